From an optimization exercise on the open Yosys and OpenROAD flow, aimed at small area and a short achievable clock period; shortcuts taken in it are not production practice. Only simulation tests tie the RTL to the original design; equivalence was not proved. The runs stand in the order in which they began. Some may have run side by side, so a run need not build on the results above it, and the first need not be the original design. Not every run is shown, and edits may drop behaviour that the tests do not exercise. Power is estimated from default activity; no workload was simulated.

--- design/flow/run.sh ---
#!/bin/bash
# synth_recipe.tcl (not shown) runs the flow's synth.tcl, then flattens the netlist and writes it again
# the make line also repeats each setting of config.mk as NAME=value (left out here)
make -C /OpenROAD-flow-scripts/flow DESIGN_CONFIG=/design/flow/config.mk WORK_HOME=/design/flow/orfs CLKGATE_MAP_FILE= SYNTH_SCRIPT=/design/flow/synth_recipe.tcl finish
--- design/flow/config.mk ---
export PLATFORM = sky130hd
export DESIGN_NAME = fetchStage
export DESIGN_NICKNAME = fetchStage
export VERILOG_FILES = /design/flow/design.v
export SDC_FILE = /design/flow/constraint.sdc
export NUM_CORES = 4
export LEC_CHECK = 0
export CAP_MARGIN = 20
export CORE_MARGIN = 2
export CORE_UTILIZATION = 40
export PLACE_DENSITY = 0.45
export SLEW_MARGIN = 20
--- design/flow/constraint.sdc ---
create_clock -name core_clock -period 9.0 [get_ports {clk}]
set_input_delay 1.8000 -clock core_clock [delete_from_list [all_inputs] [get_ports {clk}]]
set_output_delay 1.8000 -clock core_clock [all_outputs]
set_load 0.01 [all_outputs]
--- design/flow/design.v ---
localparam int instrW   = 16;
localparam int regAddrW = 3;
localparam int opcW     = 5;
localparam int memAddrW = 8;
localparam int memWords = 1 << memAddrW;
localparam logic [instrW-1:0] nopInstr = 16'h0800;
localparam logic [opcW-1:0] opHalt  = 5'b00000;
localparam logic [opcW-1:0] opNop   = 5'b00001;
localparam logic [opcW-1:0] opJ     = 5'b00100;
localparam logic [opcW-1:0] opJr    = 5'b00101;
localparam logic [opcW-1:0] opJal   = 5'b00110;
localparam logic [opcW-1:0] opJalr  = 5'b00111;
localparam logic [opcW-1:0] opAddi  = 5'b01000;
localparam logic [opcW-1:0] opSubi  = 5'b01001;
localparam logic [opcW-1:0] opBeqz  = 5'b01100;
localparam logic [opcW-1:0] opBnez  = 5'b01101;
localparam logic [opcW-1:0] opSt    = 5'b10000;
localparam logic [opcW-1:0] opLd    = 5'b10001;
localparam logic [opcW-1:0] opAluR  = 5'b11011;   
localparam logic [1:0] destRs  = 2'b00;   
localparam logic [1:0] destRdR = 2'b01;   
localparam logic [1:0] destR7  = 2'b10;   
localparam logic [1:0] destRdI = 2'b11;   
localparam logic [2:0] immNone   = 3'd0;
localparam logic [2:0] imm5Sext  = 3'd1;
localparam logic [2:0] imm5Zext  = 3'd2;
localparam logic [2:0] imm8Sext  = 3'd3;
localparam logic [2:0] imm11Sext = 3'd4;
`timescale 1ns/10ps
module progCounter (
    input  logic                        clk,
    input  logic                        arstN,
    input  logic                        stall,
    input  logic                        halt,
    input  logic                        pcSel,
    input  logic                        regJmp,
    input  logic                        jFlag,
    input  logic [15:0]                 brnchAddr,
    input  logic [15:0]                 imm,
    input  logic [15:0]                 rs,
    output logic [15:0]                 pc
);
localparam int instrW   = 16;
localparam int regAddrW = 3;
localparam int opcW     = 5;
localparam int memAddrW = 8;
localparam int memWords = 1 << memAddrW;
localparam logic [instrW-1:0] nopInstr = 16'h0800;
localparam logic [opcW-1:0] opHalt  = 5'b00000;
localparam logic [opcW-1:0] opNop   = 5'b00001;
localparam logic [opcW-1:0] opJ     = 5'b00100;
localparam logic [opcW-1:0] opJr    = 5'b00101;
localparam logic [opcW-1:0] opJal   = 5'b00110;
localparam logic [opcW-1:0] opJalr  = 5'b00111;
localparam logic [opcW-1:0] opAddi  = 5'b01000;
localparam logic [opcW-1:0] opSubi  = 5'b01001;
localparam logic [opcW-1:0] opBeqz  = 5'b01100;
localparam logic [opcW-1:0] opBnez  = 5'b01101;
localparam logic [opcW-1:0] opSt    = 5'b10000;
localparam logic [opcW-1:0] opLd    = 5'b10001;
localparam logic [opcW-1:0] opAluR  = 5'b11011;   
localparam logic [1:0] destRs  = 2'b00;   
localparam logic [1:0] destRdR = 2'b01;   
localparam logic [1:0] destR7  = 2'b10;   
localparam logic [1:0] destRdI = 2'b11;   
localparam logic [2:0] immNone   = 3'd0;
localparam logic [2:0] imm5Sext  = 3'd1;
localparam logic [2:0] imm5Zext  = 3'd2;
localparam logic [2:0] imm8Sext  = 3'd3;
localparam logic [2:0] imm11Sext = 3'd4;
    logic [instrW-1:0] pcInc;
    logic [instrW-1:0] nextPc;
    assign pcInc = pc + instrW'(2);
    always_comb begin
        if (halt || stall) begin
            nextPc = pc;
        end else if (pcSel) begin
            nextPc = brnchAddr;   
        end else if (regJmp) begin
            nextPc = rs + imm;
        end else if (jFlag) begin
            nextPc = pcInc + imm;
        end else begin
            nextPc = pcInc;
        end
    end
    always_ff @(posedge clk or negedge arstN) begin
        if (!arstN) begin
            pc <= '0;
        end else begin
            pc <= nextPc;
        end
    end
endmodule
`timescale 1ns/10ps
module instrMem (
    input  logic                        clk,
    input  logic                        arstN,
    input  logic [15:0]                 pc,
    input  logic                        loadEn,
    input  logic [15:0]                 loadAddr,
    input  logic [15:0]                 loadData,
    output logic [15:0]                 rawInstr
);
localparam int instrW   = 16;
localparam int regAddrW = 3;
localparam int opcW     = 5;
localparam int memAddrW = 8;
localparam int memWords = 1 << memAddrW;
localparam logic [instrW-1:0] nopInstr = 16'h0800;
localparam logic [opcW-1:0] opHalt  = 5'b00000;
localparam logic [opcW-1:0] opNop   = 5'b00001;
localparam logic [opcW-1:0] opJ     = 5'b00100;
localparam logic [opcW-1:0] opJr    = 5'b00101;
localparam logic [opcW-1:0] opJal   = 5'b00110;
localparam logic [opcW-1:0] opJalr  = 5'b00111;
localparam logic [opcW-1:0] opAddi  = 5'b01000;
localparam logic [opcW-1:0] opSubi  = 5'b01001;
localparam logic [opcW-1:0] opBeqz  = 5'b01100;
localparam logic [opcW-1:0] opBnez  = 5'b01101;
localparam logic [opcW-1:0] opSt    = 5'b10000;
localparam logic [opcW-1:0] opLd    = 5'b10001;
localparam logic [opcW-1:0] opAluR  = 5'b11011;   
localparam logic [1:0] destRs  = 2'b00;   
localparam logic [1:0] destRdR = 2'b01;   
localparam logic [1:0] destR7  = 2'b10;   
localparam logic [1:0] destRdI = 2'b11;   
localparam logic [2:0] immNone   = 3'd0;
localparam logic [2:0] imm5Sext  = 3'd1;
localparam logic [2:0] imm5Zext  = 3'd2;
localparam logic [2:0] imm8Sext  = 3'd3;
localparam logic [2:0] imm11Sext = 3'd4;
    logic [instrW-1:0] mem [memWords];
    always_ff @(posedge clk) begin
        if (loadEn) begin
            mem[loadAddr[memAddrW-1:0]] <= loadData;
        end
    end
    assign rawInstr = mem[pc[memAddrW:1]];   
endmodule
`timescale 1ns/10ps
module ctrlDecode (
    input  logic [15:0]                 instr,
    output logic                        regWrite,
    output logic                        memEnable,
    output logic                        memWr,
    output logic                        val2Reg,
    output logic                        aluSel,
    output logic                        regJmp,
    output logic                        jFlag,
    output logic                        bFlag,
    output logic                        halt,
    output logic                        ctrlErr,
    output logic                        readsRs,
    output logic                        readsRt,
    output logic [1:0]                  linkReg,
    output logic [2:0]                  immSel,
    output logic [2:0]                  writeRegAddr,
    output logic                        valid
);
localparam int instrW   = 16;
localparam int regAddrW = 3;
localparam int opcW     = 5;
localparam int memAddrW = 8;
localparam int memWords = 1 << memAddrW;
localparam logic [instrW-1:0] nopInstr = 16'h0800;
localparam logic [opcW-1:0] opHalt  = 5'b00000;
localparam logic [opcW-1:0] opNop   = 5'b00001;
localparam logic [opcW-1:0] opJ     = 5'b00100;
localparam logic [opcW-1:0] opJr    = 5'b00101;
localparam logic [opcW-1:0] opJal   = 5'b00110;
localparam logic [opcW-1:0] opJalr  = 5'b00111;
localparam logic [opcW-1:0] opAddi  = 5'b01000;
localparam logic [opcW-1:0] opSubi  = 5'b01001;
localparam logic [opcW-1:0] opBeqz  = 5'b01100;
localparam logic [opcW-1:0] opBnez  = 5'b01101;
localparam logic [opcW-1:0] opSt    = 5'b10000;
localparam logic [opcW-1:0] opLd    = 5'b10001;
localparam logic [opcW-1:0] opAluR  = 5'b11011;   
localparam logic [1:0] destRs  = 2'b00;   
localparam logic [1:0] destRdR = 2'b01;   
localparam logic [1:0] destR7  = 2'b10;   
localparam logic [1:0] destRdI = 2'b11;   
localparam logic [2:0] immNone   = 3'd0;
localparam logic [2:0] imm5Sext  = 3'd1;
localparam logic [2:0] imm5Zext  = 3'd2;
localparam logic [2:0] imm8Sext  = 3'd3;
localparam logic [2:0] imm11Sext = 3'd4;
    logic [1:0] destSel;
    always_comb begin
        regWrite  = 1'b0;
        memEnable = 1'b0;
        memWr     = 1'b0;
        val2Reg   = 1'b0;
        aluSel    = 1'b0;
        regJmp    = 1'b0;
        jFlag     = 1'b0;
        bFlag     = 1'b0;
        halt      = 1'b0;
        ctrlErr   = 1'b0;
        readsRs   = 1'b0;
        readsRt   = 1'b0;
        linkReg   = 2'b00;
        immSel    = immNone;
        destSel   = destRdR;
        valid     = 1'b1;
        case (instr[15:11])
            opHalt: halt = 1'b1;
            opNop:  valid = 1'b0;
            opAddi, opSubi: begin
                regWrite = 1'b1;
                aluSel   = 1'b1;
                readsRs  = 1'b1;
                immSel   = imm5Sext;
                destSel  = destRdI;
            end
            opSt: begin
                memEnable = 1'b1;
                memWr     = 1'b1;
                aluSel    = 1'b1;
                readsRs   = 1'b1;
                readsRt   = 1'b1;   
                immSel    = imm5Sext;
            end
            opLd: begin
                memEnable = 1'b1;
                val2Reg   = 1'b1;
                regWrite  = 1'b1;
                aluSel    = 1'b1;
                readsRs   = 1'b1;
                immSel    = imm5Sext;
                destSel   = destRdI;
            end
            opBeqz, opBnez: begin
                bFlag   = 1'b1;   
                readsRs = 1'b1;
                immSel  = imm8Sext;
            end
            opJ: begin
                jFlag  = 1'b1;
                immSel = imm11Sext;
            end
            opJr: begin
                regJmp  = 1'b1;
                readsRs = 1'b1;
                immSel  = imm8Sext;
            end
            opJal: begin
                jFlag    = 1'b1;
                regWrite = 1'b1;
                linkReg  = 2'b01;
                immSel   = imm11Sext;
                destSel  = destR7;
            end
            opJalr: begin
                regJmp   = 1'b1;
                regWrite = 1'b1;
                readsRs  = 1'b1;
                linkReg  = 2'b10;
                immSel   = imm8Sext;
                destSel  = destR7;
            end
            opAluR: begin
                regWrite = 1'b1;
                readsRs  = 1'b1;
                readsRt  = 1'b1;
            end
            default: begin
                ctrlErr = 1'b1;
                valid   = 1'b0;
            end
        endcase
    end
    always_comb begin
        case (destSel)
            destRs:  writeRegAddr = instr[10:8];
            destRdR: writeRegAddr = instr[4:2];
            destR7:  writeRegAddr = regAddrW'(7);
            destRdI: writeRegAddr = instr[7:5];
            default: writeRegAddr = instr[4:2];
        endcase
    end
endmodule
`timescale 1ns/10ps
module hazardDetect (
    input  logic                        clk,
    input  logic                        arstN,
    input  logic [15:0]                 srcInstr,
    input  logic                        readsRs,
    input  logic                        readsRt,
    input  logic                        regWrite,
    input  logic [2:0]                  writeRegAddr,
    output logic                        nop
);
localparam int instrW   = 16;
localparam int regAddrW = 3;
localparam int opcW     = 5;
localparam int memAddrW = 8;
localparam int memWords = 1 << memAddrW;
localparam logic [instrW-1:0] nopInstr = 16'h0800;
localparam logic [opcW-1:0] opHalt  = 5'b00000;
localparam logic [opcW-1:0] opNop   = 5'b00001;
localparam logic [opcW-1:0] opJ     = 5'b00100;
localparam logic [opcW-1:0] opJr    = 5'b00101;
localparam logic [opcW-1:0] opJal   = 5'b00110;
localparam logic [opcW-1:0] opJalr  = 5'b00111;
localparam logic [opcW-1:0] opAddi  = 5'b01000;
localparam logic [opcW-1:0] opSubi  = 5'b01001;
localparam logic [opcW-1:0] opBeqz  = 5'b01100;
localparam logic [opcW-1:0] opBnez  = 5'b01101;
localparam logic [opcW-1:0] opSt    = 5'b10000;
localparam logic [opcW-1:0] opLd    = 5'b10001;
localparam logic [opcW-1:0] opAluR  = 5'b11011;   
localparam logic [1:0] destRs  = 2'b00;   
localparam logic [1:0] destRdR = 2'b01;   
localparam logic [1:0] destR7  = 2'b10;   
localparam logic [1:0] destRdI = 2'b11;   
localparam logic [2:0] immNone   = 3'd0;
localparam logic [2:0] imm5Sext  = 3'd1;
localparam logic [2:0] imm5Zext  = 3'd2;
localparam logic [2:0] imm8Sext  = 3'd3;
localparam logic [2:0] imm11Sext = 3'd4;
    logic [1:0]               slotVld;    
    logic [1:0][regAddrW-1:0] slotAddr;
    logic                     rsHit;
    logic                     rtHit;
    function automatic logic slotHit(input logic [regAddrW-1:0] src,
                                     input logic [1:0]                  vld,
                                     input logic [1:0][regAddrW-1:0] addr);
        logic hit;
        hit = 1'b0;
        for (int i = 0; i < 2; i++) begin
            if (vld[i] && addr[i] == src) begin
                hit = 1'b1;
            end
        end
        slotHit = hit;
    endfunction
    assign rsHit = readsRs && slotHit(srcInstr[10:8], slotVld, slotAddr);
    assign rtHit = readsRt && slotHit(srcInstr[7:5], slotVld, slotAddr);
    assign nop   = rsHit || rtHit;
    always_ff @(posedge clk or negedge arstN) begin
        if (!arstN) begin
            slotVld <= 2'b00;
        end else begin
            slotVld <= {slotVld[0], regWrite};
        end
    end
    always_ff @(posedge clk) begin
        slotAddr[0] <= writeRegAddr;
        slotAddr[1] <= slotAddr[0];
    end
endmodule
`timescale 1ns/10ps
module fetchStage (
    input  logic                        clk,
    input  logic                        arstN,
    input  logic                        loadEn,
    input  logic [15:0]                 loadAddr,
    input  logic [15:0]                 loadData,
    input  logic                        pcSel,
    input  logic [15:0]                 brnchAddr,
    input  logic [15:0]                 imm,
    input  logic [15:0]                 rs,
    output logic [15:0]                 pc,
    output logic [15:0]                 instrOut,
    output logic                        regWrite,
    output logic [2:0]                  writeRegAddr,
    output logic                        memEnable,
    output logic                        memWr,
    output logic                        val2Reg,
    output logic                        aluSel,
    output logic [2:0]                  immSel,
    output logic [1:0]                  linkReg,
    output logic                        ctrlErr,
    output logic                        bFlag,
    output logic                        jFlag,
    output logic                        regJmp,
    output logic                        halt,
    output logic                        valid
);
localparam int instrW   = 16;
localparam int regAddrW = 3;
localparam int opcW     = 5;
localparam int memAddrW = 8;
localparam int memWords = 1 << memAddrW;
localparam logic [instrW-1:0] nopInstr = 16'h0800;
localparam logic [opcW-1:0] opHalt  = 5'b00000;
localparam logic [opcW-1:0] opNop   = 5'b00001;
localparam logic [opcW-1:0] opJ     = 5'b00100;
localparam logic [opcW-1:0] opJr    = 5'b00101;
localparam logic [opcW-1:0] opJal   = 5'b00110;
localparam logic [opcW-1:0] opJalr  = 5'b00111;
localparam logic [opcW-1:0] opAddi  = 5'b01000;
localparam logic [opcW-1:0] opSubi  = 5'b01001;
localparam logic [opcW-1:0] opBeqz  = 5'b01100;
localparam logic [opcW-1:0] opBnez  = 5'b01101;
localparam logic [opcW-1:0] opSt    = 5'b10000;
localparam logic [opcW-1:0] opLd    = 5'b10001;
localparam logic [opcW-1:0] opAluR  = 5'b11011;   
localparam logic [1:0] destRs  = 2'b00;   
localparam logic [1:0] destRdR = 2'b01;   
localparam logic [1:0] destR7  = 2'b10;   
localparam logic [1:0] destRdI = 2'b11;   
localparam logic [2:0] immNone   = 3'd0;
localparam logic [2:0] imm5Sext  = 3'd1;
localparam logic [2:0] imm5Zext  = 3'd2;
localparam logic [2:0] imm8Sext  = 3'd3;
localparam logic [2:0] imm11Sext = 3'd4;
    logic [instrW-1:0] rawInstr;
    logic [instrW-1:0] issueInstr;
    logic              nop;
    logic              chkReadsRs;
    logic              chkReadsRt;
    progCounter progCounter_i (
        .clk(clk), .arstN(arstN), .stall(nop), .halt(halt), .pcSel(pcSel),
        .regJmp(regJmp), .jFlag(jFlag), .brnchAddr(brnchAddr), .imm(imm),
        .rs(rs), .pc(pc)
    );
    instrMem instrMem_i (
        .clk(clk), .arstN(arstN), .pc(pc), .loadEn(loadEn), .loadAddr(loadAddr),
        .loadData(loadData), .rawInstr(rawInstr)
    );
    ctrlDecode chk (
        .instr(rawInstr), .regWrite(), .memEnable(), .memWr(), .val2Reg(),
        .aluSel(), .regJmp(), .jFlag(), .bFlag(), .halt(), .ctrlErr(),
        .readsRs(chkReadsRs), .readsRt(chkReadsRt), .linkReg(), .immSel(),
        .writeRegAddr(), .valid()
    );
    hazardDetect hazardDetect_i (
        .clk(clk), .arstN(arstN), .srcInstr(rawInstr), .readsRs(chkReadsRs),
        .readsRt(chkReadsRt), .regWrite(regWrite), .writeRegAddr(writeRegAddr),
        .nop(nop)
    );
    assign issueInstr = nop ? nopInstr : rawInstr;   
    assign instrOut   = issueInstr;
    ctrlDecode cntrl (
        .instr(issueInstr), .regWrite(regWrite), .memEnable(memEnable), .memWr(memWr),
        .val2Reg(val2Reg), .aluSel(aluSel), .regJmp(regJmp), .jFlag(jFlag),
        .bFlag(bFlag), .halt(halt), .ctrlErr(ctrlErr), .readsRs(), .readsRt(),
        .linkReg(linkReg), .immSel(immSel), .writeRegAddr(writeRegAddr), .valid(valid)
    );
endmodule
==> results of run 1 <==
-- area by class of cell --
class / instances / area, µm²
sequential: 4120 / 124000
clock inverter: 277 / 2550
tap: 5287 / 6620
inverter: 24 / 110
fill: 33500 / 215000
clock buffer: 538 / 11600
timing repair buffer: 741 / 6770
multi-input combinational: 2698 / 36300
antenna: 15 / 37.5
-- kinds of logic (layout without fill, tap and decap cells) --
group / after synthesis / after routing
compound gates: 486 / 486
simple gates: 773 / 773
other cells: 0 / 15
xor+xnor: 46 / 46
mux: 1360 / 1360
fa+ha+maj: 33 / 33
flops: 4120 / 4120
buf+inv: 423 / 1580
-- cells in the mapped netlist, drive strengths merged, types with 6 or more instances --
| library cell | count | area share, % |
|---|---|---|
| nor4 | 10 | 0.039 |
| a221oi | 12 | 0.080 |
| xor2 | 14 | 0.076 |
| nand2b | 18 | 0.070 |
| o2111ai | 6 | 0.033 |
| inv | 23 | 0.053 |
| a311oi | 7 | 0.038 |
| nor2 | 338 | 0.79 |
| o221ai | 9 | 0.049 |
| a211oi | 26 | 0.13 |
| a221o | 9 | 0.056 |
| a41oi | 7 | 0.038 |
| a22o | 16 | 0.087 |
| o21ai | 51 | 0.16 |
| nor3b | 8 | 0.037 |
| nand3 | 70 | 0.22 |
| or2 | 6 | 0.023 |
| or4 | 6 | 0.028 |
| a32oi | 8 | 0.043 |
| a2111oi | 7 | 0.042 |
| a31oi | 12 | 0.056 |
| and3 | 18 | 0.070 |
| mux2 | 29 | 0.22 |
| dfrtp | 18 | 0.28 |
| nand2 | 168 | 0.39 |
| edfxtp | 4096 | 76 |
| or3 | 9 | 0.035 |
| ha | 31 | 0.24 |
| o22ai | 46 | 0.18 |
| a22oi | 120 | 0.56 |
| a21oi | 80 | 0.25 |
| a21o | 8 | 0.037 |
| mux2i | 235 | 1.5 |
| clkbuf | 154 | 0.36 |
| a211o | 13 | 0.070 |
| mux4 | 1096 | 15 |
| nand4 | 10 | 0.039 |
| nor2b | 29 | 0.11 |
| and2 | 18 | 0.070 |
| dfxtp | 6 | 0.074 |
| buf | 245 | 1.2 |
| o21a | 6 | 0.028 |
| xnor2 | 32 | 0.18 |
| o31ai | 7 | 0.033 |
| nor3 | 38 | 0.12 |
-- layer usage --
metal	wire (µm)	global-route usage (%)	vias up
met5	13	0	-
met4	11500	5.16	2
met3	34600	4.12	562
met2	248000	40.5	3019
met1	224000	36.3	45400
li1	-	-	32400
-- state kept, by name, indices dropped and copies added, names as in the netlist --
signal,count
instrMem_i.mem,4096
hazardDetect_i.slotVld,2
hazardDetect_i.slotAddr,6
progCounter_i.pc,16
-- metrics by stage --
step	setup slack (ns)	cells	area (µm²)	power [µW]
2_1_floorplan	2.81	7241	162000	33200
3_3_place_gp	0.0352	12800	173000	42700
3_5_place_dp	0.0365	12800	173000	42800
4_1_cts	0.0239	13700	187000	61000
5_1_grt	0.00903	13700	187000	62400
6_report	0.217	13700	188000	60500
-- timing repair --
item / 4_1_cts / 5_1_grt
hold buffers: 0 / 0
setup buffers: 29 / 4
cloned: 0 / 1
resized for setup: 17 / 11
setup endpoints to repair: 29 / 7
pin swaps: 2 / 4
endpoints found under the hold margin: 0 / 0
-- power breakdown --
group / internal (µW) / total, µW / switching, µW / leakage, µW
combinational: 8410 / 21100 / 12700 / 0.0152
sequential: 21200 / 21500 / 245 / 0.0371
clock: 10200 / 17900 / 7660 / 0.00690
-- how the worst max path moves through the flow --
stage	from	to	slack (ns)
after floorplan	progCounter_i.pc[1]	writeRegAddr[0]	2.81
after detailed placement	progCounter_i.pc[1]	writeRegAddr[0]	0.04
final	progCounter_i.pc[3]	writeRegAddr[0]	0.22
after global routing	progCounter_i.pc[1]	writeRegAddr[0]	0.009
after CTS	progCounter_i.pc[5]	writeRegAddr[0]	0.02
after global placement	progCounter_i.pc[1]	writeRegAddr[0]	0.04
==> results.txt, run 1 <==
# clock sinks=4,120; Clock Tree Buf Depth=4; maximum vdd drop=294 µV; Least-Margin Pin Slew=1.21 ns; xor/xnor share of the synthesized area=0.254%; slowest cell delay on critical path=0.59 ns; Reg2Reg Launch Point=progCounter_i.pc[6]; CTS H-tree lvls=5; Synth Instances=7,241; Hold Path Depth=0; Die X=639 µm; Crit path arrival time=6.98 ns; wire per inst=37.8 µm; Cell variety after synth=100; Worst Hold Endpoint=hazardDetect_i.slotAddr[4]; fin crit period=8.78 ns; Top delay family on crit path=buffers and inverters; hold crit path type=flop to flop; CP Launch Type=flop; Seq/Total Area, Yosys=76.5%; Post-Route Setup TNS=0 ns; skew final=0.0518 ns; Die ar.=409,000 µm²; worst-path cell chain=buf_12 -> buf_4 -> buf_12 -> mux4_2 -> mux4_2 -> mux2i_1 -> o21ai_1 -> nor4_4 -> buf_4 -> a311oi_4 -> nand3_1 -> a21o_1 -> a21oi_4 -> or2_1 -> or3_1 -> mux2i_1 -> buf_4 -> clkdlybuf4s50_1; largest family of logic cells by synthesized area=multiplexers; Simple-Gate Fraction of Synth Area=2.19%; area share of fa/ha/maj cells after synthesis=0.265%; worst skew pair latency=1.02 ns; First-pass DRT Iterations=5; RSZ-0062 raised after global routing=no; FF-to-FF path depth=16; Buf/Inv on CP=6; Setup violations, final=0; Num CTS Buffers=445; fmax=0.114 GHz; CP Capture Type=primary output; Starting DRT DRC Count=10,200; largest net degree at the start of global routing=194; routed wire length=518,000 µm; GRT Overall Usage=25.1%; number of flops mapped to enable cells by yosys=4,096; Vias=81,400; total congestion overflow=0; FF-to-FF setup slack=2.84 ns; Antenna Nets Post-Route=0; hold slack=0.439 ns; max_cap viols=0; Die H=639 µm; Pins Over Slew Limit=0; Synth Register Bits=4,120; CTS tree=done; port buffer count=126; Post-Syn Area=162,000 µm²; Clock Pin Slew Worst Setup and Hold Paths=0.06 ns; period utilisation layout=97.6%; CP Depth=18; most common cell after layout, fill and taps aside=edfxtp_1; Post-Synthesis Mean Instance Area=22.3 µm²; I/O pin count=135; CP Max Fanout=90; Core ar.=402,000 µm²; first-pass GRT wire length=702,000 µm; mux contribution to synthesized area=17.0%; Critical Path RT=7.20 ns; Main synth FF type=edfxtp_1; power per cell area=322 nW/µm²; Final HPWL DP=325,000 µm; P_leak=0.0592 µW; CTS root buf=clkbuf_16; initial core utilization=40.1%; row cnt=233; Critical Setup Path Class=flop to primary output; r2r endpoint=progCounter_i.pc[8]; slew margin rel.=19.5%; Placer Congestion=0.834; share of layout cells above drive strength 1=31.5%; Final Util=46.6%; status=no timing/DRC/antenna violations; Nets=8,147; Area Overhead vs Synth=16.1%; compound-gate portion of the synthesized area=2.18%; number of hold violations in the final report=0; slowest CP cell=mux4_2; vias in the first global route=80,800; initial antenna violation count=47; DRC errors left=0; worst min-delay path startpoint=hazardDetect_i.slotAddr[1]; vias per cell=5.94; most frequent cells in the layout=edfxtp_1, mux4_2, buf_4, clkbuf_16, mux2i_1; Synth Warn #=4; Worst path most repeated cell=buf_4; ys async rst share=0.437%
==> run 2: changes to the inputs <==
--- a/design/flow/design.v
+++ b/design/flow/design.v
@@ -32,4 +32,3 @@
     input  logic                        arstN,
-    input  logic                        stall,
-    input  logic                        halt,
+    input  logic                        hold,
     input  logic                        pcSel,
@@ -40,3 +39,5 @@
     input  logic [15:0]                 rs,
-    output logic [15:0]                 pc
+    output logic [15:0]                 pc,
+    output logic [15:0]                 colHot,
+    output logic [15:0]                 rowHot
 );
@@ -71,17 +72,29 @@
     logic [instrW-1:0] pcInc;
+    logic [instrW-1:0] jrTarget;
+    logic [instrW-1:0] jTarget;
+    logic [instrW-1:0] ownPc;
+    logic              takeBranch;
     logic [instrW-1:0] nextPc;
-    assign pcInc = pc + instrW'(2);
-    always_comb begin
-        if (halt || stall) begin
-            nextPc = pc;
-        end else if (pcSel) begin
-            nextPc = brnchAddr;   
-        end else if (regJmp) begin
-            nextPc = rs + imm;
-        end else if (jFlag) begin
-            nextPc = pcInc + imm;
-        end else begin
-            nextPc = pcInc;
-        end
-    end
+    assign pcInc    = pc + instrW'(2);
+    assign jrTarget = rs + imm;
+    assign jTarget  = pcInc + imm;
+    pcPick4 ownPick (
+        .a(pc), .b(jrTarget), .c(jTarget), .d(pcInc),
+        .selA(hold), .selB(!hold && regJmp), .selC(!hold && !regJmp && jFlag),
+        .selD(!hold && !regJmp && !jFlag), .y(ownPc)
+    );
+    assign takeBranch = pcSel && !hold;
+    pcPick2 brPick (.a(brnchAddr), .b(ownPc), .selA(takeBranch), .y(nextPc));
+    idxHot #(.L(1)) colPick (
+        .pc(pc[8:0]), .pcInc(pcInc[8:0]), .br(brnchAddr[8:0]), .rs(rs[8:0]),
+        .imm(imm[8:0]), .takeBranch(takeBranch), .selHold(hold),
+        .selJr(!hold && regJmp), .selJ(!hold && !regJmp && jFlag),
+        .selInc(!hold && !regJmp && !jFlag), .hot(colHot)
+    );
+    idxHot #(.L(5)) rowPick (
+        .pc(pc[8:0]), .pcInc(pcInc[8:0]), .br(brnchAddr[8:0]), .rs(rs[8:0]),
+        .imm(imm[8:0]), .takeBranch(takeBranch), .selHold(hold),
+        .selJr(!hold && regJmp), .selJ(!hold && !regJmp && jFlag),
+        .selInc(!hold && !regJmp && !jFlag), .hot(rowHot)
+    );
     always_ff @(posedge clk or negedge arstN) begin
@@ -94,7 +107,105 @@
 endmodule
+module pcPick4 (
+    input  logic [15:0]                 a,
+    input  logic [15:0]                 b,
+    input  logic [15:0]                 c,
+    input  logic [15:0]                 d,
+    input  logic                        selA,
+    input  logic                        selB,
+    input  logic                        selC,
+    input  logic                        selD,
+    output logic [15:0]                 y
+);
+    assign y = (a & {16{selA}}) | (b & {16{selB}}) | (c & {16{selC}}) | (d & {16{selD}});
+endmodule
+module pcPick2 (
+    input  logic [15:0]                 a,
+    input  logic [15:0]                 b,
+    input  logic                        selA,
+    output logic [15:0]                 y
+);
+    assign y = selA ? a : b;
+endmodule
+module idxHot #(parameter int L = 1) (
+    input  logic [8:0]                  pc,
+    input  logic [8:0]                  pcInc,
+    input  logic [8:0]                  br,
+    input  logic [8:0]                  rs,
+    input  logic [8:0]                  imm,
+    input  logic                        takeBranch,
+    input  logic                        selHold,
+    input  logic                        selJr,
+    input  logic                        selJ,
+    input  logic                        selInc,
+    output logic [15:0]                 hot
+);
+    function automatic logic sumIs(input logic [3:0] a, input logic [3:0] b,
+                                   input logic cin, input logic [3:0] k);
+        logic [3:0] c;
+        c[0] = cin;
+        for (int i = 1; i < 4; i++) begin
+            c[i] = k[i-1] ? (a[i-1] && b[i-1]) : (a[i-1] || b[i-1]);
+        end
+        sumIs = ((a ^ b ^ c) == k);
+    endfunction
+    logic       jrCin;
+    logic       jCin;
+    logic [L:0] jrLow;
+    logic [L:0] jLow;
+    assign jrLow = {1'b0, rs[L-1:0]} + {1'b0, imm[L-1:0]};
+    assign jLow  = {1'b0, pcInc[L-1:0]} + {1'b0, imm[L-1:0]};
+    assign jrCin = jrLow[L];
+    assign jCin  = jLow[L];
+    always_comb begin
+        for (int k = 0; k < 16; k++) begin
+            hot[k] = takeBranch ? (br[L+3:L] == 4'(k)) :
+                     ((selHold && pc[L+3:L] == 4'(k)) ||
+                      (selInc && pcInc[L+3:L] == 4'(k)) ||
+                      (selJr && sumIs(rs[L+3:L], imm[L+3:L], jrCin, 4'(k))) ||
+                      (selJ && sumIs(pcInc[L+3:L], imm[L+3:L], jCin, 4'(k))));
+        end
+    end
+endmodule
 `timescale 1ns/10ps
+module oneHot16 (
+    input  logic [3:0]                  idx,
+    input  logic                        en,
+    output logic [15:0]                 sel
+);
+    always_comb begin
+        for (int k = 0; k < 16; k++) begin
+            sel[k] = en && (idx == 4'(k));
+        end
+    end
+endmodule
+module selOr16 (
+    input  logic [15:0][15:0]           word,
+    input  logic [15:0]                 sel,
+    output logic [15:0]                 out
+);
+    always_comb begin
+        out = '0;
+        for (int k = 0; k < 16; k++) begin
+            out = out | (word[k] & {16{sel[k]}});
+        end
+    end
+endmodule
+module selOr17 (
+    input  logic [15:0][15:0]           word,
+    input  logic [15:0]                 sel,
+    input  logic [15:0]                 extra,
+    input  logic                        extraSel,
+    output logic [15:0]                 out
+);
+    always_comb begin
+        out = extra & {16{extraSel}};
+        for (int k = 0; k < 16; k++) begin
+            out = out | (word[k] & {16{sel[k]}});
+        end
+    end
+endmodule
 module instrMem (
     input  logic                        clk,
-    input  logic                        arstN,
-    input  logic [15:0]                 pc,
+    input  logic [15:0]                 colHot,
+    input  logic [15:0]                 rowHot,
     input  logic                        loadEn,
@@ -102,3 +213,4 @@
     input  logic [15:0]                 loadData,
-    output logic [15:0]                 rawInstr
+    output logic [15:0]                 rdData,
+    output logic [15:0]                 word0
 );
@@ -132,9 +244,31 @@
 localparam logic [2:0] imm11Sext = 3'd4;
-    logic [instrW-1:0] mem [memWords];
-    always_ff @(posedge clk) begin
-        if (loadEn) begin
-            mem[loadAddr[memAddrW-1:0]] <= loadData;
+    logic [memWords-1:0][instrW-1:0] mem;
+    logic [15:0][instrW-1:0]         grp;
+    logic [15:0]                     colSel;
+    logic [15:0]                     rowSel;
+    logic                            fwd;
+    for (genvar w = 0; w < memWords; w++) begin : g_word
+        always_ff @(posedge clk) begin
+            if (loadEn && loadAddr[memAddrW-1:0] == memAddrW'(w)) begin
+                mem[w] <= loadData;
+            end
+        end
+    end
+    logic [15:0] ldCol;
+    logic [15:0] ldRow;
+    oneHot16 ldColDec (.idx(loadAddr[3:0]), .en(loadEn), .sel(ldCol));
+    oneHot16 ldRowDec (.idx(loadAddr[7:4]), .en(1'b1), .sel(ldRow));
+    assign fwd = |(ldCol & colHot) && |(ldRow & rowHot);
+    assign colSel = colHot;
+    assign rowSel = rowHot & {16{!fwd}};
+    for (genvar g = 0; g < 16; g++) begin : g_grp
+        logic [16*instrW-1:0] grpWord;
+        for (genvar k = 0; k < 16; k++) begin : g_k
+            assign grpWord[k*instrW +: instrW] = mem[g*16 + k];
         end
+        selOr16 grpOr (.word(grpWord), .sel(colSel), .out(grp[g]));
     end
-    assign rawInstr = mem[pc[memAddrW:1]];   
+    selOr17 rowOr (.word(grp), .sel(rowSel), .extra(loadData), .extraSel(fwd),
+                   .out(rdData));
+    assign word0 = mem[0];
 endmodule
@@ -324,19 +458,17 @@
     logic [1:0][regAddrW-1:0] slotAddr;
-    logic                     rsHit;
-    logic                     rtHit;
-    function automatic logic slotHit(input logic [regAddrW-1:0] src,
-                                     input logic [1:0]                  vld,
-                                     input logic [1:0][regAddrW-1:0] addr);
-        logic hit;
-        hit = 1'b0;
-        for (int i = 0; i < 2; i++) begin
-            if (vld[i] && addr[i] == src) begin
-                hit = 1'b1;
-            end
+    logic [1:0]               nextVld;
+    logic [1:0][regAddrW-1:0] nextAddr;
+    logic [7:0]               busy;       
+    logic                     rsBusy;
+    logic                     rtBusy;
+    logic                     usesRs;
+    logic                     usesRt;
+    assign nextVld  = {slotVld[0], regWrite};
+    assign nextAddr = {slotAddr[0], writeRegAddr};
+    always_comb begin
+        for (int r = 0; r < 8; r++) begin
+            busy[r] = (nextVld[0] && nextAddr[0] == regAddrW'(r)) ||
+                      (nextVld[1] && nextAddr[1] == regAddrW'(r));
         end
-        slotHit = hit;
-    endfunction
-    assign rsHit = readsRs && slotHit(srcInstr[10:8], slotVld, slotAddr);
-    assign rtHit = readsRt && slotHit(srcInstr[7:5], slotVld, slotAddr);
-    assign nop   = rsHit || rtHit;
+    end
     always_ff @(posedge clk or negedge arstN) begin
@@ -344,4 +476,12 @@
             slotVld <= 2'b00;
+            rsBusy  <= 1'b0;
+            rtBusy  <= 1'b0;
+            usesRs  <= 1'b0;
+            usesRt  <= 1'b0;
         end else begin
-            slotVld <= {slotVld[0], regWrite};
+            slotVld <= nextVld;
+            rsBusy  <= busy[srcInstr[10:8]];
+            rtBusy  <= busy[srcInstr[7:5]];
+            usesRs  <= readsRs;
+            usesRt  <= readsRt;
         end
@@ -349,5 +489,5 @@
     always_ff @(posedge clk) begin
-        slotAddr[0] <= writeRegAddr;
-        slotAddr[1] <= slotAddr[0];
+        slotAddr <= nextAddr;
     end
+    assign nop = (usesRs && rsBusy) || (usesRt && rtBusy);
 endmodule
@@ -409,5 +549,15 @@
 localparam logic [2:0] imm11Sext = 3'd4;
-    logic [instrW-1:0] rawInstr;
-    logic [instrW-1:0] issueInstr;
+    logic [15:0]       colHot;
+    logic [15:0]       rowHot;
+    logic [instrW-1:0] nextRaw;
+    logic [instrW-1:0] word0;
+    logic [instrW-1:0] curWord;
+    logic [18:0]       curDec;
+    logic [18:0]       word0Dec;
+    logic [18:0]       issueDec;
+    logic              rawRegJmp;
+    logic              rawJFlag;
+    logic              rawHalt;
     logic              nop;
+    logic              afterReset;
     logic              chkReadsRs;
@@ -415,12 +565,12 @@
     progCounter progCounter_i (
-        .clk(clk), .arstN(arstN), .stall(nop), .halt(halt), .pcSel(pcSel),
-        .regJmp(regJmp), .jFlag(jFlag), .brnchAddr(brnchAddr), .imm(imm),
-        .rs(rs), .pc(pc)
+        .clk(clk), .arstN(arstN), .hold(nop || rawHalt), .pcSel(pcSel),
+        .regJmp(rawRegJmp), .jFlag(rawJFlag), .brnchAddr(brnchAddr), .imm(imm),
+        .rs(rs), .pc(pc), .colHot(colHot), .rowHot(rowHot)
     );
     instrMem instrMem_i (
-        .clk(clk), .arstN(arstN), .pc(pc), .loadEn(loadEn), .loadAddr(loadAddr),
-        .loadData(loadData), .rawInstr(rawInstr)
+        .clk(clk), .colHot(colHot), .rowHot(rowHot), .loadEn(loadEn), .loadAddr(loadAddr),
+        .loadData(loadData), .rdData(nextRaw), .word0(word0)
     );
     ctrlDecode chk (
-        .instr(rawInstr), .regWrite(), .memEnable(), .memWr(), .val2Reg(),
+        .instr(nextRaw), .regWrite(), .memEnable(), .memWr(), .val2Reg(),
         .aluSel(), .regJmp(), .jFlag(), .bFlag(), .halt(), .ctrlErr(),
@@ -430,3 +580,3 @@
     hazardDetect hazardDetect_i (
-        .clk(clk), .arstN(arstN), .srcInstr(rawInstr), .readsRs(chkReadsRs),
+        .clk(clk), .arstN(arstN), .srcInstr(nextRaw), .readsRs(chkReadsRs),
         .readsRt(chkReadsRt), .regWrite(regWrite), .writeRegAddr(writeRegAddr),
@@ -434,10 +584,63 @@
     );
-    assign issueInstr = nop ? nopInstr : rawInstr;   
-    assign instrOut   = issueInstr;
+    always_ff @(posedge clk) begin
+        curWord <= nextRaw;
+    end
+    always_ff @(posedge clk or negedge arstN) begin
+        if (!arstN) begin
+            afterReset <= 1'b1;
+        end else begin
+            afterReset <= 1'b0;
+        end
+    end
     ctrlDecode cntrl (
-        .instr(issueInstr), .regWrite(regWrite), .memEnable(memEnable), .memWr(memWr),
-        .val2Reg(val2Reg), .aluSel(aluSel), .regJmp(regJmp), .jFlag(jFlag),
-        .bFlag(bFlag), .halt(halt), .ctrlErr(ctrlErr), .readsRs(), .readsRt(),
-        .linkReg(linkReg), .immSel(immSel), .writeRegAddr(writeRegAddr), .valid(valid)
+        .instr(curWord), .regWrite(curDec[18]), .memEnable(curDec[17]),
+        .memWr(curDec[16]), .val2Reg(curDec[15]), .aluSel(curDec[14]),
+        .regJmp(curDec[13]), .jFlag(curDec[12]), .bFlag(curDec[11]),
+        .halt(curDec[10]), .ctrlErr(curDec[9]), .readsRs(), .readsRt(),
+        .linkReg(curDec[8:7]), .immSel(curDec[6:4]), .writeRegAddr(curDec[3:1]),
+        .valid(curDec[0])
+    );
+    ctrlDecode dec0 (
+        .instr(word0), .regWrite(word0Dec[18]), .memEnable(word0Dec[17]),
+        .memWr(word0Dec[16]), .val2Reg(word0Dec[15]), .aluSel(word0Dec[14]),
+        .regJmp(word0Dec[13]), .jFlag(word0Dec[12]), .bFlag(word0Dec[11]),
+        .halt(word0Dec[10]), .ctrlErr(word0Dec[9]), .readsRs(), .readsRt(),
+        .linkReg(word0Dec[8:7]), .immSel(word0Dec[6:4]), .writeRegAddr(word0Dec[3:1]),
+        .valid(word0Dec[0])
+    );
+    issuePick #(.W(16)) pickInstr (
+        .afterReset(afterReset), .nop(nop), .resetVal(word0), .curVal(curWord),
+        .nopVal(nopInstr), .y(instrOut)
     );
+    issuePick #(.W(19)) pickDec (
+        .afterReset(afterReset), .nop(nop), .resetVal(word0Dec), .curVal(curDec),
+        .nopVal(19'd0), .y(issueDec)
+    );
+    assign rawHalt   = afterReset ? word0Dec[10] : curDec[10];
+    assign rawRegJmp = afterReset ? word0Dec[13] : curDec[13];
+    assign rawJFlag  = afterReset ? word0Dec[12] : curDec[12];
+    assign regWrite     = issueDec[18];
+    assign memEnable    = issueDec[17];
+    assign memWr        = issueDec[16];
+    assign val2Reg      = issueDec[15];
+    assign aluSel       = issueDec[14];
+    assign regJmp       = issueDec[13];
+    assign jFlag        = issueDec[12];
+    assign bFlag        = issueDec[11];
+    assign halt         = issueDec[10];
+    assign ctrlErr      = issueDec[9];
+    assign linkReg      = issueDec[8:7];
+    assign immSel       = issueDec[6:4];
+    assign writeRegAddr = issueDec[3:1];
+    assign valid        = issueDec[0];
+endmodule
+module issuePick #(parameter int W = 16) (
+    input  logic                        afterReset,
+    input  logic                        nop,
+    input  logic [W-1:0]                resetVal,
+    input  logic [W-1:0]                curVal,
+    input  logic [W-1:0]                nopVal,
+    output logic [W-1:0]                y
+);
+    assign y = afterReset ? resetVal : (nop ? nopVal : curVal);
 endmodule
==> design/flow/flow/run.sh (new file) <==
#!/bin/bash
# Standard layout with two changes to how it is made: a plain buffer on every
# port in place of the default port buffer cell, and timing repair free to
# pick any drive strength (not only cells of the same width)
# Each step's log stays in orfs/logs, make's own output in make.log
set -uo pipefail
export BUFFER_PORTS_ARGS="-buffer_cell sky130_fd_sc_hd__buf_4"
bash standard.sh MATCH_CELL_FOOTPRINT=0 finish > make.log 2>&1
==> design/flow/standard.sh (new file) <==
#!/bin/bash
# synth_recipe.tcl (not shown) runs the flow's synth.tcl, then flattens the netlist and writes it again
# the make line also repeats each setting of config.mk as NAME=value (left out here)
make -C /OpenROAD-flow-scripts/flow DESIGN_CONFIG=/design/flow/config.mk WORK_HOME=/design/flow/orfs CLKGATE_MAP_FILE= SYNTH_SCRIPT=/design/flow/synth_recipe.tcl "${@:-finish}"
--- a/design/flow/config.mk
+++ b/design/flow/config.mk
@@ -9,4 +9,8 @@
 export CORE_MARGIN = 2
-export CORE_UTILIZATION = 40
-export PLACE_DENSITY = 0.45
+export CORE_UTILIZATION = 50
+export PLACE_DENSITY = 0.58
+export SETUP_SLACK_MARGIN = 4.0
 export SLEW_MARGIN = 20
+export SYNTH_HIERARCHICAL = 1
+export SYNTH_MINIMUM_KEEP_SIZE = 0
+export TNS_END_PERCENT = 10
removed: design/flow/run.sh
==> results.txt, run 2 <==
total congestion overflow=0 (unchanged); wire per inst=36.4 µm (-3.9%); Clock Pin Slew Worst Setup and Hold Paths=0.06 ns (about the same); Pins Over Slew Limit=0 (unchanged); Synth Warn #=16 (+12); Nets=9,346 (+15%); Placer Congestion=0.900 (+7.8%); Die H=566 µm (-11%); fin crit period=5.79 ns (-2.99 ns); most common cell after layout, fill and taps aside=edfxtp_1; vias in the first global route=87,200 (+7.9%); max_cap viols=0 (unchanged); CTS H-tree lvls=5 (unchanged); power per cell area=293 nW/µm² (-9.2%); Antenna Nets Post-Route=0 (unchanged); largest net degree at the start of global routing=190 (-2.1%); Setup violations, final=0 (unchanged); hold crit path type=input pin to asynchronous set/reset pin; worst skew pair latency=0.98 ns (-0.04 ns); Vias=92,100 (+13%); slew margin rel.=17.3% (-2.1 points); share of layout cells above drive strength 1=18.3% (-13 points); initial core utilization=50.2% (+10 points); most frequent cells in the layout=edfxtp_1, a22o_1, a221oi_1, buf_4, clkbuf_16; routed wire length=499,000 µm (-3.8%); Flop pwr share=40.4% (+4.9 points); Buf/Inv on CP=5 (-1); Psw=17,300 µW (-16%); number of hold violations in the final report=0 (unchanged); Post-Synthesis Mean Instance Area=18.4 µm² (-17%); # clock sinks=4,137 (+0.41%); Int Power=36,000 µW (-9.8%); hold_buf cts=0 (unchanged); I/O pin count=135 (unchanged); Clock Tree Buf Depth=4 (unchanged); vias per cell=6.72 (+13%); GRT Overall Usage=30.2% (+5.0 points); Critical Setup Path Class=input pin to flop; Die ar.=321,000 µm² (-22%); switching share of total power=32.5% (-1.6 points); skew final=0.0715 ns (+0.0197 ns); port buffer count=126 (unchanged); Core ar.=315,000 µm² (-22%); Post-Syn Area=158,000 µm² (-2.1%); Clk pwr share=31.7% (+2.1 points); worst-path cell chain=buf_6 -> inv_1 -> ha_2 -> xor2_1 -> nor2_1 -> nand3_1 -> a32oi_4 -> buf_12 -> buf_8 -> a22o_1 -> a221oi_1 -> nand4_1 -> a22o_2 -> a221oi_4 -> and3_1 -> nand3_2 -> buf_4 -> nor3b_2 -> a31oi_1 -> o22ai_1; CTS tree=done; P_leak=0.0582 µW (-1.6%); CP Launch Type=input pin; Critical Path RT=9.86 ns (+2.66 ns); Crit path arrival time=6.65 ns (-0.33 ns); Post-Route Setup TNS=0 ns (unchanged); slowest cell delay on critical path=0.42 ns (-0.17 ns); RSZ-0062 raised after global routing=yes; CTS root buf=clkbuf_16; period utilisation layout=64.3% (-33 points); Total Power=53,300 µW (-12%); Top delay family on crit path=compound AO/OA/AOI/OAI gates; Die X=566 µm (-11%); maximum vdd drop=257 µV (-12%); status=no timing/DRC/antenna violations; slowest CP cell=ha_2; CP Capture Type=flop; Starting DRT DRC Count=12,900 (+27%); Num CTS Buffers=416 (-6.5%); initial antenna violation count=22 (-53%); row cnt=206 (-12%); DRC errors left=0 (unchanged); Synth Instances=8,589 (+19%); Least-Margin Pin Slew=1.24 ns (+0.0320 ns); Final HPWL DP=276,000 µm (-15%); First-pass DRT Iterations=6 (+1); Gate power share=27.9% (-7.0 points); Area Overhead vs Synth=15.0%; fmax=0.173 GHz (+52%); max FFs per register=4,096 (unchanged); first-pass GRT wire length=683,000 µm (-2.6%); CP Max Fanout=68 (-24%)
[run 2: timing repair]
| item | 4_1_cts | 5_1_grt |
|---|---|---|
| cloned | 37 | 5 |
| hold endpoints to repair | 0 | 0 |
| endpoints found under the setup margin | 24 | 23 |
| setup buffers | 130 | 34 |
| gates resized for setup | 368 | 68 |
| pin swaps | 103 | 52 |
[run 2: final cells by class]
class,count,area (µm²)
inverters,53,213
diodes,9,22.5
multi-input cells,3789,31400
clock inverters,255,2340
well taps,4160,5200
repair buffers,797,7860
flip-flops and latches,4137,124000
fillers,23600,133000
clock buffers,512,10900
[run 2: power by group through the flow]
stage,Sequential (µW),Combinational (µW),Clock [µW]
2_1_floorplan,21800,7880,0
3_3_place_gp,21900,12400,0
3_5_place_dp,21900,12500,0
4_1_cts,21500,14200,17000
5_1_grt,21500,15300,17800
6_report,21500,14900,16900
[run 2: stage by stage]
stage	util, %	std cells	setup slack, ns	hold slack, ns	instance area, µm²
3_5_place_dp	52.1	12700	0.978	0.715	164000
5_1_grt	57.7	13700	3.21	0.726	182000
2_1_floorplan	-	8626	3.17	0.559	159000
4_1_cts	57.5	13700	3.49	0.707	181000
6_report	57.7	13700	3.21	0.728	182000
3_3_place_gp	52.1	12700	0.981	0.732	164000
[run 2: path summary, 6_finish.rpt]
| kind | slack [ns] | end | depth (start not counted) | start |
|---|---|---|---|---|
| max reg2reg | 3.31 | hazardDetect_i.usesRs | 21 | progCounter_i.pc[1] |
| max | 3.21 | hazardDetect_i.usesRs | 20 | imm[3] |
| min in group core_clock | 0.73 | hazardDetect_i.rtBusy | 4 | hazardDetect_i.slotAddr[2] |
| min reg2reg | 0.73 | hazardDetect_i.rtBusy | 4 | hazardDetect_i.slotAddr[2] |
| min | 0.73 | hazardDetect_i.slotVld | 1 | arstN |
| max in group asynchronous | 7.90 | progCounter_i.pc[1] | 1 | arstN |
[run 2: routing by layer]
layer / part of all wire (%) / GRT usage, % / routed length, µm / vias to the layer above
li1: - / - / - / 37800
met5: 0.0086 / 0 / 43 / -
met3: 10 / 5.79 / 51200 / 796
met1: 40 / 43.0 / 197000 / 48300
met4: 4.0 / 10.3 / 19700 / 8
met2: 46 / 46.8 / 230000 / 5243
==> run 3: changes to the inputs <==
--- a/design/flow/design.v
+++ b/design/flow/design.v
@@ -192,15 +192,9 @@
 endmodule
-module selOr17 (
-    input  logic [15:0][15:0]           word,
-    input  logic [15:0]                 sel,
-    input  logic [15:0]                 extra,
-    input  logic                        extraSel,
-    output logic [15:0]                 out
+module fwdPick (
+    input  logic [15:0]                 a,
+    input  logic [15:0]                 b,
+    input  logic                        selA,
+    output logic [15:0]                 y
 );
-    always_comb begin
-        out = extra & {16{extraSel}};
-        for (int k = 0; k < 16; k++) begin
-            out = out | (word[k] & {16{sel[k]}});
-        end
-    end
+    assign y = selA ? a : b;
 endmodule
@@ -214,2 +208,3 @@
     output logic [15:0]                 rdData,
+    output logic                        fwd,
     output logic [15:0]                 word0
@@ -248,3 +243,2 @@
     logic [15:0]                     rowSel;
-    logic                            fwd;
     for (genvar w = 0; w < memWords; w++) begin : g_word
@@ -262,3 +256,3 @@
     assign colSel = colHot;
-    assign rowSel = rowHot & {16{!fwd}};
+    assign rowSel = rowHot;
     for (genvar g = 0; g < 16; g++) begin : g_grp
@@ -270,4 +264,3 @@
     end
-    selOr17 rowOr (.word(grp), .sel(rowSel), .extra(loadData), .extraSel(fwd),
-                   .out(rdData));
+    selOr16 rowOr (.word(grp), .sel(rowSel), .out(rdData));
     assign word0 = mem[0];
@@ -421,5 +414,9 @@
     input  logic                        arstN,
-    input  logic [15:0]                 srcInstr,
-    input  logic                        readsRs,
-    input  logic                        readsRt,
+    input  logic [15:0]                 srcStored,
+    input  logic                        storedReadsRs,
+    input  logic                        storedReadsRt,
+    input  logic [15:0]                 srcLoad,
+    input  logic                        loadReadsRs,
+    input  logic                        loadReadsRt,
+    input  logic                        fwd,
     input  logic                        regWrite,
@@ -465,2 +462,5 @@
     logic                     usesRt;
+    logic [1:0]               storedBusy;
+    logic [1:0]               loadBusy;
+    logic [3:0]               nextFlags;
     assign nextVld  = {slotVld[0], regWrite};
@@ -473,2 +473,10 @@
     end
+    busyPick storedPick (.busy(busy), .rs(srcStored[10:8]), .rt(srcStored[7:5]),
+                         .rsBusy(storedBusy[1]), .rtBusy(storedBusy[0]));
+    busyPick loadPick (.busy(busy), .rs(srcLoad[10:8]), .rt(srcLoad[7:5]),
+                       .rsBusy(loadBusy[1]), .rtBusy(loadBusy[0]));
+    flagPick pickFlags (
+        .a({loadReadsRs, loadReadsRt, loadBusy}),
+        .b({storedReadsRs, storedReadsRt, storedBusy}), .selA(fwd), .y(nextFlags)
+    );
     always_ff @(posedge clk or negedge arstN) begin
@@ -482,6 +490,3 @@
             slotVld <= nextVld;
-            rsBusy  <= busy[srcInstr[10:8]];
-            rtBusy  <= busy[srcInstr[7:5]];
-            usesRs  <= readsRs;
-            usesRt  <= readsRt;
+            {usesRs, usesRt, rsBusy, rtBusy} <= nextFlags;
         end
@@ -493,2 +498,20 @@
 endmodule
+module busyPick (
+    input  logic [7:0]                  busy,
+    input  logic [2:0]                  rs,
+    input  logic [2:0]                  rt,
+    output logic                        rsBusy,
+    output logic                        rtBusy
+);
+    assign rsBusy = busy[rs];
+    assign rtBusy = busy[rt];
+endmodule
+module flagPick (
+    input  logic [3:0]                  a,
+    input  logic [3:0]                  b,
+    input  logic                        selA,
+    output logic [3:0]                  y
+);
+    assign y = selA ? a : b;
+endmodule
 `timescale 1ns/10ps
@@ -557,2 +580,3 @@
     logic [18:0]       issueDec;
+    logic [3:0]        slotIn;
     logic              rawRegJmp;
@@ -562,4 +586,8 @@
     logic              afterReset;
-    logic              chkReadsRs;
-    logic              chkReadsRt;
+    logic [instrW-1:0] storedRaw;
+    logic              fwd;
+    logic              storedReadsRs;
+    logic              storedReadsRt;
+    logic              loadReadsRs;
+    logic              loadReadsRt;
     progCounter progCounter_i (
@@ -571,8 +599,15 @@
         .clk(clk), .colHot(colHot), .rowHot(rowHot), .loadEn(loadEn), .loadAddr(loadAddr),
-        .loadData(loadData), .rdData(nextRaw), .word0(word0)
+        .loadData(loadData), .rdData(storedRaw), .fwd(fwd), .word0(word0)
+    );
+    fwdPick pickFwd (.a(loadData), .b(storedRaw), .selA(fwd), .y(nextRaw));
+    ctrlDecode chkStored (
+        .instr(storedRaw), .regWrite(), .memEnable(), .memWr(), .val2Reg(),
+        .aluSel(), .regJmp(), .jFlag(), .bFlag(), .halt(), .ctrlErr(),
+        .readsRs(storedReadsRs), .readsRt(storedReadsRt), .linkReg(), .immSel(),
+        .writeRegAddr(), .valid()
     );
-    ctrlDecode chk (
-        .instr(nextRaw), .regWrite(), .memEnable(), .memWr(), .val2Reg(),
+    ctrlDecode chkLoad (
+        .instr(loadData), .regWrite(), .memEnable(), .memWr(), .val2Reg(),
         .aluSel(), .regJmp(), .jFlag(), .bFlag(), .halt(), .ctrlErr(),
-        .readsRs(chkReadsRs), .readsRt(chkReadsRt), .linkReg(), .immSel(),
+        .readsRs(loadReadsRs), .readsRt(loadReadsRt), .linkReg(), .immSel(),
         .writeRegAddr(), .valid()
@@ -580,5 +615,6 @@
     hazardDetect hazardDetect_i (
-        .clk(clk), .arstN(arstN), .srcInstr(nextRaw), .readsRs(chkReadsRs),
-        .readsRt(chkReadsRt), .regWrite(regWrite), .writeRegAddr(writeRegAddr),
-        .nop(nop)
+        .clk(clk), .arstN(arstN), .srcStored(storedRaw), .storedReadsRs(storedReadsRs),
+        .storedReadsRt(storedReadsRt), .srcLoad(loadData), .loadReadsRs(loadReadsRs),
+        .loadReadsRt(loadReadsRt), .fwd(fwd), .regWrite(slotIn[3]),
+        .writeRegAddr(slotIn[2:0]), .nop(nop)
     );
@@ -618,2 +654,6 @@
     );
+    issuePick #(.W(4)) pickSlot (
+        .afterReset(afterReset), .nop(nop), .resetVal({word0Dec[18], word0Dec[3:1]}),
+        .curVal({curDec[18], curDec[3:1]}), .nopVal(4'd0), .y(slotIn)
+    );
     assign rawHalt   = afterReset ? word0Dec[10] : curDec[10];
--- a/design/flow/config.mk
+++ b/design/flow/config.mk
@@ -10,2 +10,5 @@
 export CORE_UTILIZATION = 50
+export CTS_BUF_LIST = sky130_fd_sc_hd__clkbuf_4 sky130_fd_sc_hd__clkbuf_8 sky130_fd_sc_hd__clkbuf_16
+export CTS_CLUSTER_DIAMETER = 60
+export CTS_CLUSTER_SIZE = 16
 export PLACE_DENSITY = 0.58
==> results.txt, run 3 <==
Hold Path Depth=4; Placer Congestion=0.874 (-2.8%); max FFs per register=4,096 (unchanged); First-pass DRT Iterations=6 (unchanged); vias in the first global route=86,700 (-0.59%); Synth Warn #=15 (-1); I/O pin count=135 (unchanged); Nets=9,244 (-1.1%); Core ar.=315,000 µm² (+0.16%); Critical Path Source=imm[1]; Pins Over Slew Limit=0 (unchanged); power per cell area=264 nW/µm² (-9.8%); first-pass GRT wire length=672,000 µm (-1.7%); maximum vdd drop=155 µV (-40%); fill cell count=23,900 (+1.5%); skew final=0.0626 ns (-0.00896 ns); Final HPWL DP=271,000 µm (-1.6%); initial antenna violation count=27 (+23%); FF-to-FF path depth=25 (+19%); Antenna Nets Post-Route=0 (unchanged); slew margin rel.=16.3% (-1.1 points); CP Max Fanout=31 (-54%); Final Util=56.4% (-1.3 points); Reg2Reg Launch Point=instrMem_i.mem[14]; CTS root buf=clkbuf_16; worst skew pair latency=0.96 ns (-0.02 ns); Starting DRT DRC Count=13,200 (+2.6%); Critical Setup Path Class=input pin to flop; DRC errors left=0 (unchanged); total congestion overflow=0 (unchanged); CTS tree=done; Setup violations, final=0 (unchanged); P_leak=0.0565 µW (-2.9%); Post-Route Setup TNS=0 ns (unchanged); routed wire length=489,000 µm (-1.9%); crit path to=hazardDetect_i.usesRt; fin crit period=5.78 ns (-0.0132 ns); CP Capture Type=flop; # clock sinks=4,137 (unchanged); Num CTS Buffers=323 (-22%); share of layout cells above drive strength 1=17.2% (-1.1 points); CP Launch Type=input pin; Critical Path RT=9.88 ns (+0.02 ns); most frequent cells in the layout=edfxtp_1, a22o_1, a221oi_1, buf_4, clkbuf_16; vias per cell=6.80 (+1.3%); most common cell after layout, fill and taps aside=edfxtp_1; RSZ-0062 raised after global routing=yes; Vias=91,200 (-1.0%); Die H=567 µm (+0.15%); Least-Margin Pin Slew=1.26 ns (+0.0161 ns); hold_buf cts=0 (unchanged); Clock Tree Buf Depth=4 (unchanged); number of hold violations in the final report=0 (unchanged); port buffer count=126 (unchanged); Die ar.=322,000 µm² (+0.31%); CTS H-tree lvls=5 (unchanged); Post-Synthesis Mean Instance Area=18.4 µm² (about the same); largest net degree at the start of global routing=156 (-18%); Crit path arrival time=6.66 ns (about the same); fmax=0.173 GHz (+0.23%); max_cap viols=0 (unchanged); GRT Overall Usage=29.6% (-0.55 points); Synth Instances=8,608 (+0.22%); status=no timing/DRC/antenna violations; Area Overhead vs Synth=12.2%; row cnt=206 (unchanged); initial core utilization=50.3% (+0.073 points); hold crit path type=flop to flop; r2r endpoint=hazardDetect_i.usesRs; period utilisation layout=64.2% (-0.15 points); FF-to-FF setup slack=3.28 ns (-0.03 ns); Clock Pin Slew Worst Setup and Hold Paths=0.07 ns (about the same); Die X=567 µm (+0.15%); wire per inst=36.5 µm (+0.32%); Post-Syn Area=159,000 µm² (+0.31%)
run 3: cell types whose count changed in the layout (fill, tap and decap cells not counted), sizes merged, moves of 12 or more:
| cell | before | now |
|---|---|---|
| clkbuf | 543 | 384 |
| clkinv | 198 | 50 |
| a22oi | 103 | 50 |
| a22o | 1051 | 1095 |
| a221oi | 1064 | 1093 |
| mux2 | 19 | 45 |
| buf | 766 | 742 |
| bufinv | 33 | 11 |
| a222oi | 16 | 0 |
| a21boi | 19 | 4 |
| and3 | 25 | 12 |
| diode | 9 | 22 |
| inv | 63 | 75 |
run 3: power by group:
part           switching, µW  leakage, µW  internal (µW)
clock network           6670      0.00469           7080
logic                   7650       0.0146           4130
registers                186       0.0372          21300
run 3: metal layers:
layer  GRT usage (%)  up-vias  wire length [µm]
met3            6.88      768             52300
met1            42.0    47900            196000
met5               0        -                98
met2            45.2     4978            223000
li1                -    37500                 -
met4            10.2       16             18200
run 3: through the flow:
step	instances	cell area, µm²	power (µW)	setup WS, ns	hold WS [ns]
floorplan	8649	159000	28200	3.17	0.615
global placement	12800	165000	32000	1.16	0.719
detailed placement	12800	165000	32100	1.44	0.731
CTS	13400	178000	46800	3.43	0.724
global route	13400	178000	48200	3.20	0.783
finish	13400	178000	47000	3.22	0.738
run 3: layout make-up:
class	count	area, µm²	area share [%]
Antenna cell	22	55.1	0.0309
Clock buffer	353	8450	4.74
Clock inverter	104	1120	0.627
Inverter	48	186	0.105
Multi-Input combinational cell	3809	31600	17.7
Sequential cell	4137	124000	69.6
Tap cell	4160	5200	2.92
Timing Repair Buffer	773	7510	4.22
run 3: what timing repair did:
action	CTS	global route
cloned	32	3
setup endpoints to repair	23	22
setup buffers	98	17
pin swaps	75	28
gates resized for setup	271	24
run 3: worst min-delay path by stage:
stage | startpoint | to | slack, ns
global route | arstN | progCounter_i.pc[13] | 0.78
CTS | arstN | progCounter_i.pc[13] | 0.72
floorplan | afterReset | hazardDetect_i.slotAddr[2] | 0.61
finish | curWord[4] | hazardDetect_i.slotAddr[2] | 0.74
detailed placement | curWord[4] | hazardDetect_i.slotAddr[2] | 0.73
global placement | curWord[4] | hazardDetect_i.slotAddr[2] | 0.72
run 3: critical path, stage by stage:
cell	delay, ns
buf_6	0.14
inv_4	0.06
ha_4	0.26
and3b_2	0.24
o211a_4	0.27
a211oi_2	0.20
a22oi_2	0.21
buf_12	0.21
buf_4	0.19
clkbuf_16	0.24
a22o_1	0.23
a221oi_1	0.28
nand4_1	0.22
a22o_1	0.39
a221oi_2	0.48
nand4_1	0.28
or3_1	0.44
a211oi_2	0.27
mux2_2	0.19
==> run 4: changes to the inputs <==
--- a/design/flow/design.v
+++ b/design/flow/design.v
@@ -414,9 +414,5 @@
     input  logic                        arstN,
-    input  logic [15:0]                 srcStored,
-    input  logic                        storedReadsRs,
-    input  logic                        storedReadsRt,
-    input  logic [15:0]                 srcLoad,
-    input  logic                        loadReadsRs,
-    input  logic                        loadReadsRt,
-    input  logic                        fwd,
+    input  logic [15:0]                 srcInstr,
+    input  logic                        readsRs,
+    input  logic                        readsRt,
     input  logic                        regWrite,
@@ -455,28 +451,19 @@
     logic [1:0][regAddrW-1:0] slotAddr;
-    logic [1:0]               nextVld;
-    logic [1:0][regAddrW-1:0] nextAddr;
-    logic [7:0]               busy;       
-    logic                     rsBusy;
-    logic                     rtBusy;
-    logic                     usesRs;
-    logic                     usesRt;
-    logic [1:0]               storedBusy;
-    logic [1:0]               loadBusy;
-    logic [3:0]               nextFlags;
-    assign nextVld  = {slotVld[0], regWrite};
-    assign nextAddr = {slotAddr[0], writeRegAddr};
-    always_comb begin
-        for (int r = 0; r < 8; r++) begin
-            busy[r] = (nextVld[0] && nextAddr[0] == regAddrW'(r)) ||
-                      (nextVld[1] && nextAddr[1] == regAddrW'(r));
+    logic                     rsHit;
+    logic                     rtHit;
+    function automatic logic slotHit(input logic [regAddrW-1:0] src,
+                                     input logic [1:0]                  vld,
+                                     input logic [1:0][regAddrW-1:0] addr);
+        logic hit;
+        hit = 1'b0;
+        for (int i = 0; i < 2; i++) begin
+            if (vld[i] && addr[i] == src) begin
+                hit = 1'b1;
+            end
         end
-    end
-    busyPick storedPick (.busy(busy), .rs(srcStored[10:8]), .rt(srcStored[7:5]),
-                         .rsBusy(storedBusy[1]), .rtBusy(storedBusy[0]));
-    busyPick loadPick (.busy(busy), .rs(srcLoad[10:8]), .rt(srcLoad[7:5]),
-                       .rsBusy(loadBusy[1]), .rtBusy(loadBusy[0]));
-    flagPick pickFlags (
-        .a({loadReadsRs, loadReadsRt, loadBusy}),
-        .b({storedReadsRs, storedReadsRt, storedBusy}), .selA(fwd), .y(nextFlags)
-    );
+        slotHit = hit;
+    endfunction
+    assign rsHit = readsRs && slotHit(srcInstr[10:8], slotVld, slotAddr);
+    assign rtHit = readsRt && slotHit(srcInstr[7:5], slotVld, slotAddr);
+    assign nop   = rsHit || rtHit;
     always_ff @(posedge clk or negedge arstN) begin
@@ -484,9 +471,4 @@
             slotVld <= 2'b00;
-            rsBusy  <= 1'b0;
-            rtBusy  <= 1'b0;
-            usesRs  <= 1'b0;
-            usesRt  <= 1'b0;
         end else begin
-            slotVld <= nextVld;
-            {usesRs, usesRt, rsBusy, rtBusy} <= nextFlags;
+            slotVld <= {slotVld[0], regWrite};
         end
@@ -494,23 +476,5 @@
     always_ff @(posedge clk) begin
-        slotAddr <= nextAddr;
+        slotAddr[0] <= writeRegAddr;
+        slotAddr[1] <= slotAddr[0];
     end
-    assign nop = (usesRs && rsBusy) || (usesRt && rtBusy);
-endmodule
-module busyPick (
-    input  logic [7:0]                  busy,
-    input  logic [2:0]                  rs,
-    input  logic [2:0]                  rt,
-    output logic                        rsBusy,
-    output logic                        rtBusy
-);
-    assign rsBusy = busy[rs];
-    assign rtBusy = busy[rt];
-endmodule
-module flagPick (
-    input  logic [3:0]                  a,
-    input  logic [3:0]                  b,
-    input  logic                        selA,
-    output logic [3:0]                  y
-);
-    assign y = selA ? a : b;
 endmodule
@@ -588,6 +552,4 @@
     logic              fwd;
-    logic              storedReadsRs;
-    logic              storedReadsRt;
-    logic              loadReadsRs;
-    logic              loadReadsRt;
+    logic              curReadsRs;
+    logic              curReadsRt;
     progCounter progCounter_i (
@@ -602,19 +564,6 @@
     fwdPick pickFwd (.a(loadData), .b(storedRaw), .selA(fwd), .y(nextRaw));
-    ctrlDecode chkStored (
-        .instr(storedRaw), .regWrite(), .memEnable(), .memWr(), .val2Reg(),
-        .aluSel(), .regJmp(), .jFlag(), .bFlag(), .halt(), .ctrlErr(),
-        .readsRs(storedReadsRs), .readsRt(storedReadsRt), .linkReg(), .immSel(),
-        .writeRegAddr(), .valid()
-    );
-    ctrlDecode chkLoad (
-        .instr(loadData), .regWrite(), .memEnable(), .memWr(), .val2Reg(),
-        .aluSel(), .regJmp(), .jFlag(), .bFlag(), .halt(), .ctrlErr(),
-        .readsRs(loadReadsRs), .readsRt(loadReadsRt), .linkReg(), .immSel(),
-        .writeRegAddr(), .valid()
-    );
     hazardDetect hazardDetect_i (
-        .clk(clk), .arstN(arstN), .srcStored(storedRaw), .storedReadsRs(storedReadsRs),
-        .storedReadsRt(storedReadsRt), .srcLoad(loadData), .loadReadsRs(loadReadsRs),
-        .loadReadsRt(loadReadsRt), .fwd(fwd), .regWrite(slotIn[3]),
-        .writeRegAddr(slotIn[2:0]), .nop(nop)
+        .clk(clk), .arstN(arstN), .srcInstr(curWord), .readsRs(curReadsRs),
+        .readsRt(curReadsRt), .regWrite(slotIn[3]), .writeRegAddr(slotIn[2:0]),
+        .nop(nop)
     );
@@ -634,3 +583,3 @@
         .regJmp(curDec[13]), .jFlag(curDec[12]), .bFlag(curDec[11]),
-        .halt(curDec[10]), .ctrlErr(curDec[9]), .readsRs(), .readsRt(),
+        .halt(curDec[10]), .ctrlErr(curDec[9]), .readsRs(curReadsRs), .readsRt(curReadsRt),
         .linkReg(curDec[8:7]), .immSel(curDec[6:4]), .writeRegAddr(curDec[3:1]),
==> results.txt, run 4 <==
status=no timing/DRC/antenna violations; vias in the first global route=85,500 (-1.4%); CP Launch Type=input pin; number of hold violations in the final report=0 (unchanged); worst min-delay path startpoint=hazardDetect_i.slotAddr[0]; Die H=566 µm (-0.19%); Num CTS Buffers=319 (-1.2%); Crit path arrival time=6.11 ns (-0.55 ns); Clock Tree Buf Depth=4 (unchanged); r2r endpoint=curWord[3]; total congestion overflow=0 (unchanged); Final HPWL DP=267,000 µm (-1.7%); CTS root buf=clkbuf_16; FF-to-FF setup slack=3.74 ns (+0.46 ns); routed wire length=487,000 µm (-0.35%); Clock Pin Slew Worst Setup and Hold Paths=0.07 ns (about the same); worst-path cell chain=buf_4 -> inv_1 -> ha_1 -> and3b_2 -> and4bb_4 -> a211oi_2 -> a22oi_2 -> buf_4 -> buf_4 -> buf_6 -> buf_12 -> a22o_1 -> a221oi_1 -> nand4_1 -> a221oi_4 -> nand4_1 -> mux2_4; Synth Warn #=15 (unchanged); max_cap viols=0 (unchanged); Reg2Reg Launch Point=curWord[13]; P_leak=0.0561 µW (-0.69%); skew final=0.0351 ns (-0.0275 ns); Critical Path RT=9.80 ns (-0.08 ns); Synth Instances=8,551 (-0.66%); vias per cell=6.78 (-0.34%); fin crit period=5.31 ns (-0.469 ns); most common cell after layout, fill and taps aside=edfxtp_1; slowest cell delay on critical path=0.59 ns (+0.11 ns); period utilisation layout=59.0% (-5.2 points); power per cell area=260 nW/µm² (-1.7%); Die X=566 µm (-0.19%); share of layout cells above drive strength 1=17.2% (+0.037 points); Placer Congestion=0.880 (+0.62%); Buf/Inv on CP=6 (+1); Total Power=46,100 µW (-2.0%); slowest CP cell=nand4_1; Least-Margin Pin Slew=1.28 ns (+0.0239 ns); Vias=89,900 (-1.5%); Pins Over Slew Limit=0 (unchanged); RSZ-0062 raised after global routing=yes; CTS H-tree lvls=5 (unchanged); # clock sinks=4,137 (unchanged); Die ar.=321,000 µm² (-0.37%); max FFs per register=4,096 (unchanged); first-pass GRT wire length=669,000 µm (-0.40%); Setup violations, final=0 (unchanged); DRC errors left=0 (unchanged); maximum vdd drop=143 µV (-7.4%); Antenna Nets Post-Route=0 (unchanged); Area Overhead vs Synth=12.3% (about the same); largest net degree at the start of global routing=172 (+10%); I/O pin count=135 (unchanged); hold_buf cts=0 (unchanged); worst skew pair latency=0.93 ns (-0.03 ns); Final Util=56.4% (about the same); Critical Setup Path Class=input pin to flop; Post-Syn Area=158,000 µm² (-0.38%); most frequent cells in the layout=edfxtp_1, a22o_1, a221oi_1, buf_4, clkbuf_16; CP Capture Type=flop; Starting DRT DRC Count=12,300 (-7.4%); Hold Path Depth=0 (-4); initial antenna violation count=27 (unchanged); Post-Route Setup TNS=0 ns (unchanged); slew margin rel.=14.7% (-1.6 points); row cnt=206 (unchanged); FF-to-FF path depth=21 (-16%); GRT Overall Usage=29.5% (-0.11 points); port buffer count=126 (unchanged); Worst path most repeated cell=buf_4; Worst Hold Endpoint=hazardDetect_i.slotAddr[3]; fmax=0.188 GHz (+8.8%); Post-Synthesis Mean Instance Area=18.5 µm² (+0.29%); Core ar.=315,000 µm² (-0.25%); hold crit path type=flop to flop; CP Max Fanout=42 (+35%); wire per inst=36.8 µm (+0.80%); CTS tree=done; Nets=9,122 (-1.3%); First-pass DRT Iterations=6 (unchanged); Top delay family on crit path=compound AO/OA/AOI/OAI gates; initial core utilization=50.2% (-0.066 points)
==> run 4: where the power goes <==
group          total [µW]  switching [µW]  internal (µW)
combinational       10900            7040           3830
sequential          21500             247          21300
clock               13700            6670           7010
total               46100           14000          32100
==> run 4: layout make-up <==
| class | count | area, µm² |
|---|---|---|
| clock inverter | 90 | 1100 |
| tap | 4160 | 5200 |
| multi-input combinational | 3768 | 31700 |
| timing repair buffer | 699 | 7130 |
| fill | 23600 | 137000 |
| antenna | 10 | 25.0 |
| inverter | 45 | 169 |
| clock buffer | 343 | 8300 |
| sequential | 4137 | 124000 |
==> run 4: per-layer routing <==
metal | global-route usage [%] | wire [µm] | up-vias
met3 | 6.30 | 50600 | 720
met1 | 41.9 | 194000 | 47100
met2 | 45.4 | 223000 | 4906
met5 | 0.164 | 143 | -
li1 | - | - | 37100
met4 | 10.1 | 18900 | 18
==> run 4: timing repair <==
| action | 4_1_cts | 5_1_grt |
|---|---|---|
| pin swaps | 101 | 36 |
| endpoints found under the hold margin | 0 | 0 |
| resized for setup | 408 | 62 |
| gates cloned | 34 | 6 |
| endpoints found under the setup margin | 51 | 22 |
| setup buffers | 88 | 10 |
==> run 4: through the flow <==
step                      hold slack (ns)  setup slack [ns]  cell area, µm²  instances
after floorplan                     0.373              3.73          158000       8592
after global placement              0.394              1.94          164000      12700
after detailed placement            0.388              1.92          164000      12700
after CTS                           0.403              3.89          177000      13200
after global routing                0.418              3.74          178000      13200
final                               0.405              3.69          178000      13300
==> run 4: worst max path at each step <==
stage                 from           to  slack (ns)  depth (start not counted)
2_1_floorplan       imm[1]  curWord[10]        3.73                         15
3_3_place_gp        imm[1]  curWord[12]        1.94                         15
3_5_place_dp        imm[3]  curWord[12]        1.92                         16
4_1_cts        curWord[13]   curWord[4]        3.89                         23
5_1_grt             imm[1]  curWord[14]        3.74                         16
6_report            imm[1]  curWord[14]        3.69                         17
==> run 4: worst register-to-register path, delay by kind of cell (launching register included) <==
family,cells,cell delay (ns)
AOI/OAI and AO/OA,7,2.03
and+or+nand+nor,7,1.41
buffers and inverters,6,1.03
DFF,1,0.39
muxes,1,0.29
==> run 5: changes to the inputs <==
--- a/design/flow/config.mk
+++ b/design/flow/config.mk
@@ -9,3 +9,3 @@
 export CORE_MARGIN = 2
-export CORE_UTILIZATION = 50
+export CORE_UTILIZATION = 56
 export CTS_BUF_LIST = sky130_fd_sc_hd__clkbuf_4 sky130_fd_sc_hd__clkbuf_8 sky130_fd_sc_hd__clkbuf_16
@@ -13,3 +13,3 @@
 export CTS_CLUSTER_SIZE = 16
-export PLACE_DENSITY = 0.58
+export PLACE_DENSITY = 0.65
 export SETUP_SLACK_MARGIN = 4.0
==> results.txt, run 5 <==
Hold Path Depth=0 (unchanged); Clock Pin Slew Worst Setup and Hold Paths=0.07 ns (about the same); post-route cell area=177,000 µm² (-0.29%); period utilisation layout=58.2% (-0.73 points); total congestion overflow=0 (unchanged); Starting DRT DRC Count=13,400 (+9.0%); Placer Congestion=0.959 (+9.0%); CP Capture Type=flop; vias in the first global route=85,200 (-0.28%); Gate power share=24.2% (+0.6 points); GRT Overall Usage=32.1% (+2.6 points); M1 GR Usage=45.6% (+3.8 points); Nets=9,125 (+0.033%); Num CTS Buffers=308 (-3.4%); Post-Synthesis Mean Instance Area=18.5 µm² (unchanged); met2 Use GR=49.2% (+3.8 points); wire per inst=36.9 µm (+0.47%); CP Max Fanout=62 (+48%); fin crit period=5.24 ns (-0.0660 ns); slew margin rel.=19.5% (+4.8 points); Setup violations, final=0 (unchanged); power per cell area=257 nW/µm² (-0.99%); status=no timing/DRC/antenna violations; initial core utilization=56.1% (+5.9 points); Worst path most repeated cell=nand4_1; First-pass DRT Iterations=6 (unchanged); Synth Instances=8,551 (unchanged); r2r endpoint=curWord[14]; initial antenna violation count=17 (-37%); # clock sinks=4,137 (unchanged); Least-Margin Pin Slew=1.21 ns (-0.0721 ns); Critical Path RT=9.79 ns (about the same); Die X=535 µm (-5.5%); Register Area=124,000 µm² (about the same); Die ar.=287,000 µm² (-11%); most frequent cells in the layout=edfxtp_1, a22o_1, a221oi_1, buf_4, clkbuf_16; fmax=0.191 GHz (+1.3%); row cnt=195 (-5.3%); DRC errors left=0 (unchanged); most common cell after layout, fill and taps aside=edfxtp_1; CTS tree=done; Core ar.=282,000 µm² (-11%); share of layout cells above drive strength 1=17.4% (+0.21 points); CTS root buf=clkbuf_16; worst-path cell chain=xnor2_1 -> nand4_1 -> nand2_1 -> a22o_2 -> a211o_4 -> buf_6 -> nand3b_1 -> buf_4 -> o22ai_1 -> a211oi_2 -> a22oi_2 -> buf_12 -> buf_12 -> a221oi_1 -> nand4_1 -> a221oi_2 -> nand4_1 -> mux2_4; placed cell areas=163,000 µm² (-0.28%); Die H=535 µm (-5.5%); Int Power=31,800 µW (-1.1%); I/O pin count=135 (unchanged); Critical Path Source=curWord[9]; crit path to=curWord[14]; Final HPWL DP=261,000 µm (-2.2%); vias per cell=7.10 (+4.8%); Reg2Reg Launch Point=curWord[9]; Antenna Nets Post-Route=0 (unchanged); FF-to-FF path depth=18 (-14%); Area Overhead vs Synth=12.0%; skew final=0.0299 ns (-0.00511 ns); Clk pwr share=28.5% (-1.2 points); Flop pwr share=47.3% (+0.6 points); Crit path arrival time=6.03 ns (-0.08 ns); Vias=91,000 (+1.2%); max_cap viols=0 (unchanged); CP Launch Type=flop; P_leak=0.0560 µW (-0.26%); FF-to-FF setup slack=3.76 ns (+0.02 ns); hold_buf cts=0 (unchanged); Synth Warn #=15 (unchanged); hold crit path type=flop to flop; routed wire length=473,000 µm (-2.9%); max FFs per register=4,096 (unchanged); RSZ-0062 raised after global routing=yes; slowest cell delay on critical path=0.70 ns (+0.11 ns); busiest layer in global routing=met2; port buffer count=126 (unchanged); Post-Syn Area=158,000 µm² (unchanged); largest net degree at the start of global routing=194 (+13%); CTS H-tree lvls=5 (unchanged); number of hold violations in the final report=0 (unchanged); worst skew pair latency=0.92 ns (about the same); multi-input logic area=32,200 µm² (+1.8%); Pins Over Slew Limit=0 (unchanged); first-pass GRT wire length=649,000 µm (-3.0%); GR Util met3=7.26% (+0.96 points); Clock Tree Buf Depth=4 (unchanged); maximum vdd drop=146 µV (+2.2%); Critical Setup Path Class=flop to flop; Post-Route Setup TNS=0 ns (unchanged); switching share of total power=30.1% (-0.14 points); slowest CP cell=nand4_1; fill cell count=19,400 (-18%); Psw=13,700 µW (-1.7%)
## run 5: changes by cell type in the layout (fill, tap and decap cells not counted), sizes merged
cell,previous run,this run
inv,79,59
o22a,2,3
buf,669,677
clkinv,38,26
diode,10,17
clkbuf,373,368
clkinvlp,6,3
bufinv,12,7
## run 5: worst min path at each step
stage | from | to | slack (ns)
detailed placement | hazardDetect_i.slotAddr[2] | hazardDetect_i.slotAddr[5] | 0.39
CTS | hazardDetect_i.slotAddr[1] | hazardDetect_i.slotAddr[4] | 0.40
global route | hazardDetect_i.slotAddr[1] | hazardDetect_i.slotAddr[4] | 0.40
global placement | hazardDetect_i.slotAddr[2] | hazardDetect_i.slotAddr[5] | 0.39
floorplan | hazardDetect_i.slotVld[0] | hazardDetect_i.slotVld[1] | 0.37
finish | hazardDetect_i.slotAddr[1] | hazardDetect_i.slotAddr[4] | 0.40
## run 5: power groups by stage
stage	Sequential, µW	Combinational [µW]	Clock, µW
final	21500	11000	13000
after global routing	21500	11300	13700
after detailed placement	22000	9100	0
after floorplan	21800	5750	0
after CTS	21500	10400	13000
after global placement	21900	9010	0
## run 5: through the flow
step	utilization [%]	hold slack, ns	power, µW	setup slack, ns	std cells
2_1_floorplan	-	0.373	27600	3.73	8592
3_3_place_gp	58.0	0.395	31000	1.68	12200
3_5_place_dp	58.0	0.391	31100	1.66	12200
4_1_cts	62.5	0.403	44900	3.97	12700
5_1_grt	62.9	0.398	46600	3.85	12800
6_report	62.9	0.396	45500	3.76	12800
## run 5: metal layers
metal | part of all wire [%] | up-vias
met5 | 0.0076 | -
met4 | 4.1 | 6
met3 | 12 | 788
met2 | 46 | 5890
met1 | 38 | 47200
li1 | - | 37100
## run 5: repair_timing
action | CTS | global route
setup buffers | 85 | 33
pin swaps | 105 | 54
resized for setup | 435 | 103
setup endpoints to repair | 51 | 17
gates cloned | 31 | 9
## run 5: area by class of cell
type | count | share of cell area, %
Antenna cell | 17 | 0.0240
Clock buffer | 333 | 4.53
Clock inverter | 50 | 0.363
Inverter | 45 | 0.0989
Multi-Input combinational cell | 3769 | 18.2
Sequential cell | 4137 | 70.0
Tap cell | 3743 | 2.65
Timing Repair Buffer | 712 | 4.12
## run 5: worst max-delay path, delay by kind of cell (launching register included)
family,cells,cell delay [ns]
AND/OR/NAND/NOR,5,1.22
buffers and inverters,4,0.65
XOR/XNOR,1,0.11
flip-flops,1,0.44
AO/OA/AOI/OAI,7,2.01
multiplexers,1,0.37
==> run 6: changes to the inputs <==
--- a/design/flow/design.v
+++ b/design/flow/design.v
@@ -538,3 +538,5 @@
     logic [15:0]       rowHot;
-    logic [instrW-1:0] nextRaw;
+    logic [instrW-1:0] storedWord;
+    logic [instrW-1:0] loadWord;
+    logic              loadWins;
     logic [instrW-1:0] word0;
@@ -563,3 +565,2 @@
     );
-    fwdPick pickFwd (.a(loadData), .b(storedRaw), .selA(fwd), .y(nextRaw));
     hazardDetect hazardDetect_i (
@@ -570,4 +571,7 @@
     always_ff @(posedge clk) begin
-        curWord <= nextRaw;
+        storedWord <= storedRaw;
+        loadWord   <= loadData;
+        loadWins   <= fwd;
     end
+    fwdPick pickFwd (.a(loadWord), .b(storedWord), .selA(loadWins), .y(curWord));
     always_ff @(posedge clk or negedge arstN) begin
==> results.txt, run 6 <==
Antenna Nets Post-Route=0 (unchanged); Setup violations, final=0 (unchanged); CP Max Fanout=58 (-6.5%); fin crit period=5.48 ns (+0.243 ns); CP Launch Type=flop; wire per inst=36.2 µm (-2.0%); Starting DRT DRC Count=13,600 (+2.1%); number of hold violations in the final report=0 (unchanged); vias in the first global route=86,200 (+1.2%); period utilisation layout=60.9% (+2.7 points); Register Area=124,000 µm² (+0.24%); First-pass DRT Iterations=6 (unchanged); Pins Over Slew Limit=0 (unchanged); FF-to-FF path depth=20 (+2); hold slack=0.383 ns (-0.0133 ns); Flop pwr share=47.7% (+0.4 points); Vias=90,600 (-0.35%); CTS root buf=clkbuf_16; P_leak=0.0562 µW (+0.28%); post-route cell area=177,000 µm² (about the same); Placer Congestion=0.885 (-7.6%); Psw=13,400 µW (-2.0%); I/O pin count=135 (unchanged); max_cap viols=0 (unchanged); Post-Route Setup TNS=0 ns (unchanged); CP Capture Type=flop; Clk pwr share=28.6% (about the same); multi-input logic area=32,000 µm² (-0.71%); routed wire length=464,000 µm (-1.9%); hold_buf cts=0 (unchanged); Int Power=31,700 µW (-0.16%); Clock Pin Slew Worst Setup and Hold Paths=0.07 ns (about the same); GRT Overall Usage=31.5% (-0.58 points); total congestion overflow=0 (unchanged); power per cell area=255 nW/µm² (-0.75%); initial core utilization=56.2% (+0.072 points); DRC errors left=0 (unchanged); Critical Path RT=9.67 ns (-0.12 ns); port buffer count=126 (unchanged); most frequent cells in the layout=edfxtp_1, a22o_1, a221oi_1, buf_4, clkbuf_16; placed cell areas=164,000 µm² (+0.39%); Die X=536 µm (+0.11%); fmax=0.182 GHz (-4.4%); initial antenna violation count=33 (+16); Synth Warn #=15 (unchanged); share of layout cells above drive strength 1=16.6% (-0.77 points); Area Overhead vs Synth=11.8%; slew margin rel.=12.1% (-7.3 points); Crit path arrival time=6.15 ns (+0.12 ns); Die ar.=287,000 µm² (+0.21%); most common cell after layout, fill and taps aside=edfxtp_1; skew final=0.0588 ns (+0.0289 ns); Synth Instances=8,568 (+0.20%); status=no timing/DRC/antenna violations; Total Power=45,200 µW (-0.70%); Hold Path Depth=0 (unchanged); fill cell count=19,200 (-1.0%); CTS H-tree lvls=5 (unchanged); Gate power share=23.7% (-0.5 points); CTS tree=done; Clock Tree Buf Depth=4 (unchanged); Post-Synthesis Mean Instance Area=18.5 µm² (about the same); RSZ-0062 raised after global routing=yes; hold crit path type=flop to flop; Final HPWL DP=255,000 µm (-2.0%); Nets=9,142 (+0.19%); vias per cell=7.07 (-0.44%); switching share of total power=29.8% (-0.39 points); max FFs per register=4,096 (unchanged); Core ar.=282,000 µm² (about the same); worst skew pair latency=0.92 ns (about the same); first-pass GRT wire length=642,000 µm (-1.1%); Critical Setup Path Class=flop to flop; Least-Margin Pin Slew=1.32 ns (+0.110 ns); Post-Syn Area=158,000 µm² (+0.22%); largest net degree at the start of global routing=143 (-26%); Num CTS Buffers=311 (+0.97%); Final Util=62.9% (about the same); # clock sinks=4,154 (+0.41%); maximum vdd drop=177 µV (+21%); Die H=536 µm (+0.11%); row cnt=195 (unchanged)
## run 6: cell count changes in the layout (fill, tap and decap cells not counted), sizes merged, moves of 3 or more
cell / delta
inv: +7
clkbuf: +12
diode: -3
buf: -5
dfxtp: +17
clkinv: -16
bufinv: -3
## run 6: area by class of cell
type                       count  share of cell area, %
antenna                       14                 0.0198
sequential                  4154                   70.2
inverter                      45                 0.0954
clock buffer                 345                   4.61
clock inverter                39                  0.280
tap                         3743                   2.64
timing repair buffer         707                   4.14
multi-input combinational   3771                   18.1
## run 6: timing repair
action	CTS	global route
endpoints found under the setup margin	52	52
gates cloned	38	10
pin swaps	110	59
setup buffers	78	12
gates resized for setup	355	95
## run 6: worst paths after layout
check / from / end / slack [ns]
hold reg to reg: hazardDetect_i.slotAddr[1] / hazardDetect_i.slotAddr[4] / 0.38
hold / removal: hazardDetect_i.slotAddr[1] / hazardDetect_i.slotAddr[4] / 0.38
min in group asynchronous: arstN / hazardDetect_i.slotVld[0] / 0.80
max in group asynchronous: arstN / afterReset / 7.90
setup reg to reg: loadWins / storedWord[10] / 3.52
setup / recovery: loadWins / storedWord[10] / 3.52
## run 6: layer usage
layer  part of all wire (%)  up-vias  global-route usage, %
met2                     46     5767                   48.7
met4                    3.8       16                   10.9
li1                       -    37100                      -
met3                     12      809                   7.20
met1                     38    47000                   44.5
met5                  0.025        -                      0
## run 6: power groups by stage
stage / logic (µW) / clock network [µW] / registers, µW
2_1_floorplan: 5770 / 0 / 21900
3_3_place_gp: 8960 / 0 / 21900
3_5_place_dp: 9080 / 0 / 21900
4_1_cts: 10200 / 13000 / 21500
5_1_grt: 11100 / 13700 / 21500
6_report: 10700 / 12900 / 21500
## run 6: critical path, cell delays in order, from the launching register on
cell	delay [ns]
dfxtp_4	0.43
mux2_4	0.36
nor2b_2	0.18
a21oi_2	0.14
o22ai_2	0.11
a22o_4	0.30
a211o_4	0.38
buf_6	0.16
nand3b_1	0.18
buf_4	0.15
o22ai_1	0.10
nor2_1	0.21
a32oi_4	0.15
buf_12	0.17
buf_4	0.15
buf_12	0.17
a221oi_2	0.44
nand4_1	0.21
a22o_4	0.30
a221oi_4	0.46
nand4_1	0.35
## run 6: metrics by stage
step | worst slack (ns) | instances
after global placement | 1.43 | 12300
after global routing | 3.58 | 12800
after CTS | 3.82 | 12800
after detailed placement | 1.37 | 12300
final | 3.52 | 12800
after floorplan | 3.99 | 8609

==> static timing again, ports no longer ideal <==
The results above use ideal ports. As a check the final layouts listed here were re-extracted and re-timed, cells and wires unchanged. Step 1 (the two cells are an assumption about what drives the block):
set clk [get_ports {clk}]
set_driving_cell -lib_cell sky130_fd_sc_hd__clkbuf_16 $clk
set_driving_cell -lib_cell sky130_fd_sc_hd__buf_2 [delete_from_list [all_inputs] $clk]
Step 2, shift: input delay + t, output delay - t, t = (earliest + latest rising clock arrival at the registers) / 2. This alone moves slack from input paths to output paths. a / b / c = no drivers / after step 1 / after step 2; a / b = the first two.
run	t (ns)	setup WS [ns]	hold WS [ns]	pins driven straight from the clock port
run 1	1.096	0.217 / 0.108 / 1.205	0.439 / 0.439 / 0.439	1
run 2	1.058	3.211 / 3.277 / 2.219	0.728 / 0.647 / 0.728	1
run 3	1.027	3.224 / 3.279 / 2.252	0.738 / 0.694 / 0.738	1
run 4	1.027	3.693 / 3.738 / 2.738	0.405 / 0.405 / 0.405	1
run 5	1.012	3.759 / 3.759 / 2.799	0.396 / 0.396 / 0.396	1
run 6	0.984	3.516 / 3.516 / 2.710	0.383 / 0.383 / 0.383	1
After both steps every run listed still meets setup and hold. The setup slack of run 2, which loses most, moves by +0.066 ns with the drivers and by -0.992 ns with both steps.
